This is an optimization exercise on Yosys and OpenROAD, whose aim is a short achievable clock period and few clock cycles, not a production implementation.
The RTL was checked by simulation tests, not by an equivalence proof against the original design.
Order is by start time. A run may have started before the one above it ended, and the first run may already hold edits.
The series may have gaps, and a smaller design here may also do less where the tests do not look.
In runs 3 to 10 the design's own scripts or RTL, not TritonCTS, make the clock network.
The clock input has no modelled driver; a real chip could not lean on it and would need a root buffer or a full tree.

===== flow/config.mk =====
export PLATFORM = sky130hd
export DESIGN_NAME = ifmap_loader_top
export DESIGN_NICKNAME = ifmap_loader_top
export VERILOG_FILES = /design/flow/design.v
export SDC_FILE = /design/flow/constraint.sdc
export NUM_CORES = 4
export LEC_CHECK = 0
export CAP_MARGIN = 20
export CORE_MARGIN = 2
export CORE_UTILIZATION = 35
export SLEW_MARGIN = 20

===== flow/constraint.sdc =====
create_clock -name core_clock -period 5.0 [get_ports {clk}]
set_input_delay 1.0000 -clock core_clock [delete_from_list [all_inputs] [get_ports {clk}]]
set_output_delay 1.0000 -clock core_clock [all_outputs]
set_load 0.01 [all_outputs]

===== flow/design.v =====
`default_nettype none
package ifmap_pkg;
	localparam int MAP_SIZE = 32;
	localparam int ADDR_W = 10;
	localparam int ROW_W = 5;
	localparam int FETCH_W = 8;
	localparam int SPIKES_PER_PKT = 5;
	localparam int NUM_PE = 10;
	localparam int PE_W = 4;
	localparam int LAST_ROW_OFFSET = 27;
	localparam int LAST_COL_OFFSET = 27;
	localparam int COL_STEP = 3;
	localparam int NODE_W = 4;
	localparam logic [NODE_W-1:0] SRC_NODE = 4'b0000;
	localparam logic [NUM_PE*NODE_W-1:0] PE_NODE = {
		4'b1110, 4'b1010, 4'b0110, 4'b0010, 4'b1101,
		4'b1001, 4'b0101, 4'b0001, 4'b1100, 4'b1000
	};
	localparam int PKT_W = 35;
	localparam logic [2:0] PKT_TYPE_SPIKE = 3'b001;
	localparam int CTRL_W = 27;
	localparam logic [CTRL_W-1:0] CTRL_DONE = 27'd1;
	localparam int PAD_W = PKT_W - 2 * NODE_W - 3 - SPIKES_PER_PKT;
	typedef union packed {
		struct packed {
			logic [NODE_W-1:0] src;
			logic [NODE_W-1:0] dst;
			logic [2:0] ptype;
			logic [PAD_W-1:0] pad;
			logic [SPIKES_PER_PKT-1:0] spikes;
		} spike;
		struct packed {
			logic [NODE_W-1:0] src;
			logic [NODE_W-1:0] dst;
			logic [CTRL_W-1:0] word;
		} ctrl;
	} pkt_t;
	localparam int STATE_W = 3;
	localparam logic [STATE_W-1:0] S_IDLE = 3'd0;
	localparam logic [STATE_W-1:0] S_ISSUE = 3'd1;
	localparam logic [STATE_W-1:0] S_WAIT_WIN = 3'd2;
	localparam logic [STATE_W-1:0] S_WAIT_MAP = 3'd3;
	localparam logic [STATE_W-1:0] S_FINISH = 3'd4;
endpackage
`default_nettype wire
`timescale 1ns/1ps
`default_nettype none
import ifmap_pkg::*;
module ifmap_store (
	input  wire                             clk,
	input  wire                             reset,
	input  wire                             load_valid,
	input  wire                             load_map,
	input  wire  [ifmap_pkg::ADDR_W-1:0]    load_addr,
	input  wire                             load_spike,
	input  wire                             fetch_valid,
	input  wire                             fetch_map,
	input  wire  [ifmap_pkg::ROW_W-1:0]     fetch_row,
	input  wire  [ifmap_pkg::ROW_W-1:0]     fetch_col,
	input  wire  [ifmap_pkg::PE_W-1:0]      fetch_pe,
	output logic                            row_valid,
	output logic [ifmap_pkg::FETCH_W-1:0]   row_bits,
	output logic [ifmap_pkg::PE_W-1:0]      row_pe,
	output logic                            maps_loaded
);
	logic [MAP_SIZE-1:0] rows [2][MAP_SIZE];
	logic [ADDR_W:0] load_count [2];
	logic [ROW_W-1:0] load_row;
	logic [ROW_W-1:0] load_col;
	logic [2*MAP_SIZE-1:0] row_wide;
	logic [FETCH_W-1:0] fetch_slice;
	assign load_row = load_addr[ADDR_W-1:ROW_W];
	assign load_col = load_addr[ROW_W-1:0];
	always_ff @(posedge clk) begin
		if (load_valid) begin
			rows[load_map][load_row][load_col] <= load_spike;
		end
	end
	always_ff @(posedge clk) begin
		if (reset) begin
			load_count[0] <= '0;
			load_count[1] <= '0;
		end else if (load_valid && !load_count[load_map][ADDR_W]) begin
			load_count[load_map] <= load_count[load_map] + 1'b1;
		end
	end
	assign maps_loaded = load_count[0][ADDR_W] & load_count[1][ADDR_W];
	always_comb begin
		row_wide = {{MAP_SIZE{1'b0}}, rows[fetch_map][fetch_row]} >> fetch_col;
		for (int i = 0; i < FETCH_W; i++) begin
			fetch_slice[FETCH_W-1-i] = row_wide[i];
		end
	end
	always_ff @(posedge clk) begin
		if (reset) begin
			row_valid <= 1'b0;
		end else begin
			row_valid <= fetch_valid;
		end
	end
	always_ff @(posedge clk) begin
		if (fetch_valid) begin
			row_bits <= fetch_slice;
			row_pe <= fetch_pe;
		end
	end
endmodule
`default_nettype wire
`timescale 1ns/1ps
`default_nettype none
import ifmap_pkg::*;
module window_scanner (
	input  wire                             clk,
	input  wire                             reset,
	input  wire                             start,
	input  wire                             maps_loaded,
	input  wire                             ctrl_valid,
	input  wire  ifmap_pkg::pkt_t           ctrl_pkt,
	output logic                            fetch_valid,
	output logic                            fetch_map,
	output logic [ifmap_pkg::ROW_W-1:0]     fetch_row,
	output logic [ifmap_pkg::ROW_W-1:0]     fetch_col,
	output logic [ifmap_pkg::PE_W-1:0]      fetch_pe,
	output logic                            busy,
	output logic                            scan_done
);
	logic [STATE_W-1:0] state;
	logic [ROW_W-1:0] row_off;
	logic [ROW_W-1:0] col_off;
	logic done_pkt;
	logic last_pe;
	logic last_col;
	logic last_row;
	assign done_pkt = ctrl_valid && (ctrl_pkt.ctrl.word == CTRL_DONE);
	assign last_pe = (fetch_pe == PE_W'(NUM_PE - 1));
	assign last_col = (col_off == ROW_W'(LAST_COL_OFFSET));
	assign last_row = (row_off == ROW_W'(LAST_ROW_OFFSET));
	always_ff @(posedge clk) begin
		if (reset) begin
			state <= S_IDLE;
			fetch_pe <= '0;
			fetch_map <= 1'b0;
			row_off <= '0;
			col_off <= '0;
		end else begin
			case (state)
				S_IDLE: begin
					if (start && maps_loaded) begin
						state <= S_ISSUE;
					end
				end
				S_ISSUE: begin
					if (last_pe) begin
						fetch_pe <= '0;
						state <= S_WAIT_WIN;
					end else begin
						fetch_pe <= fetch_pe + 1'b1;
					end
				end
				S_WAIT_WIN: begin
					if (done_pkt) begin
						state <= S_ISSUE;
						if (!last_col) begin
							col_off <= col_off + ROW_W'(COL_STEP);
						end else begin
							col_off <= '0;
							if (!last_row) begin
								row_off <= row_off + 1'b1;
							end else begin
								row_off <= '0;
								state <= fetch_map ? S_FINISH : S_WAIT_MAP;
							end
						end
					end
				end
				S_WAIT_MAP: begin
					if (done_pkt) begin
						fetch_map <= 1'b1;
						state <= S_ISSUE;
					end
				end
				S_FINISH: begin
					fetch_map <= 1'b0;
					state <= S_IDLE;
				end
				default: begin
					state <= S_IDLE;
				end
			endcase
		end
	end
	assign fetch_valid = (state == S_ISSUE);
	assign fetch_row = row_off + ROW_W'(fetch_pe[PE_W-1:1]);
	assign fetch_col = col_off + (fetch_pe[0] ? ROW_W'(COL_STEP) : '0);
	assign busy = (state != S_IDLE);
	assign scan_done = (state == S_FINISH);
endmodule
`default_nettype wire
`timescale 1ns/1ps
`default_nettype none
import ifmap_pkg::*;
module packet_builder (
	input  wire                             clk,
	input  wire                             reset,
	input  wire                             row_valid,
	input  wire  [ifmap_pkg::FETCH_W-1:0]   row_bits,
	input  wire  [ifmap_pkg::PE_W-1:0]      row_pe,
	output logic                            pkt_valid,
	output ifmap_pkg::pkt_t                 pkt
);
	ifmap_pkg::pkt_t pkt_next;
	always_comb begin
		pkt_next.spike.src = SRC_NODE;
		pkt_next.spike.dst = ifmap_pkg::PE_NODE[row_pe*NODE_W +: NODE_W];
		pkt_next.spike.ptype = PKT_TYPE_SPIKE;
		pkt_next.spike.pad = '0;
		pkt_next.spike.spikes = row_bits[FETCH_W-1 -: SPIKES_PER_PKT];
	end
	always_ff @(posedge clk) begin
		if (reset) begin
			pkt_valid <= 1'b0;
		end else begin
			pkt_valid <= row_valid;
		end
	end
	always_ff @(posedge clk) begin
		if (row_valid) begin
			pkt <= pkt_next;
		end
	end
endmodule
`default_nettype wire
`timescale 1ns/1ps
`default_nettype none
import ifmap_pkg::*;
module ifmap_loader_top (
	input  wire                             clk,
	input  wire                             reset,
	input  wire                             load_valid,
	input  wire                             load_map,
	input  wire  [ifmap_pkg::ADDR_W-1:0]    load_addr,
	input  wire                             load_spike,
	input  wire                             start,
	input  wire                             ctrl_valid,
	input  wire  ifmap_pkg::pkt_t           ctrl_pkt,
	output logic                            pkt_valid,
	output ifmap_pkg::pkt_t                 pkt,
	output logic                            busy,
	output logic                            scan_done
);
	wire fetch_valid;
	wire fetch_map;
	wire [ROW_W-1:0] fetch_row;
	wire [ROW_W-1:0] fetch_col;
	wire [PE_W-1:0] fetch_pe;
	wire row_valid;
	wire [FETCH_W-1:0] row_bits;
	wire [PE_W-1:0] row_pe;
	wire maps_loaded;
	ifmap_store u_store (
		.clk         (clk),
		.reset       (reset),
		.load_valid  (load_valid),
		.load_map    (load_map),
		.load_addr   (load_addr),
		.load_spike  (load_spike),
		.fetch_valid (fetch_valid),
		.fetch_map   (fetch_map),
		.fetch_row   (fetch_row),
		.fetch_col   (fetch_col),
		.fetch_pe    (fetch_pe),
		.row_valid   (row_valid),
		.row_bits    (row_bits),
		.row_pe      (row_pe),
		.maps_loaded (maps_loaded)
	);
	window_scanner u_scanner (
		.clk         (clk),
		.reset       (reset),
		.start       (start),
		.maps_loaded (maps_loaded),
		.ctrl_valid  (ctrl_valid),
		.ctrl_pkt    (ctrl_pkt),
		.fetch_valid (fetch_valid),
		.fetch_map   (fetch_map),
		.fetch_row   (fetch_row),
		.fetch_col   (fetch_col),
		.fetch_pe    (fetch_pe),
		.busy        (busy),
		.scan_done   (scan_done)
	);
	packet_builder u_builder (
		.clk       (clk),
		.reset     (reset),
		.row_valid (row_valid),
		.row_bits  (row_bits),
		.row_pe    (row_pe),
		.pkt_valid (pkt_valid),
		.pkt       (pkt)
	);
endmodule
`default_nettype wire

===== flow/run.sh =====
#!/bin/bash
# synth_recipe.tcl (not shown) runs the flow's synth.tcl, then flattens the netlist and writes it again
# the make line also repeats each setting of config.mk as NAME=value (left out here)
make -C /OpenROAD-flow-scripts/flow DESIGN_CONFIG=/design/flow/config.mk WORK_HOME=/design/flow/orfs CLKGATE_MAP_FILE= SYNTH_SCRIPT=/design/flow/synth_recipe.tcl finish

==> results of run 1 <==
timing repair:
| item | CTS | global route |
|---|---|---|
| hold buffers | 0 | 0 |
| resized for setup | 2 | 5 |
| pin swaps | 0 | 0 |
| endpoints found under the setup margin | 3 | 4 |
area by class of cell:
| class | instances | share of cell area, % |
|---|---|---|
| Sequential cell | 2108 | 59.4 |
| Multi-Input combinational cell | 3871 | 26.0 |
| Clock buffer | 280 | 5.37 |
| Tap cell | 3533 | 4.16 |
| Timing Repair Buffer | 421 | 3.90 |
| Clock inverter | 121 | 1.10 |
| Inverter | 17 | 0.0600 |
| Antenna cell | 12 | 0.0282 |
logic make-up after synthesis:
kind of cell / Yosys count / synth area share [%]
and+or+nand+nor: 2860 / 12.3
DFF: 2108 / 67.8
buffers and inverters: 680 / 3.40
muxes: 622 / 13.6
AOI/OAI and AO/OA: 332 / 2.54
xor gates and xnor gates: 18 / 0.190
adders and majority gates: 13 / 0.191
other: 2 / 0.00807
sequential cells by signal, indices dropped and copies added (netlist names):
register	count
u_scanner.fetch_pe	4
u_store.row_pe	4
u_store.rows	2048
u_scanner.col_off	5
u_scanner.row_off	5
u_store.row_valid	1
u_store.load_count	22
u_scanner.fetch_map	1
u_builder.pkt_valid	1
u_store.row_bits	5
u_scanner.state	3
u_builder.pkt	9
cell usage in the layout (no fill, tap or decap), types with 49 or more instances in the layout:
cell type | netlist | final
buf_12 | 0 | 68
buf_4 | 77 | 298
clkbuf_1 | 471 | 61
clkbuf_16 | 0 | 219
clkdlybuf4s50_1 | 0 | 55
edfxtp_1 | 2088 | 2088
mux2i_1 | 91 | 91
mux4_2 | 491 | 491
nand2_1 | 327 | 229
nand2_2 | 0 | 89
nand3_1 | 168 | 167
nor2_1 | 2183 | 2149
nor3_1 | 50 | 49
o21ai_0 | 80 | 80
synth_stat cells, types with 20 or more instances:
| cell type | instances | area, um^2 |
|---|---|---|
| nand2_1 | 327 | 1230 |
| mux2i_1 | 91 | 911 |
| nand3_1 | 168 | 841 |
| o21ai_0 | 80 | 400 |
| a21oi_1 | 49 | 245 |
| buf_2 | 72 | 360 |
| nor2_1 | 2183 | 8190 |
| dfxtp_1 | 20 | 400 |
| edfxtp_1 | 2088 | 62700 |
| nand4_1 | 24 | 150 |
| a32oi_1 | 32 | 280 |
| clkbuf_1 | 471 | 1770 |
| mux2_2 | 26 | 293 |
| mux4_2 | 491 | 11100 |
| nor3_1 | 50 | 250 |
| buf_4 | 77 | 578 |
| nor2b_1 | 21 | 131 |
| buf_6 | 31 | 349 |
worst paths after layout:
path                            cells after the start  slack, ns                  end
worst min register to register                      1       0.52    u_builder.pkt[29]
worst min-delay path                                1       0.52    u_builder.pkt[29]
worst max-delay path                               16       0.19  u_store.row_bits[6]
worst max register to register                     16       0.19  u_store.row_bits[6]
worst max-delay path, stage by stage (launching register included):
cell and delay (ns):
dfxtp_1 0.44, ha_4 0.17, inv_1 0.05, fa_4 0.88, buf_12 0.20, buf_12 0.28
buf_4 0.22, mux4_2 0.18, nand2_1 0.06, nand3_1 0.14, nand3_1 0.22, nor4b_2 0.56
buf_4 0.24, a21oi_1 0.15, mux2_2 0.36, a22o_1 0.19, o22ai_1 0.23
stage by stage:
| stage | utilization [%] | cells | area, um^2 |
|---|---|---|---|
| after CTS | 40.1 | 10351 | 106000 |
| after global placement | 37.5 | 9950 | 99400 |
| after detailed placement | 37.5 | 9950 | 99400 |
| after floorplan | - | 6659 | 93200 |
| final | 40.1 | 10363 | 106000 |
| after global routing | 40.1 | 10359 | 106000 |
per-layer routing:
metal / global-route usage, % / vias up / part of all wire (%)
li1: - / 24319 / -
met5: 0 / - / 0.017
met4: 8.40 / 8 / 4.3
met1: 29.4 / 31172 / 37
met2: 34.3 / 3567 / 46
met3: 5.67 / 649 / 13
==> flow_summary.json, run 1 <==
{
  "num_rows": 189,
  "worstPathMaxFanout": 36,
  "netlist_area_um2": 93100,
  "place_hpwl_mm": 173,
  "cts_tree": "built",
  "vias": 59715,
  "worst_pin_slew_ns": 1.08,
  "rr_startpoint": "u_scanner.row_off[0]",
  "ys_types": 94,
  "fp.dieH_um": 520,
  "drc": 0,
  "synth_cells": 6635,
  "layout-drive-gt1-share_pct": 19.9,
  "setup_viol": 0,
  "startpoint": "u_scanner.row_off[0]",
  "die-area_um2": 270000,
  "regArea_um2": 63100,
  "tns_ns": 0,
  "critPathCaptureType": "register",
  "place_congestion": 0.891,
  "initial_core_util_pct": 35.1,
  "clk_path_buf_depth": 3,
  "cts-root-buf": "clkbuf_16",
  "fin_crit_ns": 4.81,
  "numPortBuffers": 55,
  "n_fill_cell": 24563,
  "whs_ns": 0.520,
  "drtIter0Drc": 9635,
  "nets": 6702,
  "slew_violations": 0,
  "drv_cap": 0,
  "syn_to_final_growth_pct": 14.2,
  "hold_viol_final": 0,
  "ys_ff_latch": 2108,
  "crit_required_ns": 5.68,
  "pre_cts_ws_ns": 0.0198,
  "skew_ns": 0.0512,
  "grt-ovfl-total": 0,
  "grt_first_pass_wirelength_mm": 424,
  "yosys_most_used_dff": "edfxtp_1",
  "min_from": "u_store.row_pe[0]",
  "dieWidth_um": 520,
  "worstHoldPathType": "reg2reg",
  "outcome": "complete, no violations",
  "first_pass_iters": 6,
  "cts_buffers": 218,
  "grt_max_degree": 65,
  "routed_wl_mm": 303,
  "period_share_pct": 96.2,
  "maxSlewHeadroom_pct": 27.7,
  "worstPathArrival_ns": 5.50,
  "grt_use_total_pct": 21.9,
  "postSynth.asyncResetShare_pct": 0,
  "antenna_found_initial": 30,
  "cts.sinks": 2108,
  "grt_pass1_vias": 57671,
  "via_per_inst": 5.76,
  "clkLatencyLatePin_ns": 0.87,
  "clkSlewWorstSetupHoldPaths_ns": 0.06,
  "yosysWarnings": 3,
  "syn_avg_cell_area_um2": 14.0,
  "htreeDepth": 4,
  "wire_per_inst_um": 29.2,
  "ys_seq_area_share_pct": 67.8,
  "io_pins": 90,
  "critical_path_class": "reg2reg",
  "multiInputGateArea_um2": 27700,
  "fmax_mhz": 208,
  "rsz0062_at_grt": "false",
  "cp-start-kind": "register",
  "setup_slack_ns": 0.189,
  "drtAntennaViolNets": 0,
  "cts_setup_buffers": 0,
  "design.core.area_um2": 265000,
  "synth_edf_count": 2088
}
Testbench counts, summed over its fixed seeds: cycles 26,888.
Power of run 1 is not shown: the default activity estimate is doubtful for this run.
==> run 2, diff against run 1 <==
==> flow/design.v (replaced) <==
`default_nettype none
package ifmap_pkg;
	localparam int MAP_SIZE = 32;
	localparam int ADDR_W = 10;
	localparam int ROW_W = 5;
	localparam int FETCH_W = 8;
	localparam int SPIKES_PER_PKT = 5;
	localparam int NUM_PE = 10;
	localparam int PE_W = 4;
	localparam int LAST_ROW_OFFSET = 27;
	localparam int LAST_COL_OFFSET = 27;
	localparam int COL_STEP = 3;
	localparam int NODE_W = 4;
	localparam logic [NODE_W-1:0] SRC_NODE = 4'b0000;
	localparam logic [NUM_PE*NODE_W-1:0] PE_NODE = {
		4'b1110, 4'b1010, 4'b0110, 4'b0010, 4'b1101,
		4'b1001, 4'b0101, 4'b0001, 4'b1100, 4'b1000
	};
	localparam int PKT_W = 35;
	localparam logic [2:0] PKT_TYPE_SPIKE = 3'b001;
	localparam int CTRL_W = 27;
	localparam logic [CTRL_W-1:0] CTRL_DONE = 27'd1;
	localparam int PAD_W = PKT_W - 2 * NODE_W - 3 - SPIKES_PER_PKT;
	typedef union packed {
		struct packed {
			logic [NODE_W-1:0] src;
			logic [NODE_W-1:0] dst;
			logic [2:0] ptype;
			logic [PAD_W-1:0] pad;
			logic [SPIKES_PER_PKT-1:0] spikes;
		} spike;
		struct packed {
			logic [NODE_W-1:0] src;
			logic [NODE_W-1:0] dst;
			logic [CTRL_W-1:0] word;
		} ctrl;
	} pkt_t;
	localparam int STATE_W = 3;
	localparam logic [STATE_W-1:0] S_IDLE = 3'd0;
	localparam logic [STATE_W-1:0] S_ISSUE = 3'd1;
	localparam logic [STATE_W-1:0] S_WAIT_WIN = 3'd2;
	localparam logic [STATE_W-1:0] S_WAIT_MAP = 3'd3;
	localparam logic [STATE_W-1:0] S_FINISH = 3'd4;
endpackage
`default_nettype wire
`timescale 1ns/1ps
`default_nettype none
module ifmap_loader_top (
	input  wire         clk,
	input  wire         reset,
	input  wire         load_valid,
	input  wire         load_map,
	input  wire  [9:0]  load_addr,
	input  wire         load_spike,
	input  wire         start,
	input  wire         ctrl_valid,
	input  wire  [34:0] ctrl_pkt,
	output logic        pkt_valid,
	output logic [34:0] pkt,
	output logic        busy,
	output logic        scan_done
);
	logic       w_v, w_m, w_s;
	logic [9:0] w_a;
	logic [63:0] w_rs;    
	logic [31:0] w_cs;    
	logic        w_d;
	logic [2047:0] mb;    
	always_ff @(posedge clk) begin
		w_v <= load_valid & ~reset;
		w_m <= load_map;
		w_a <= load_addr;
		w_s <= load_spike;
	end
	always_ff @(posedge clk) begin
		for (int r = 0; r < 64; r++)
			w_rs[r] <= w_v && ({w_m, w_a[9:5]} == 6'(r));
		for (int c = 0; c < 32; c++)
			w_cs[c] <= (w_a[4:0] == 5'(c));
		w_d <= w_s;
	end
	always_ff @(posedge clk) begin
		for (int r = 0; r < 64; r++)
			for (int c = 0; c < 32; c++)
				if (w_rs[r] && w_cs[c]) mb[r*32 + c] <= w_d;
	end
	logic [10:0] cnt0, cnt1;
	logic        loaded;
	always_ff @(posedge clk) begin
		if (reset) begin
			cnt0 <= '0;
			cnt1 <= '0;
		end else if (w_v) begin
			if (!w_m && !cnt0[10]) cnt0 <= cnt0 + 1'b1;
			if (w_m && !cnt1[10]) cnt1 <= cnt1 + 1'b1;
		end
	end
	assign loaded = (cnt0[10] | (w_v & ~w_m & (&cnt0[9:0]))) &
	                (cnt1[10] | (w_v &  w_m & (&cnt1[9:0])));
	logic done;
	logic start_take;
	logic st_r;           
	logic first;          
	logic snd;            
	logic wt;             
	logic gap;            
	logic last0, last1;   
	logic rel;
	logic [9:0] pe_oh;    
	logic [9:0] sc;       
	logic nx_rdy;
	logic [49:0] nx;      
	logic [44:0] sr;      
	logic [4:0]  pkt_spk;
	logic [3:0]  pkt_dst;
	assign done = ctrl_valid && (ctrl_pkt[26:0] == 27'd1);
	assign start_take = start && !reset && !busy && loaded;
	assign rel = (wt && done && !last0 && !last1) || (gap && done) || (first && nx_rdy);
	always_ff @(posedge clk) begin
		if (reset) begin
			busy <= 1'b0;
			scan_done <= 1'b0;
			st_r <= 1'b0;
			first <= 1'b0;
			snd <= 1'b0;
			wt <= 1'b0;
			gap <= 1'b0;
			pkt_valid <= 1'b0;
		end else begin
			busy <= start_take || (busy && !scan_done);
			scan_done <= wt && done && last1;
			st_r <= start_take;
			first <= st_r || (first && !nx_rdy);
			if (snd) begin
				pkt_valid <= 1'b1;
				snd <= !pe_oh[8];
				wt <= pe_oh[8];
			end else begin
				pkt_valid <= rel;
				snd <= rel;
				wt <= wt && !done;
			end
			gap <= (wt && done && last0) || (gap && !done);
		end
	end
	function automatic [3:0] pe_node(input [9:0] oh);
		pe_node = 4'd0;
		for (int p = 0; p < 10; p++)
			if (oh[p]) pe_node = pe_node | ((40'hEA62D951C8 >> (4*p)) & 4'hF);
	endfunction
	always_ff @(posedge clk) begin
		if (snd) begin
			pe_oh <= pe_oh << 1;
			pkt_spk <= sr[4:0];
			sr <= sr >> 5;
			pkt_dst <= pe_node(pe_oh << 1);
		end else begin
			pe_oh <= 10'd1;
			pkt_spk <= nx[4:0];
			sr <= nx[49:5];
			pkt_dst <= 4'd8;
		end
	end
	always_ff @(posedge clk) begin
		if (st_r) begin
			sc <= '0;
		end else if (pkt_valid && pe_oh[0]) begin
			sc <= sc + 1'b1;
		end
		last0 <= (sc == 10'd280);
		last1 <= (sc == 10'd560);
	end
	assign pkt = {4'b0000, pkt_dst, 3'b001, 19'd0, pkt_spk};
	logic       freq;
	logic       fm;           
	logic [4:0] fr, fcol;
	logic       sm;
	logic [4:0] srow, scol;
	logic       ract;
	logic [2:0] rk;
	logic [63:0] rsel;        
	logic [9:0]  csel;        
	logic [31:0] s1;
	logic        s1_v;
	logic [2:0]  s1_k;
	assign freq = st_r || (pkt_valid && pe_oh[0]);
	assign sm   = st_r ? 1'b0 : fm;
	assign srow = st_r ? 5'd0 : fr;
	assign scol = st_r ? 5'd0 : fcol;
	always_ff @(posedge clk) begin
		if (reset) begin
			ract <= 1'b0;
			s1_v <= 1'b0;
			nx_rdy <= 1'b0;
		end else begin
			if (freq) begin
				ract <= 1'b1;
			end else if (rk == 3'd4) begin
				ract <= 1'b0;
			end
			s1_v <= ract;
			if (freq) nx_rdy <= 1'b0;
			else if (s1_v && s1_k == 3'd4) nx_rdy <= 1'b1;
		end
	end
	always_ff @(posedge clk) begin
		if (freq) begin
			if (scol == 5'd27) begin
				fcol <= 5'd0;
				if (srow == 5'd27) begin
					fr <= 5'd0;
					fm <= ~sm;
				end else begin
					fr <= srow + 1'b1;
					fm <= sm;
				end
			end else begin
				fcol <= scol + 5'd3;
				fr <= srow;
				fm <= sm;
			end
			for (int r = 0; r < 64; r++)
				rsel[r] <= ({sm, srow} == 6'(r));
			for (int i = 0; i < 10; i++)
				csel[i] <= (scol == 5'(3*i));
			rk <= 3'd0;
		end else begin
			rsel <= rsel << 1;
			rk <= rk + 1'b1;
		end
	end
	always_ff @(posedge clk) begin
		for (int c = 0; c < 32; c++) begin
			logic b;
			b = 1'b0;
			for (int r = 0; r < 64; r++)
				b = b | (rsel[r] & mb[r*32 + c]);
			s1[c] <= b;
		end
		s1_k <= rk;
	end
	logic [7:0] win8;
	always_comb begin
		win8 = 8'd0;
		for (int i = 0; i < 10; i++)
			for (int j = 0; j < 8; j++)
				if (3*i + j < 32)
					win8[j] = win8[j] | (csel[i] & s1[(3*i + j) % 32]);
	end
	always_ff @(posedge clk) begin
		if (s1_v) begin
			for (int k = 0; k < 5; k++) begin
				if (s1_k == 3'(k)) begin
					for (int j = 0; j < 5; j++) begin
						nx[10*k + 4 - j] <= win8[j];
						nx[10*k + 5 + 4 - j] <= win8[j + 3];
					end
				end
			end
		end
	end
endmodule
`default_nettype wire
--- a/flow/config.mk
+++ b/flow/config.mk
@@ -5,7 +5,9 @@
 export SDC_FILE = /design/flow/constraint.sdc
 export NUM_CORES = 4
 export LEC_CHECK = 0
+export ABC_CLOCK_PERIOD_IN_PS = 2000
 export CAP_MARGIN = 20
 export CORE_MARGIN = 2
 export CORE_UTILIZATION = 35
+export SETUP_SLACK_MARGIN = 3.0
 export SLEW_MARGIN = 20
==> run 2 against run 1 <==
Final area up 13%. Global-route usage up 7.8 points. Core utilization is 2.3 points higher. The layout now fails its checks (antenna rules). Worst hold slack worse by 0.19 ns. Area after synthesis increased by 6.7%.
==> flow_summary.json, run 2 <==
{
  "largest_reg_flops": 2048,
  "netlist_area_um2": 99300,
  "rsz0062_at_grt": "true",
  "numPortBuffers": 55,
  "grt_first_pass_wirelength_mm": 574,
  "drc": 0,
  "clkSlewWorstSetupHoldPaths_ns": 0.06,
  "initial_core_util_pct": 35.2,
  "synth_area_leader_cell": "edfxtp_1",
  "clkLatencyLatePin_ns": 0.92,
  "yosys_most_used_dff": "edfxtp_1",
  "clk_path_buf_depth": 3,
  "worst_path_largest_cell_delay_ns": 0.34,
  "path_depth": 1,
  "so_faults": "antenna rules",
  "place_hpwl_mm": 213,
  "drtIter0Drc": 16053,
  "regMostFlops": "mb",
  "crit_required_ns": 4.00,
  "dpl.cell_count": 10375,
  "fin_crit_ns": 2.36,
  "worstPathMaxFanout": 2,
  "syn_to_final_growth_pct": 20.6,
  "cts-root-buf": "clkbuf_16",
  "synth_top_cell_area_share_pct": 63.8,
  "hold_depth": 0,
  "ys_seq_area_share_pct": 70.2,
  "worstHoldPathType": "reg2reg",
  "drv_cap": 0,
  "synth_edf_count": 2109,
  "period_share_pct": 47.3,
  "grt_use_total_pct": 29.7,
  "yosysWarnings": 1,
  "via_per_inst": 6.43,
  "slew_violations": 0,
  "antenna_found_initial": 119,
  "dieWidth_um": 537,
  "first_pass_iters": 7,
  "place_congestion": 0.886,
  "fp.dieH_um": 537,
  "cts.sinks": 2429,
  "final_cell_mix": "2,109 x edfxtp_1, 2,062 x and2_1, 524 x a22o_1, 279 x a221oi_1, 256 x buf_4",
  "grt-ovfl-total": 0,
  "cp-start-kind": "register",
  "die-area_um2": 288000,
  "ctsHoldBuffers": 0,
  "reg2reg_slack_ns": 2.75,
  "setup_viol": 0,
  "worst_r2r_path_depth": 5,
  "outcome": "complete, but fails checks",
  "critPathCaptureType": "output port",
  "critPathTopFamily": "flip-flops",
  "final_common_cell": "edfxtp_1",
  "grt_pass1_vias": 63840,
  "drtAntennaViolNets": 6,
  "synth_cells": 7068,
  "io_pins": 90,
  "grt_max_degree": 240,
  "critPathSlowestCell": "dfxtp_4",
  "skew_ns": 0.0525,
  "ys_types": 55,
  "wire_per_inst_um": 39.1,
  "yosys-top-cells-count": "2,109 x edfxtp_1, 2,062 x and2_1, 629 x clkbuf_1, 529 x a22o_1, 520 x a221oi_1",
  "worstPathArrival_ns": 1.36,
  "fmax_mhz": 423,
  "postSynth.asyncResetShare_pct": 0,
  "worst_pin_slew_ns": 1.31,
  "maxSlewHeadroom_pct": 12.8,
  "layout-drive-gt1-share_pct": 18.1,
  "path_buf_inv": 1,
  "nets": 7240,
  "worstPathCellList": "buf_6",
  "ys_ff_latch": 2429,
  "design.core.area_um2": 282000,
  "num_rows": 195,
  "synth_area_leaders": "edfxtp_1 64%, and2_1 13%, dfxtp_1 6.5%",
  "critical_path_class": "reg2out",
  "cts_buffers": 237,
  "reg_top3": "mb: 2048 flops, rsel: 64 flops, w_rs: 64 flops",
  "routed_wl_mm": 444,
  "cts_tree": "built",
  "yosysMostFrequentCell": "edfxtp_1",
  "vias": 73070,
  "instances_no_fill": 11358,
  "syn_avg_cell_area_um2": 14.0,
  "hold_viol_final": 0,
  "htreeDepth": 4
}
==> run 2: changes by cell type after synthesis, moves of 184 or more <==
cell,delta
nand2_1,-184
and2_1,+2060
mux4_2,-491
dfxtp_1,+300
a22o_1,+519
nor2_1,-2027
a221oi_1,+510
==> run 2: cell families (layout without fill, tap and decap cells) <==
family	after synthesis	count (layout)	share of synthesized area, %
XOR/XNOR	29	29	0.256
other	2	253	0.00756
AO/OA/AOI/OAI	1156	1156	9.89
flip-flops	2429	2429	70.2
multiplexers	31	31	0.348
adder cells (fa/ha/maj)	15	15	0.189
AND/OR/NAND/NOR	2668	2668	16.1
buffers and inverters	738	1034	2.95
==> run 2: worst paths after layout <==
path | from | end
worst max-delay path | pkt_valid | pkt_valid
worst min-delay path | w_s | w_d
worst max register to register | rsel[9] | s1[10]
worst min register to register | w_s | w_d
==> run 2: through the flow <==
step	utilization [%]	TNS, ns	hold slack [ns]	setup slack, ns	area, um^2
2_1_floorplan	-	-9267.23	0.309	-4.53	99400
3_3_place_gp	36.7	0	0.312	2.26	104000
3_5_place_dp	36.8	0	0.326	2.25	104000
4_1_cts	41.6	0	0.335	2.60	118000
5_1_grt	42.2	0	0.340	2.61	119000
6_report	42.4	0	0.331	2.64	120000
==> run 2: layer usage <==
layer / wire (um) / vias up / GRT usage [%] / share of wire [%]
met5: 770 / - / 0.345 / 0.17
met3: 79800 / 1939 / 10.8 / 18
met4: 36600 / 30 / 19.5 / 8.2
met2: 183000 / 7771 / 42.5 / 41
li1: - / 26818 / - / -
met1: 144000 / 36512 / 37.9 / 33
==> run 2: timing repair <==
action / CTS / global route
resized for setup: 543 / 172
pin swaps: 73 / 73
setup buffers: 214 / 45
hold endpoints to repair: 0 / 0
setup endpoints to repair: 1778 / 588
gates cloned: 34 / 9
==> run 2: area by class of cell <==
cell class              instances  area [um^2]
clock buffers                 335         6780
diodes                        227          568
flip-flops and latches       2429        70100
multi-input cells            3925        28500
clock inverters               119         1410
inverters                      18         73.8
repair buffers                562         7600
well taps                    3743         4680
fillers                     25111       163000
Testbench counts for the RTL of run 2, summed over its fixed seeds: cycles 22,440.
Power of run 2 is not shown: the default activity estimate is doubtful for this run.
==> run 3, diff against run 2 <==
--- a/flow/design.v
+++ b/flow/design.v
@@ -84,6 +84,13 @@
 			for (int c = 0; c < 32; c++)
 				if (w_rs[r] && w_cs[c]) mb[r*32 + c] <= w_d;
 	end
+	logic [39:0] w0;      
+	always_ff @(posedge clk) begin
+		for (int r = 0; r < 5; r++)
+			for (int c = 0; c < 8; c++)
+				if (load_valid && !reset && !load_map && load_addr == 10'(r*32 + c))
+					w0[r*8 + c] <= load_spike;
+	end
 	logic [10:0] cnt0, cnt1;
 	logic        loaded;
 	always_ff @(posedge clk) begin
@@ -100,7 +107,6 @@
 	logic done;
 	logic start_take;
 	logic st_r;           
-	logic first;          
 	logic snd;            
 	logic wt;             
 	logic gap;            
@@ -108,20 +114,19 @@
 	logic rel;
 	logic [9:0] pe_oh;    
 	logic [9:0] sc;       
-	logic nx_rdy;
+	logic [49:0] w0p;     
 	logic [49:0] nx;      
 	logic [44:0] sr;      
 	logic [4:0]  pkt_spk;
 	logic [3:0]  pkt_dst;
 	assign done = ctrl_valid && (ctrl_pkt[26:0] == 27'd1);
 	assign start_take = start && !reset && !busy && loaded;
-	assign rel = (wt && done && !last0 && !last1) || (gap && done) || (first && nx_rdy);
+	assign rel = (wt && done && !last0 && !last1) || (gap && done) || start_take;
 	always_ff @(posedge clk) begin
 		if (reset) begin
 			busy <= 1'b0;
 			scan_done <= 1'b0;
 			st_r <= 1'b0;
-			first <= 1'b0;
 			snd <= 1'b0;
 			wt <= 1'b0;
 			gap <= 1'b0;
@@ -130,7 +135,6 @@
 			busy <= start_take || (busy && !scan_done);
 			scan_done <= wt && done && last1;
 			st_r <= start_take;
-			first <= st_r || (first && !nx_rdy);
 			if (snd) begin
 				pkt_valid <= 1'b1;
 				snd <= !pe_oh[8];
@@ -156,17 +160,20 @@
 			pkt_dst <= pe_node(pe_oh << 1);
 		end else begin
 			pe_oh <= 10'd1;
-			pkt_spk <= nx[4:0];
-			sr <= nx[49:5];
+			pkt_spk <= busy ? nx[4:0] : w0p[4:0];
+			sr <= busy ? nx[49:5] : w0p[49:5];
 			pkt_dst <= 4'd8;
 		end
 	end
-	always_ff @(posedge clk) begin
-		if (st_r) begin
-			sc <= '0;
-		end else if (pkt_valid && pe_oh[0]) begin
-			sc <= sc + 1'b1;
-		end
+	always_comb begin
+		for (int k = 0; k < 5; k++)
+			for (int j = 0; j < 5; j++) begin
+				w0p[10*k + 4 - j] = w0[8*k + j];
+				w0p[10*k + 5 + 4 - j] = w0[8*k + j + 3];
+			end
+	end
+	always_ff @(posedge clk) begin
+		sc <= (st_r ? 10'd0 : sc) + 10'(pkt_valid && pe_oh[0]);
 		last0 <= (sc == 10'd280);
 		last1 <= (sc == 10'd560);
 	end
@@ -180,18 +187,18 @@
 	logic [2:0] rk;
 	logic [63:0] rsel;        
 	logic [9:0]  csel;        
-	logic [31:0] s1;
+	logic [31:0] s1q [4];     
 	logic        s1_v;
 	logic [2:0]  s1_k;
+	logic [31:0] s1;
 	assign freq = st_r || (pkt_valid && pe_oh[0]);
 	assign sm   = st_r ? 1'b0 : fm;
 	assign srow = st_r ? 5'd0 : fr;
-	assign scol = st_r ? 5'd0 : fcol;
+	assign scol = st_r ? 5'd3 : fcol;
 	always_ff @(posedge clk) begin
 		if (reset) begin
 			ract <= 1'b0;
 			s1_v <= 1'b0;
-			nx_rdy <= 1'b0;
 		end else begin
 			if (freq) begin
 				ract <= 1'b1;
@@ -199,8 +206,6 @@
 				ract <= 1'b0;
 			end
 			s1_v <= ract;
-			if (freq) nx_rdy <= 1'b0;
-			else if (s1_v && s1_k == 3'd4) nx_rdy <= 1'b1;
 		end
 	end
 	always_ff @(posedge clk) begin
@@ -230,15 +235,17 @@
 		end
 	end
 	always_ff @(posedge clk) begin
-		for (int c = 0; c < 32; c++) begin
-			logic b;
-			b = 1'b0;
-			for (int r = 0; r < 64; r++)
-				b = b | (rsel[r] & mb[r*32 + c]);
-			s1[c] <= b;
-		end
+		for (int q = 0; q < 4; q++)
+			for (int c = 0; c < 32; c++) begin
+				logic b;
+				b = 1'b0;
+				for (int r = 16*q; r < 16*q + 16; r++)
+					b = b | (rsel[r] & mb[r*32 + c]);
+				s1q[q][c] <= b;
+			end
 		s1_k <= rk;
 	end
+	assign s1 = s1q[0] | s1q[1] | s1q[2] | s1q[3];
 	logic [7:0] win8;
 	always_comb begin
 		win8 = 8'd0;
==> flow/flow/run.sh (new file) <==
#!/bin/bash
# The standard layout, except that the clock tree is built by flow/cts_hook.tcl (a balanced
# two-level tree: the clock port drives four root buffers, each root drives the leaf buffers of
# one quarter of the registers) in place of TritonCTS. Everything else is the standard flow.
set -euo pipefail
here=$(pwd)
export PRE_CTS_TCL=$here/flow/cts_hook.tcl
bash standard.sh finish > standard_finish.log 2>&1
==> flow/flow/cts_hook.tcl (new file) <==
# PRE_CTS hook: build the clock tree here and make the flow's clock_tree_synthesis call a no-op.
source [file join [file dirname [info script]] mytree.tcl]
set mt_leaf_max 30
if {[info exists ::env(MT_LEAF_MAX)]} { set mt_leaf_max $::env(MT_LEAF_MAX) }
mt_build sky130_fd_sc_hd__clkbuf_16 sky130_fd_sc_hd__clkbuf_16 $mt_leaf_max
rename clock_tree_synthesis mt_orig_cts
proc clock_tree_synthesis {args} {
  puts "mytree: clock tree built by the PRE_CTS hook, clock_tree_synthesis skipped"
  set_propagated_clock [all_clocks]
}
==> flow/flow/mytree.tcl (new file) <==
# Build a two-level clock tree: clk port -> NROOT root buffers -> leaf buffers -> registers.
# Sinks are split by recursive bisection (alternating x/y at the median) into leaf clusters
# of at most LEAF_MAX sinks; the first two levels of the split give the root groups.
proc mt_center {its} {
  set sx 0; set sy 0; set n 0
  foreach it $its {
    set bb [[$it getInst] getBBox]
    set sx [expr {$sx + ([$bb xMin] + [$bb xMax]) / 2.0}]
    set sy [expr {$sy + ([$bb yMin] + [$bb yMax]) / 2.0}]
    incr n
  }
  return [list [expr {$sx / $n}] [expr {$sy / $n}]]
}
proc mt_key {it axis} {
  set bb [[$it getInst] getBBox]
  if {$axis == 0} { return [expr {[$bb xMin] + [$bb xMax]}] }
  return [expr {[$bb yMin] + [$bb yMax]}]
}
proc mt_split {its axis {frac 0.5}} {
  set l {}
  foreach it $its { lappend l [list [mt_key $it $axis] $it] }
  set l [lsort -real -index 0 $l]
  set h [expr {int(round([llength $l] * $frac))}]
  set a {}; set b {}
  set i 0
  foreach e $l { if {$i < $h} { lappend a [lindex $e 1] } else { lappend b [lindex $e 1] }; incr i }
  return [list $a $b]
}
# returns a list of leaf clusters of at most maxn sinks each, as even as the count allows
proc mt_leaves {its axis maxn} {
  set n [llength $its]
  if {$n <= $maxn} { return [list $its] }
  set k [expr {($n + $maxn - 1) / $maxn}]
  set k1 [expr {$k / 2}]
  lassign [mt_split $its $axis [expr {double($k1) / $k}]] a b
  return [concat [mt_leaves $a [expr {1 - $axis}] $maxn] [mt_leaves $b [expr {1 - $axis}] $maxn]]
}
proc mt_place {inst xy} {
  set m [$inst getMaster]
  set x [expr {int([lindex $xy 0] - [$m getWidth] / 2)}]
  set y [expr {int([lindex $xy 1] - [$m getHeight] / 2)}]
  $inst setLocation $x $y
  $inst setPlacementStatus PLACED
}
proc mt_build {root_cell leaf_cell leaf_max} {
  set block [ord::get_db_block]
  set db [ord::get_db]
  set clk [$block findNet clk]
  set sinks {}
  foreach it [$clk getITerms] { lappend sinks $it }
  puts "mytree: [llength $sinks] sinks"
  set rm [$db findMaster $root_cell]
  set lm [$db findMaster $leaf_cell]
  # four root groups: split x then y
  lassign [mt_split $sinks 0] h0 h1
  set groups [concat [mt_split $h0 1] [mt_split $h1 1]]
  set r 0; set nl 0
  foreach g $groups {
    set leaves [mt_leaves $g 0 $leaf_max]
    set rnet [odb::dbNet_create $block "clknet_r$r"]
    $rnet setSigType CLOCK
    set lxy {}
    foreach lv $leaves {
      set lnet [odb::dbNet_create $block "clknet_l$nl"]
      $lnet setSigType CLOCK
      set li [odb::dbInst_create $block $lm "clkbuf_l$nl"]
      set xy [mt_center $lv]
      lappend lxy $xy
      mt_place $li $xy
      foreach it $lv { $it disconnect; $it connect $lnet }
      [$li findITerm X] connect $lnet
      [$li findITerm A] connect $rnet
      incr nl
    }
    set ri [odb::dbInst_create $block $rm "clkbuf_r$r"]
    set sx 0; set sy 0
    foreach xy $lxy { set sx [expr {$sx + [lindex $xy 0]}]; set sy [expr {$sy + [lindex $xy 1]}] }
    mt_place $ri [list [expr {$sx / [llength $lxy]}] [expr {$sy / [llength $lxy]}]]
    [$ri findITerm X] connect $rnet
    [$ri findITerm A] connect $clk
    puts "mytree: root $r drives [llength $leaves] leaves"
    incr r
  }
}
==> flow/standard.sh (new file) <==
#!/bin/bash
# synth_recipe.tcl (not shown) runs the flow's synth.tcl, then flattens the netlist and writes it again
# the make line also repeats each setting of config.mk as NAME=value (left out here)
make -C /OpenROAD-flow-scripts/flow DESIGN_CONFIG=/design/flow/config.mk WORK_HOME=/design/flow/orfs CLKGATE_MAP_FILE= SYNTH_SCRIPT=/design/flow/synth_recipe.tcl "${@:-finish}"
--- a/flow/config.mk
+++ b/flow/config.mk
@@ -8,6 +8,7 @@
 export ABC_CLOCK_PERIOD_IN_PS = 2000
 export CAP_MARGIN = 20
 export CORE_MARGIN = 2
-export CORE_UTILIZATION = 35
+export CORE_UTILIZATION = 65
+export PLACE_DENSITY = 0.8
 export SETUP_SLACK_MARGIN = 3.0
 export SLEW_MARGIN = 20
removed: flow/run.sh
==> run 3 against run 2 <==
Via count decreased by 14%. Clock skew fell by 0.025 ns. Register-to-register slack improved by 0.19 ns. Area after synthesis up 3.8%. Final cell count shrank 20%. Worst setup slack gained 0.30 ns. Critical path type unchanged. Maximum frequency is 14% higher. Highest routed layer unchanged. Now clean on timing, DRC and antenna.
==> flow_summary.json, run 3 <==
{
  "synth_top_cell_area_share_pct": 62.6,
  "drtAntennaViolNets": 0,
  "cp-start-kind": "register",
  "design.core.area_um2": 158000,
  "fp.dieH_um": 402,
  "hold_viol_final": 0,
  "reg2reg_slack_ns": 2.94,
  "worst_r2r_path_depth": 4,
  "via_per_inst": 6.93,
  "syn_to_final_growth_pct": 5.51,
  "yosys_most_used_dff": "edfxtp_1",
  "critical_path_class": "reg2out",
  "worstPathArrival_ns": 1.07,
  "numPortBuffers": 55,
  "ys_ff_latch": 2563,
  "crit_required_ns": 4.00,
  "io_pins": 90,
  "worstPathCellList": "buf_6",
  "vias": 62924,
  "setup_slack_ns": 2.93,
  "worst_pin_slew_ns": 1.06,
  "drc": 0,
  "antenna_found_initial": 26,
  "grt_use_total_pct": 34.1,
  "outcome": "complete, no violations",
  "fmax_mhz": 484,
  "reg_top3": "mb: 2048 flops, s1q: 128 flops",
  "whs_endpoint": "w_d",
  "first_pass_iters": 7,
  "grt-ovfl-total": 0,
  "ys_types": 57,
  "worstHoldPathType": "reg2reg",
  "min_from": "w_s",
  "critPathSlowestCell": "dfxtp_4",
  "nets": 7065,
  "initial_core_util_pct": 65.3,
  "synth_area_leader_cell": "edfxtp_1",
  "drtIter0Drc": 10394,
  "yosys-top-cells-count": "2,149 x edfxtp_1, 2,059 x and2_1, 691 x clkbuf_1, 541 x a22o_1, 521 x a221oi_1",
  "yosysMostFrequentCell": "edfxtp_1",
  "wire_per_inst_um": 31.5,
  "fin_util_pct": 68.9,
  "path_buf_inv": 1,
  "ctsHoldBuffers": 0,
  "drv_cap": 0,
  "pre_cts_ws_ns": 1.79,
  "place_hpwl_mm": 149,
  "whs_ns": 0.364,
  "num_rows": 146,
  "largest_reg_flops": 2048,
  "clkSlewWorstSetupHoldPaths_ns": 0.11,
  "rr_startpoint": "rsel[31]",
  "routed_wl_mm": 286,
  "worstPathMaxFanout": 2,
  "final_cell_mix": "2,149 x edfxtp_1, 2,059 x and2_1, 541 x a22o_1, 501 x a221oi_1, 296 x dfxtp_1",
  "syn_avg_cell_area_um2": 14.1,
  "setup_viol": 0,
  "dieWidth_um": 402,
  "hold_depth": 0,
  "ys_seq_area_share_pct": 70.7,
  "final_common_cell": "edfxtp_1",
  "slew_violations": 0,
  "layout-drive-gt1-share_pct": 8.12,
  "regMostFlops": "mb",
  "postSynth.asyncResetShare_pct": 0,
  "maxSlewHeadroom_pct": 29.3,
  "grt_max_degree": 289,
  "n_fill_cell": 10242,
  "skew_ns": 0.0273,
  "critPathCaptureType": "output port",
  "critPathTopFamily": "flip-flops",
  "synth_area_leaders": "edfxtp_1 63%, and2_1 13%, dfxtp_1 8.0%",
  "r2r_end": "s1q[1][25]",
  "period_share_pct": 41.4,
  "yosysWarnings": 2,
  "grt_first_pass_wirelength_mm": 401,
  "worst_path_largest_cell_delay_ns": 0.36,
  "clkLatencyLatePin_ns": 0.62,
  "synth_cells": 7330,
  "grt_pass1_vias": 60064,
  "synth_edf_count": 2149,
  "die-area_um2": 162000,
  "fin_crit_ns": 2.07,
  "netlist_area_um2": 103000,
  "rsz0062_at_grt": "true",
  "place_congestion": 0.951
}
-- run 3: worst max path at each step --
stage	cells after the start	startpoint	end
floorplan	0	w_d	mb[0]
global placement	6	reset	w0[31]
detailed placement	6	reset	w0[29]
CTS	1	w_d	mb[958]
global route	1	pkt_valid	pkt_valid
finish	1	pkt_valid	pkt_valid
-- run 3: metal layers --
layer | GRT usage (%) | wire, um | share of wire, %
met5 | 0 | 95 | 0.033
met4 | 15.4 | 16400 | 5.7
met3 | 7.85 | 41000 | 14
met2 | 54.1 | 131000 | 46
met1 | 45.2 | 98200 | 34
-- run 3: logic make-up after synthesis --
logic type	after synthesis	share of synthesized area [%]
compound gates	1211	9.89
xor+xnor	25	0.212
fa+ha+maj	15	0.182
buf+inv	779	2.97
flops	2563	70.7
mux	38	0.374
other cells	2	0.00729
simple gates	2697	15.7
-- run 3: layout make-up --
class	instances	area, um^2	share of cell area (%)
antenna	8	20.0	0.0184
inverter	30	116	0.107
buffer	92	2300	2.12
multi-input combinational	4012	27700	25.5
timing repair inverter	1	7.51	0.00690
timing repair buffer	298	2870	2.64
tap	2072	2590	2.38
sequential	2563	73100	67.2
-- run 3: repair_timing --
item | 4_1_cts | 5_1_grt
resized for setup | 162 | 108
gates cloned | 2 | 4
pin swaps | 29 | 35
setup endpoints to repair | 1154 | 1488
setup buffers | 40 | 34
-- run 3: per-stage QoR --
| step | instance area [um^2] | cells | TNS (ns) |
|---|---|---|---|
| after global placement | 105000 | 8895 | 0 |
| after floorplan | 103000 | 7354 | -9267.23 |
| final | 109000 | 9076 | 0 |
| after detailed placement | 105000 | 8896 | 0 |
| after CTS | 108000 | 9030 | 0 |
| after global routing | 109000 | 9069 | 0 |
Testbench counts for the RTL of run 3, summed over its fixed seeds: cycles 22,408.
Power of run 3 is not shown: the default activity estimate is doubtful for this run.
==> run 4, diff against run 3 <==
--- a/flow/design.v
+++ b/flow/design.v
@@ -64,7 +64,7 @@
 	logic [9:0] w_a;
 	logic [63:0] w_rs;    
 	logic [31:0] w_cs;    
-	logic        w_d;
+	logic [63:0] w_d;     
 	logic [2047:0] mb;    
 	always_ff @(posedge clk) begin
 		w_v <= load_valid & ~reset;
@@ -73,16 +73,17 @@
 		w_s <= load_spike;
 	end
 	always_ff @(posedge clk) begin
-		for (int r = 0; r < 64; r++)
+		for (int r = 0; r < 64; r++) begin
 			w_rs[r] <= w_v && ({w_m, w_a[9:5]} == 6'(r));
+			if (w_v && ({w_m, w_a[9:5]} == 6'(r))) w_d[r] <= w_s;
+		end
 		for (int c = 0; c < 32; c++)
 			w_cs[c] <= (w_a[4:0] == 5'(c));
-		w_d <= w_s;
 	end
 	always_ff @(posedge clk) begin
 		for (int r = 0; r < 64; r++)
 			for (int c = 0; c < 32; c++)
-				if (w_rs[r] && w_cs[c]) mb[r*32 + c] <= w_d;
+				if (w_rs[r] && w_cs[c]) mb[r*32 + c] <= w_d[r];
 	end
 	logic [39:0] w0;      
 	always_ff @(posedge clk) begin
@@ -173,7 +174,7 @@
 			end
 	end
 	always_ff @(posedge clk) begin
-		sc <= (st_r ? 10'd0 : sc) + 10'(pkt_valid && pe_oh[0]);
+		sc <= (st_r ? 10'd0 : sc) + 10'(snd && pe_oh[0]);
 		last0 <= (sc == 10'd280);
 		last1 <= (sc == 10'd560);
 	end
@@ -191,7 +192,7 @@
 	logic        s1_v;
 	logic [2:0]  s1_k;
 	logic [31:0] s1;
-	assign freq = st_r || (pkt_valid && pe_oh[0]);
+	assign freq = st_r || (snd && pe_oh[0]);
 	assign sm   = st_r ? 1'b0 : fm;
 	assign srow = st_r ? 5'd0 : fr;
 	assign scol = st_r ? 5'd3 : fcol;
--- a/flow/flow/cts_hook.tcl
+++ b/flow/flow/cts_hook.tcl
@@ -2,6 +2,24 @@
 source [file join [file dirname [info script]] mytree.tcl]
 set mt_leaf_max 30
 if {[info exists ::env(MT_LEAF_MAX)]} { set mt_leaf_max $::env(MT_LEAF_MAX) }
+
+# Placement buffers the ports with small delay cells; give them plain buffers before the
+# timing repair, which may only swap a cell for one of the same footprint.
+foreach bt [[ord::get_db_block] getBTerms] {
+  set net [$bt getNet]
+  if {$net == "NULL" || [$bt getName] == "clk"} { continue }
+  foreach it [$net getITerms] {
+    set inst [$it getInst]
+    set m [[$inst getMaster] getName]
+    if {![regexp {buf|dly} $m]} { continue }
+    if {[$bt getIoType] == "OUTPUT" && [$it isOutputSignal]} {
+      replace_cell [$inst getName] sky130_fd_sc_hd__buf_6
+    } elseif {[$bt getIoType] == "INPUT" && [$it isInputSignal]} {
+      replace_cell [$inst getName] sky130_fd_sc_hd__buf_4
+    }
+  }
+}
+
 mt_build sky130_fd_sc_hd__clkbuf_16 sky130_fd_sc_hd__clkbuf_16 $mt_leaf_max
 rename clock_tree_synthesis mt_orig_cts
 proc clock_tree_synthesis {args} {
==> run 4 against run 3 <==
First-iteration DRC count up 13%. Still clean. Area after synthesis grew 1.8%. Flip-flop and latch count is 63 higher. Critical path depth unchanged.
==> flow_summary.json, run 4 <==
{
  "outcome": "complete, no violations",
  "fp.dieH_um": 406,
  "layout-drive-gt1-share_pct": 8.14,
  "yosysWarnings": 2,
  "met1_usage_pct": 49.7,
  "cp-start-kind": "register",
  "instances_no_fill": 9222,
  "nets": 7117,
  "worstPathMaxFanout": 2,
  "critPathCaptureType": "output port",
  "synth_area_leaders": "edfxtp_1 63%, and2_1 12%, dfxtp_1 7.9%",
  "ys_types": 58,
  "design.core.area_um2": 160000,
  "worstHoldPathType": "reg2reg",
  "tns_ns": 0,
  "postSynth.asyncResetShare_pct": 0,
  "synth_cells": 7398,
  "path_buf_inv": 1,
  "grt_use_met2_pct": 59.5,
  "reg_top3": "mb: 2048 flops, s1q: 128 flops",
  "n_fill_cell": 10623,
  "clkLatencyLatePin_ns": 0.63,
  "final_common_cell": "edfxtp_1",
  "place_congestion": 0.940,
  "fmax_mhz": 485,
  "yosysMostFrequentCell": "edfxtp_1",
  "place_hpwl_mm": 167,
  "routed_wl_mm": 321,
  "critPathSlowestCell": "dfxtp_2",
  "dieWidth_um": 406,
  "via_per_inst": 7.19,
  "startpoint": "busy",
  "syn_to_final_growth_pct": 4.90,
  "synth_top_cell_area_share_pct": 63.3,
  "rsz0062_at_grt": "true",
  "critPathTopFamily": "flip-flops",
  "worst_pin_slew_ns": 1.17,
  "synth_area_leader_cell": "edfxtp_1",
  "regMostFlops": "mb",
  "ys_seq_area_share_pct": 71.2,
  "num_rows": 147,
  "largest_reg_flops": 2048,
  "synth_edf_count": 2213,
  "period_share_pct": 41.3,
  "grt-ovfl-total": 0,
  "grt_max_degree": 92,
  "min_from": "rk[1]",
  "antenna_found_initial": 29,
  "numPortBuffers": 55,
  "fin_crit_ns": 2.06,
  "final_cell_mix": "2,213 x edfxtp_1, 2,058 x and2_1, 538 x a22o_1, 504 x a221oi_1, 293 x dfxtp_1",
  "yosys-top-cells-count": "2,213 x edfxtp_1, 2,058 x and2_1, 697 x clkbuf_1, 538 x a22o_1, 519 x a221oi_1",
  "io_pins": 90,
  "initial_core_util_pct": 65.4,
  "critical_path_class": "reg2out",
  "worst_path_largest_cell_delay_ns": 0.34,
  "grt_first_pass_wirelength_mm": 449,
  "drv_cap": 0,
  "met3_usage_pct": 11.0,
  "busiest_layer": "met2",
  "ctsHoldBuffers": 0,
  "worstPathArrival_ns": 1.06,
  "maxSlewHeadroom_pct": 22.2,
  "ys_ff_latch": 2626,
  "slew_violations": 0,
  "wire_per_inst_um": 34.8,
  "first_pass_iters": 8,
  "dpl.cell_count": 9099,
  "drc": 0,
  "crit_required_ns": 4.00,
  "grt_use_total_pct": 38.4,
  "rr_startpoint": "rsel[58]",
  "drtAntennaViolNets": 0,
  "setup_viol": 0,
  "yosys_most_used_dff": "edfxtp_1",
  "syn_avg_cell_area_um2": 14.2,
  "skew_ns": 0.0257,
  "worstPathCellList": "buf_6",
  "grt_pass1_vias": 64279,
  "clkSlewWorstSetupHoldPaths_ns": 0.11,
  "drtIter0Drc": 11784,
  "die-area_um2": 165000,
  "netlist_area_um2": 105000,
  "hold_viol_final": 0,
  "vias": 66289
}
[run 4: changes by cell type in the layout (fill, tap and decap cells not counted), moves of 13 or more]
| cell | previous run | this run |
|---|---|---|
| clkdlybuf4s50_1 | 36 | 0 |
| edfxtp_1 | 2149 | 2213 |
| buf_6 | 33 | 46 |
| dfxtp_4 | 50 | 32 |
| buf_4 | 184 | 230 |
| dfxtp_2 | 68 | 88 |
[run 4: layer usage]
metal	up-vias	part of all wire, %
met2	5792	44
met3	1209	16
li1	26421	-
met1	32857	32
met4	10	6.8
met5	-	0.12
[run 4: worst paths after layout]
| check | endpoint | slack, ns | cells past startpoint |
|---|---|---|---|
| max | busy | 2.94 | 1 |
| min reg2reg | s1_k[1] | 0.39 | 0 |
| max reg2reg | s1q[3][15] | 2.94 | 3 |
| min | s1_k[1] | 0.39 | 0 |
[run 4: area by class of cell]
cell class	count	area (um^2)	share of cell area, %
antenna	14	35.0	0.0318
buffer	92	2300	2.09
inverter	33	131	0.119
multi-input combinational	4016	27600	25.1
sequential	2626	75000	68.1
tap	2160	2700	2.46
timing repair buffer	281	2350	2.14
[run 4: cells by family (layout without fill, tap and decap cells)]
logic type	after synthesis	count (layout)	share of synthesized area, %
buffers and inverters	780	406	2.90
adders and majority gates	15	15	0.179
DFF	2626	2626	71.2
AOI/OAI and AO/OA	1213	1213	9.71
other	2	40	0.00716
xor gates and xnor gates	25	25	0.209
and+or+nand+nor	2700	2700	15.4
muxes	37	37	0.358
[run 4: through the flow]
stage	utilization, %	setup WS, ns	hold WS, ns	area, um^2
global route	68.6	2.91	0.399	110000
CTS	68.4	2.93	0.382	110000
detailed placement	66.8	1.53	0.365	107000
global placement	66.8	1.55	0.368	107000
finish	68.6	2.94	0.386	110000
floorplan	-	2.81	0.355	105000
[run 4: what timing repair did]
| item | 4_1_cts | 5_1_grt |
|---|---|---|
| resized for setup | 63 | 68 |
| pin swaps | 21 | 31 |
| setup endpoints to repair | 314 | 117 |
| setup buffers | 10 | 7 |
Testbench counts for the RTL of run 4, summed over its fixed seeds: cycles 22,408.
Power of run 4 is not shown: the default activity estimate is doubtful for this run.
==> run 5, diff against run 4 <==
--- a/flow/design.v
+++ b/flow/design.v
@@ -86,11 +86,14 @@
 				if (w_rs[r] && w_cs[c]) mb[r*32 + c] <= w_d[r];
 	end
 	logic [39:0] w0;      
-	always_ff @(posedge clk) begin
+	logic [39:0] w0f;     
+	always_comb begin
 		for (int r = 0; r < 5; r++)
 			for (int c = 0; c < 8; c++)
-				if (load_valid && !reset && !load_map && load_addr == 10'(r*32 + c))
-					w0[r*8 + c] <= load_spike;
+				w0f[r*8 + c] = (w_v && !w_m && w_a == 10'(r*32 + c)) ? w_s : w0[r*8 + c];
+	end
+	always_ff @(posedge clk) begin
+		w0 <= w0f;
 	end
 	logic [10:0] cnt0, cnt1;
 	logic        loaded;
@@ -109,7 +112,7 @@
 	logic start_take;
 	logic st_r;           
 	logic snd;            
-	logic wt;             
+	logic wtr, wt0, wt1;
 	logic gap;            
 	logic last0, last1;   
 	logic rel;
@@ -122,30 +125,36 @@
 	logic [3:0]  pkt_dst;
 	assign done = ctrl_valid && (ctrl_pkt[26:0] == 27'd1);
 	assign start_take = start && !reset && !busy && loaded;
-	assign rel = (wt && done && !last0 && !last1) || (gap && done) || start_take;
+	assign rel = ((wtr || gap) && done) || start_take;
 	always_ff @(posedge clk) begin
 		if (reset) begin
 			busy <= 1'b0;
 			scan_done <= 1'b0;
 			st_r <= 1'b0;
 			snd <= 1'b0;
-			wt <= 1'b0;
+			wtr <= 1'b0;
+			wt0 <= 1'b0;
+			wt1 <= 1'b0;
 			gap <= 1'b0;
 			pkt_valid <= 1'b0;
 		end else begin
 			busy <= start_take || (busy && !scan_done);
-			scan_done <= wt && done && last1;
+			scan_done <= wt1 && done;
 			st_r <= start_take;
 			if (snd) begin
 				pkt_valid <= 1'b1;
 				snd <= !pe_oh[8];
-				wt <= pe_oh[8];
+				wtr <= pe_oh[8] && !last0 && !last1;
+				wt0 <= pe_oh[8] && last0;
+				wt1 <= pe_oh[8] && last1;
 			end else begin
 				pkt_valid <= rel;
 				snd <= rel;
-				wt <= wt && !done;
-			end
-			gap <= (wt && done && last0) || (gap && !done);
+				wtr <= wtr && !done;
+				wt0 <= wt0 && !done;
+				wt1 <= wt1 && !done;
+			end
+			gap <= (wt0 && done) || (gap && !done);
 		end
 	end
 	function automatic [3:0] pe_node(input [9:0] oh);
@@ -169,8 +178,8 @@
 	always_comb begin
 		for (int k = 0; k < 5; k++)
 			for (int j = 0; j < 5; j++) begin
-				w0p[10*k + 4 - j] = w0[8*k + j];
-				w0p[10*k + 5 + 4 - j] = w0[8*k + j + 3];
+				w0p[10*k + 4 - j] = w0f[8*k + j];
+				w0p[10*k + 5 + 4 - j] = w0f[8*k + j + 3];
 			end
 	end
 	always_ff @(posedge clk) begin
@@ -180,10 +189,10 @@
 	end
 	assign pkt = {4'b0000, pkt_dst, 3'b001, 19'd0, pkt_spk};
 	logic       freq;
-	logic       fm;           
-	logic [4:0] fr, fcol;
-	logic       sm;
-	logic [4:0] srow, scol;
+	logic [63:0] frow;        
+	logic [9:0]  fcol;        
+	logic [63:0] srow;
+	logic [9:0]  scol;
 	logic       ract;
 	logic [2:0] rk;
 	logic [63:0] rsel;        
@@ -193,9 +202,8 @@
 	logic [2:0]  s1_k;
 	logic [31:0] s1;
 	assign freq = st_r || (snd && pe_oh[0]);
-	assign sm   = st_r ? 1'b0 : fm;
-	assign srow = st_r ? 5'd0 : fr;
-	assign scol = st_r ? 5'd3 : fcol;
+	assign srow = st_r ? 64'd1 : frow;
+	assign scol = st_r ? 10'd2 : fcol;
 	always_ff @(posedge clk) begin
 		if (reset) begin
 			ract <= 1'b0;
@@ -211,24 +219,15 @@
 	end
 	always_ff @(posedge clk) begin
 		if (freq) begin
-			if (scol == 5'd27) begin
-				fcol <= 5'd0;
-				if (srow == 5'd27) begin
-					fr <= 5'd0;
-					fm <= ~sm;
-				end else begin
-					fr <= srow + 1'b1;
-					fm <= sm;
-				end
+			if (scol[9]) begin
+				fcol <= 10'd1;
+				frow <= srow[27] ? (64'd1 << 32) : srow[59] ? 64'd1 : (srow << 1);
 			end else begin
-				fcol <= scol + 5'd3;
-				fr <= srow;
-				fm <= sm;
-			end
-			for (int r = 0; r < 64; r++)
-				rsel[r] <= ({sm, srow} == 6'(r));
-			for (int i = 0; i < 10; i++)
-				csel[i] <= (scol == 5'(3*i));
+				fcol <= scol << 1;
+				frow <= srow;
+			end
+			rsel <= srow;
+			csel <= scol;
 			rk <= 3'd0;
 		end else begin
 			rsel <= rsel << 1;
--- a/flow/flow/cts_hook.tcl
+++ b/flow/flow/cts_hook.tcl
@@ -20,7 +20,7 @@
   }
 }
 
-mt_build sky130_fd_sc_hd__clkbuf_16 sky130_fd_sc_hd__clkbuf_16 $mt_leaf_max
+mt_build sky130_fd_sc_hd__buf_16 sky130_fd_sc_hd__buf_12 $mt_leaf_max
 rename clock_tree_synthesis mt_orig_cts
 proc clock_tree_synthesis {args} {
   puts "mytree: clock tree built by the PRE_CTS hook, clock_tree_synthesis skipped"
--- a/flow/flow/mytree.tcl
+++ b/flow/flow/mytree.tcl
@@ -42,6 +42,9 @@
   $inst setLocation $x $y
   $inst setPlacementStatus PLACED
 }
+proc mt_out {inst} {
+  foreach it [$inst getITerms] { if {[$it isOutputSignal]} { return $it } }
+}
 proc mt_build {root_cell leaf_cell leaf_max} {
   set block [ord::get_db_block]
   set db [ord::get_db]
@@ -68,7 +71,7 @@
       lappend lxy $xy
       mt_place $li $xy
       foreach it $lv { $it disconnect; $it connect $lnet }
-      [$li findITerm X] connect $lnet
+      [mt_out $li] connect $lnet
       [$li findITerm A] connect $rnet
       incr nl
     }
@@ -76,7 +79,7 @@
     set sx 0; set sy 0
     foreach xy $lxy { set sx [expr {$sx + [lindex $xy 0]}]; set sy [expr {$sy + [lindex $xy 1]}] }
     mt_place $ri [list [expr {$sx / [llength $lxy]}] [expr {$sy / [llength $lxy]}]]
-    [$ri findITerm X] connect $rnet
+    [mt_out $ri] connect $rnet
     [$ri findITerm A] connect $clk
     puts "mytree: root $r drives [llength $leaves] leaves"
     incr r
==> run 5 against run 4 <==
Die area up 2.7%. First-iteration DRC count up 4.7%. Critical path depth up 3. Sequential share of layout area down 0.14 points. Critical endpoint is now s1q[0][20]. Highest routed layer unchanged.
==> flow_summary.json, run 5 <==
{
  "yosysWarnings": 2,
  "ys_seq_area_share_pct": 70.7,
  "critPathCaptureType": "register",
  "design.core.area_um2": 165000,
  "io_pins": 90,
  "fp.dieH_um": 411,
  "grt_max_degree": 98,
  "drtIter0Drc": 12335,
  "outcome": "complete, no violations",
  "ctsHoldBuffers": 0,
  "yosysMostFrequentCell": "edfxtp_1",
  "fin_area_um2": 112000,
  "yosys-top-cells-count": "2,235 x edfxtp_1, 2,077 x and2_1, 750 x clkbuf_1, 527 x a221oi_1, 519 x a22o_1",
  "rr_startpoint": "rsel[13]",
  "reg_top3": "mb: 2048 flops, s1q: 128 flops",
  "synth_edf_count": 2235,
  "tns_ns": 0,
  "antenna_found_initial": 20,
  "ys_types": 67,
  "worst_pin_slew_ns": 1.16,
  "grt_use_total_pct": 38.3,
  "place_hpwl_mm": 173,
  "n_fill_cell": 10960,
  "syn_avg_cell_area_um2": 13.9,
  "final_cell_mix": "2,235 x edfxtp_1, 2,077 x and2_1, 519 x a22o_1, 516 x a221oi_1, 335 x dfxtp_1",
  "synth_cells": 7729,
  "regArea_um2": 76400,
  "worstPathCellList": "buf_6 -> a22o_1 -> a221oi_1 -> nand4_1",
  "rsz0062_at_grt": "true",
  "yosys_most_used_dff": "edfxtp_1",
  "netlist_area_um2": 108000,
  "multiInputGateArea_um2": 28800,
  "critical_path_class": "reg2reg",
  "clkSlewWorstSetupHoldPaths_ns": 0.11,
  "min_from": "rk[1]",
  "worstPathArrival_ns": 2.43,
  "routed_wl_mm": 332,
  "drv_cap": 0,
  "placed_area_um2": 110000,
  "synth_area_leaders": "edfxtp_1 62%, and2_1 12%, dfxtp_1 8.5%",
  "final_common_cell": "edfxtp_1",
  "via_per_inst": 7.24,
  "synth_top_cell_area_share_pct": 62.3,
  "drtAntennaViolNets": 0,
  "num_rows": 149,
  "die-area_um2": 169000,
  "slew_violations": 0,
  "drc": 0,
  "maxSlewHeadroom_pct": 22.7,
  "hold_viol_final": 0,
  "clkLatencyLatePin_ns": 0.58,
  "largest_reg_flops": 2048,
  "layout-drive-gt1-share_pct": 8.06,
  "setup_viol": 0,
  "grt_pass1_vias": 66603,
  "ys_ff_latch": 2690,
  "critPathTopFamily": "compound AO/OA/AOI/OAI gates",
  "path_buf_inv": 1,
  "whs_ns": 0.381,
  "grt_first_pass_wirelength_mm": 464,
  "place_congestion": 0.949,
  "fin_crit_ns": 2.15,
  "vias": 69024,
  "dpl.cell_count": 9415,
  "fmax_mhz": 465,
  "critPathSlowestCell": "dfxtp_2",
  "nets": 7401,
  "instances_no_fill": 9539,
  "skew_ns": 0.0183,
  "syn_to_final_growth_pct": 4.34,
  "worst_path_largest_cell_delay_ns": 0.50,
  "startpoint": "rsel[13]",
  "first_pass_iters": 8,
  "regMostFlops": "mb",
  "period_share_pct": 43.0,
  "synth_area_leader_cell": "edfxtp_1",
  "dieWidth_um": 411,
  "numPortBuffers": 55,
  "initial_core_util_pct": 65.4,
  "worstPathMaxFanout": 18,
  "postSynth.asyncResetShare_pct": 0,
  "wire_per_inst_um": 34.8,
  "cp-start-kind": "register",
  "crit_required_ns": 5.28,
  "grt-ovfl-total": 0,
  "worstHoldPathType": "reg2reg"
}
run 5: cell types whose count changed after synthesis, sizes merged, moves of 35 or more:
cell,before,now
o21ai,81,46
a22oi,19,75
dfxtp,413,455
a21oi,33,82
nand2,125,222
clkbuf,697,752
run 5: final cells by class:
class / count / area share, %
well taps: 2189 / 2.44
inverters: 27 / 0.0946
flip-flops and latches: 2690 / 68.0
diodes: 9 / 0.0200
multi-input cells: 4236 / 25.6
repair buffers: 292 / 2.17
plain buffers: 96 / 1.74
run 5: logic make-up after synthesis:
family,count (synthesis),synth area share (%)
other cells,2,0.00697
mux,1,0.00929
simple gates,2817,15.6
xor+xnor,24,0.195
flops,2690,70.7
fa+ha+maj,6,0.0696
compound gates,1359,10.4
buf+inv,830,3.02
run 5: worst paths after layout:
check                     to  slack, ns  cells past startpoint
hold reg to reg      s1_k[1]       0.38                      0
setup / recovery  s1q[0][20]       2.85                      4
setup reg to reg  s1q[0][20]       2.85                      4
hold / removal       s1_k[1]       0.38                      0
run 5: routing by layer:
layer	share of wire (%)	GRT usage [%]	vias to the layer above
li1	-	-	27611
met4	6.6	19.7	4
met5	0.0057	0	-
met1	33	50.9	33936
met3	16	9.29	1212
met2	45	59.3	6261
run 5: repair_timing:
| item | CTS | global route |
|---|---|---|
| cloned | 4 | 1 |
| setup buffers | 9 | 5 |
| pin swaps | 17 | 17 |
| gates resized for setup | 84 | 68 |
| setup endpoints to repair | 500 | 219 |
run 5: worst reg2reg max path, delay by kind of cell, from the launching register on:
| kind | cells | cell delay [ns] |
|---|---|---|
| AO/OA/AOI/OAI | 2 | 0.55 |
| flip-flops | 1 | 0.50 |
| buffers and inverters | 1 | 0.30 |
| AND/OR/NAND/NOR | 1 | 0.49 |
run 5: stage by stage:
| stage | worst slack (ns) | utilization (%) |
|---|---|---|
| 2_1_floorplan | 2.94 | - |
| 3_3_place_gp | 2.22 | 66.6 |
| 3_5_place_dp | 2.19 | 66.7 |
| 4_1_cts | 2.92 | 68.0 |
| 5_1_grt | 2.89 | 68.2 |
| 6_report | 2.85 | 68.2 |
Testbench counts for the RTL of run 5, summed over its fixed seeds: cycles 22,408.
Power of run 5 is not shown: the default activity estimate is doubtful for this run.
==> run 6, diff against run 5 <==
--- a/flow/design.v
+++ b/flow/design.v
@@ -86,14 +86,11 @@
 				if (w_rs[r] && w_cs[c]) mb[r*32 + c] <= w_d[r];
 	end
 	logic [39:0] w0;      
-	logic [39:0] w0f;     
-	always_comb begin
+	always_ff @(posedge clk) begin
 		for (int r = 0; r < 5; r++)
 			for (int c = 0; c < 8; c++)
-				w0f[r*8 + c] = (w_v && !w_m && w_a == 10'(r*32 + c)) ? w_s : w0[r*8 + c];
-	end
-	always_ff @(posedge clk) begin
-		w0 <= w0f;
+				if (load_valid && !reset && !load_map && load_addr == 10'(r*32 + c))
+					w0[r*8 + c] <= load_spike;
 	end
 	logic [10:0] cnt0, cnt1;
 	logic        loaded;
@@ -178,8 +175,8 @@
 	always_comb begin
 		for (int k = 0; k < 5; k++)
 			for (int j = 0; j < 5; j++) begin
-				w0p[10*k + 4 - j] = w0f[8*k + j];
-				w0p[10*k + 5 + 4 - j] = w0f[8*k + j + 3];
+				w0p[10*k + 4 - j] = w0[8*k + j];
+				w0p[10*k + 5 + 4 - j] = w0[8*k + j + 3];
 			end
 	end
 	always_ff @(posedge clk) begin
@@ -197,10 +194,10 @@
 	logic [2:0] rk;
 	logic [63:0] rsel;        
 	logic [9:0]  csel;        
-	logic [31:0] s1q [4];     
-	logic        s1_v;
-	logic [2:0]  s1_k;
-	logic [31:0] s1;
+	logic [31:0] s1q [8];     
+	logic        s1_v, s2_v;
+	logic [2:0]  s1_k, s2_k;
+	logic [31:0] s1;          
 	assign freq = st_r || (snd && pe_oh[0]);
 	assign srow = st_r ? 64'd1 : frow;
 	assign scol = st_r ? 10'd2 : fcol;
@@ -208,6 +205,7 @@
 		if (reset) begin
 			ract <= 1'b0;
 			s1_v <= 1'b0;
+			s2_v <= 1'b0;
 		end else begin
 			if (freq) begin
 				ract <= 1'b1;
@@ -215,6 +213,7 @@
 				ract <= 1'b0;
 			end
 			s1_v <= ract;
+			s2_v <= s1_v;
 		end
 	end
 	always_ff @(posedge clk) begin
@@ -235,17 +234,20 @@
 		end
 	end
 	always_ff @(posedge clk) begin
-		for (int q = 0; q < 4; q++)
+		for (int q = 0; q < 8; q++)
 			for (int c = 0; c < 32; c++) begin
 				logic b;
 				b = 1'b0;
-				for (int r = 16*q; r < 16*q + 16; r++)
+				for (int r = 8*q; r < 8*q + 8; r++)
 					b = b | (rsel[r] & mb[r*32 + c]);
 				s1q[q][c] <= b;
 			end
 		s1_k <= rk;
-	end
-	assign s1 = s1q[0] | s1q[1] | s1q[2] | s1q[3];
+		s2_k <= s1_k;
+	end
+	always_ff @(posedge clk) begin
+		s1 <= s1q[0] | s1q[1] | s1q[2] | s1q[3] | s1q[4] | s1q[5] | s1q[6] | s1q[7];
+	end
 	logic [7:0] win8;
 	always_comb begin
 		win8 = 8'd0;
@@ -255,9 +257,9 @@
 					win8[j] = win8[j] | (csel[i] & s1[(3*i + j) % 32]);
 	end
 	always_ff @(posedge clk) begin
-		if (s1_v) begin
+		if (s2_v) begin
 			for (int k = 0; k < 5; k++) begin
-				if (s1_k == 3'(k)) begin
+				if (s2_k == 3'(k)) begin
 					for (int j = 0; j < 5; j++) begin
 						nx[10*k + 4 - j] <= win8[j];
 						nx[10*k + 5 + 4 - j] <= win8[j + 3];
==> run 6 against run 5 <==
Critical path type is now reg2out. Register-to-register slack improved by 0.12 ns. Flip-flop and latch count increased by 164. Worst hold slack got worse by 0.047 ns. Worst setup slack improved by 0.11 ns. Final area increased by 2.3%. Routed wire length decreased by 7.8%. Die area increased by 2.5%. Clock skew increased by 0.011 ns. Maximum frequency increased by 5.4%.
==> flow_summary.json, run 6 <==
{
  "outcome": "complete, no violations",
  "ys_ff_latch": 2854,
  "grt_pass1_vias": 66044,
  "drv_cap": 0,
  "drc": 0,
  "synth_cells": 7983,
  "syn_avg_cell_area_um2": 13.8,
  "num_rows": 151,
  "final_common_cell": "edfxtp_1",
  "clkSlewWorstSetupHoldPaths_ns": 0.11,
  "io_pins": 90,
  "worstPathCellList": "buf_6",
  "via_per_inst": 6.79,
  "hold_viol_final": 0,
  "synth_edf_count": 2275,
  "busiest_layer": "met2",
  "fp.dieH_um": 416,
  "ys_seq_area_share_pct": 72.3,
  "clkLatencyLatePin_ns": 0.60,
  "wire_per_inst_um": 31.0,
  "worst_pin_slew_ns": 1.38,
  "worstPathArrival_ns": 1.04,
  "grt_first_pass_wirelength_mm": 436,
  "critical_path_class": "reg2out",
  "antenna_found_initial": 9,
  "numPortBuffers": 55,
  "cp-start-kind": "register",
  "yosysWarnings": 2,
  "final_cell_mix": "2,275 x edfxtp_1, 2,068 x and2_1, 1,098 x a22oi_1, 521 x dfxtp_1, 290 x buf_4",
  "reg2reg_slack_ns": 2.97,
  "maxSlewHeadroom_pct": 7.00,
  "netlist_area_um2": 110000,
  "rsz0062_at_grt": "true",
  "die-area_um2": 173000,
  "syn_to_final_growth_pct": 4.13,
  "critPathTopFamily": "flip-flops",
  "vias": 66967,
  "regMostFlops": "mb",
  "first_pass_iters": 6,
  "slew_violations": 0,
  "ys_types": 53,
  "grt_max_degree": 96,
  "critPathCaptureType": "output port",
  "skew_ns": 0.0288,
  "routed_wl_mm": 306,
  "largest_reg_flops": 2048,
  "setup_viol": 0,
  "tns_ns": 0,
  "met3_usage_pct": 6.86,
  "path_buf_inv": 1,
  "drtIter0Drc": 10026,
  "worstPathMaxFanout": 2,
  "ctsHoldBuffers": 0,
  "synth_area_leader_cell": "edfxtp_1",
  "drtAntennaViolNets": 0,
  "crit_required_ns": 4.00,
  "place_congestion": 0.927,
  "yosys_most_used_dff": "edfxtp_1",
  "grt_use_total_pct": 34.5,
  "worst_path_largest_cell_delay_ns": 0.35,
  "postSynth.asyncResetShare_pct": 0,
  "synth_top_cell_area_share_pct": 61.8,
  "grt-ovfl-total": 0,
  "grt_use_met2_pct": 54.9,
  "initial_core_util_pct": 65.3,
  "synth_area_leaders": "edfxtp_1 62%, and2_1 12%, dfxtp_1 10%",
  "place_hpwl_mm": 169,
  "nets": 7697,
  "fin_crit_ns": 2.04,
  "fmax_mhz": 490,
  "whs_ns": 0.334,
  "n_fill_cell": 11285,
  "period_share_pct": 40.8,
  "yosysMostFrequentCell": "edfxtp_1",
  "worstHoldPathType": "reg2reg",
  "reg_top3": "mb: 2048 flops, s1q: 256 flops",
  "yosys-top-cells-count": "2,275 x edfxtp_1, 2,068 x and2_1, 1,098 x a22oi_1, 734 x clkbuf_1, 579 x dfxtp_1",
  "critPathSlowestCell": "dfxtp_2",
  "dieWidth_um": 416,
  "layout-drive-gt1-share_pct": 6.72,
  "met1_usage_pct": 44.8,
  "design.core.area_um2": 169000
}
[run 6: cell types whose count changed after synthesis, sizes merged, moves of 27 or more]
cell    change
a22oi    +1023
a221oi    -522
a22o      -511
nand4     +131
dfxtp     +124
nor4       +59
nor2       +51
edfxtp     +40
or4        -33
mux2i      +31
a31oi      -28
o22ai      -27
[run 6: final cells by class]
type                       count  area (um^2)  share of cell area (%)
buffer                       100         2030                    1.77
inverter                      28          120                   0.104
tap                         2218         2780                    2.41
timing repair buffer         309         2420                    2.10
timing repair inverter         2         17.5                  0.0152
sequential                  2854        80000                    69.5
antenna                        6         15.0                  0.0131
multi-input combinational   4344        27700                    24.1
[run 6: logic make-up after synthesis]
group / Yosys count / share of synthesized area, %
other cells: 2 / 0.00680
xor+xnor: 23 / 0.182
compound gates: 1260 / 8.32
flops: 2854 / 72.3
mux: 36 / 0.331
fa+ha+maj: 6 / 0.0679
buf+inv: 810 / 2.86
simple gates: 2992 / 15.9
[run 6: worst paths after layout]
check / from / end / cells past startpoint
setup / recovery: busy / busy / 1
setup reg to reg: csel[6] / nx[43] / 3
hold reg to reg: s1_k[2] / s2_k[2] / 0
hold / removal: s1_k[2] / s2_k[2] / 0
[run 6: routing by layer]
metal	vias up	wire length, um
li1	28062	-
met1	33272	104000
met2	4794	140000
met3	833	38900
met4	6	22000
met5	-	37
[run 6: per-stage QoR]
stage          std cells  util [%]  setup WS [ns]  area [um^2]
2_1_floorplan       8007         -           2.86       111000
3_3_place_gp        9743      66.7           2.09       113000
3_5_place_dp        9745      66.7           2.01       113000
4_1_cts             9849      67.9           2.87       115000
5_1_grt             9855      68.0           2.94       115000
6_report            9861      68.0           2.96       115000
[run 6: repair_timing]
| action | in CTS | in global routing |
|---|---|---|
| pin swaps | 3 | 2 |
| setup buffers | 4 | 2 |
| gates cloned | 0 | 3 |
| resized for setup | 20 | 21 |
| endpoints found under the setup margin | 170 | 125 |
Testbench counts for the RTL of run 6, summed over its fixed seeds: cycles 22,408.
Power of run 6 is not shown: the default activity estimate is doubtful for this run.
==> run 7, diff against run 6 <==
--- a/flow/design.v
+++ b/flow/design.v
@@ -62,6 +62,8 @@
 );
 	logic       w_v, w_m, w_s;
 	logic [9:0] w_a;
+	logic [15:0] w_hi;    
+	logic [3:0]  w_lo;    
 	logic [63:0] w_rs;    
 	logic [31:0] w_cs;    
 	logic [63:0] w_d;     
@@ -71,11 +73,15 @@
 		w_m <= load_map;
 		w_a <= load_addr;
 		w_s <= load_spike;
+		for (int i = 0; i < 16; i++)
+			w_hi[i] <= load_valid && !reset && ({load_map, load_addr[9:7]} == 4'(i));
+		for (int i = 0; i < 4; i++)
+			w_lo[i] <= (load_addr[6:5] == 2'(i));
 	end
 	always_ff @(posedge clk) begin
 		for (int r = 0; r < 64; r++) begin
-			w_rs[r] <= w_v && ({w_m, w_a[9:5]} == 6'(r));
-			if (w_v && ({w_m, w_a[9:5]} == 6'(r))) w_d[r] <= w_s;
+			w_rs[r] <= w_hi[r/4] && w_lo[r%4];
+			if (w_hi[r/4] && w_lo[r%4]) w_d[r] <= w_s;
 		end
 		for (int c = 0; c < 32; c++)
 			w_cs[c] <= (w_a[4:0] == 5'(c));
==> run 7 against run 6 <==
Sequential share of layout area is 0.16 points lower. Area after synthesis is 0.43% higher. Critical path depth is 1 higher. Worst setup slack worse by 0.12 ns. Worst hold slack better by 0.0057 ns. Critical path type unchanged. Largest cell class unchanged.
==> flow_summary.json, run 7 <==
{
  "regMostFlops": "mb",
  "synth_top_cell_area_share_pct": 61.6,
  "rr_startpoint": "rsel[21]",
  "ys_seq_area_share_pct": 72.3,
  "critical_path_class": "reg2out",
  "worst_path_largest_cell_delay_ns": 0.37,
  "place_hpwl_mm": 168,
  "fmax_mhz": 463,
  "whs_endpoint": "s2_k[2]",
  "worstPathMaxFanout": 2,
  "n_fill_cell": 11247,
  "antenna_found_initial": 20,
  "worst_r2r_path_depth": 3,
  "design.core.area_um2": 169000,
  "synth_cells": 7999,
  "initial_core_util_pct": 65.5,
  "crit_required_ns": 4.00,
  "netlist_area_um2": 111000,
  "drc": 0,
  "fin_crit_ns": 2.16,
  "hold_depth": 0,
  "yosys-top-cells-count": "2,275 x edfxtp_1, 2,136 x and2_1, 1,097 x a22oi_1, 741 x clkbuf_1, 594 x dfxtp_1",
  "syn_to_final_growth_pct": 4.30,
  "drtIter0Drc": 9905,
  "worstPathArrival_ns": 1.16,
  "yosys_most_used_dff": "edfxtp_1",
  "slew_violations": 0,
  "ys_types": 55,
  "clkSlewWorstSetupHoldPaths_ns": 0.11,
  "clkLatencyLatePin_ns": 0.59,
  "routed_wl_mm": 306,
  "maxSlewHeadroom_pct": 11.9,
  "yosysMostFrequentCell": "edfxtp_1",
  "synth_edf_count": 2275,
  "final_cell_mix": "2,275 x edfxtp_1, 2,135 x and2_1, 1,097 x a22oi_1, 541 x dfxtp_1, 297 x buf_4",
  "postSynth.asyncResetShare_pct": 0,
  "synth_area_leader_cell": "edfxtp_1",
  "place_congestion": 0.893,
  "grt_first_pass_wirelength_mm": 436,
  "outcome": "complete, no violations",
  "die-area_um2": 174000,
  "grt_use_total_pct": 34.4,
  "critPathCaptureType": "output port",
  "largest_reg_flops": 2048,
  "io_pins": 90,
  "num_rows": 151,
  "drv_cap": 0,
  "nets": 7726,
  "yosysWarnings": 2,
  "worst_pin_slew_ns": 1.31,
  "dieWidth_um": 417,
  "period_share_pct": 43.2,
  "first_pass_iters": 6,
  "worstHoldPathType": "reg2reg",
  "layout-drive-gt1-share_pct": 6.85,
  "cp-start-kind": "register",
  "wire_per_inst_um": 30.9,
  "synth_area_leaders": "edfxtp_1 62%, and2_1 12%, dfxtp_1 11%",
  "skew_ns": 0.0237,
  "min_from": "s1_k[2]",
  "numPortBuffers": 55,
  "grt_pass1_vias": 65803,
  "syn_avg_cell_area_um2": 13.9,
  "hold_viol_final": 0,
  "fp.dieH_um": 417,
  "r2r_end": "s1q[2][22]",
  "reg2reg_slack_ns": 2.93,
  "rsz0062_at_grt": "true",
  "grt_max_degree": 94,
  "ctsHoldBuffers": 0,
  "vias": 66870,
  "tns_ns": 0,
  "via_per_inst": 6.76,
  "worstPathCellList": "buf_12 -> buf_6",
  "reg_top3": "mb: 2048 flops, s1q: 256 flops",
  "drtAntennaViolNets": 0,
  "ys_ff_latch": 2869,
  "grt-ovfl-total": 0,
  "final_common_cell": "edfxtp_1",
  "critPathSlowestCell": "dfxtp_4",
  "setup_viol": 0
}
-- run 7: changes by cell type after synthesis, sizes merged, moves of 5 or more --
cell,delta
nor2,-56
buf,-9
nand2,-11
dfxtp,+15
nand3,-9
nor3,+5
and2,+68
clkbuf,+8
-- run 7: timing repair --
| action | in CTS | in global routing |
|---|---|---|
| endpoints found under the setup margin | 186 | 118 |
| hold endpoints to repair | 0 | 0 |
| setup buffers | 6 | 6 |
| gates resized for setup | 29 | 18 |
| cloned | 5 | 2 |
| pin swaps | 4 | 6 |
-- run 7: kinds of logic after synthesis --
family                     count (synthesis)  synth area share, %
muxes                                     35                0.320
adders and majority gates                  6               0.0677
DFF                                     2869                 72.3
buffers and inverters                    812                 2.85
AOI/OAI and AO/OA                       1261                 8.29
other                                      2              0.00677
xor gates and xnor gates                  25                0.197
and+or+nand+nor                         2989                 16.0
-- run 7: layout make-up --
type                    count  area (um^2)  share of cell area, %
diodes                      4         10.0                0.00865
well taps                2218         2780                   2.40
inverters                  31          119                  0.103
multi-input cells        4345        27900                   24.1
flip-flops and latches   2869        80300                   69.4
plain buffers             100         2030                   1.76
repair buffers            321         2630                   2.27
-- run 7: layer usage --
layer	vias up	wire (um)	track usage [%]
li1	28140	-	-
met1	33401	105000	44.9
met2	4590	141000	54.8
met3	731	38500	6.64
met4	8	20500	18.9
met5	-	54	0
-- run 7: how the worst max path moves through the flow --
stage	start	endpoint	slack, ns
global placement	reset	w0[18]	1.45
global route	busy	busy	2.81
floorplan	reset	w0[39]	2.60
CTS	busy	busy	2.82
finish	busy	busy	2.84
detailed placement	reset	w0[29]	1.39
-- run 7: stage by stage --
step | hold slack [ns] | area [um^2] | setup slack [ns] | util [%] | std cells
after floorplan | 0.310 | 111000 | 2.60 | - | 8023
after global placement | 0.310 | 113000 | 1.45 | 66.9 | 9764
after detailed placement | 0.315 | 113000 | 1.39 | 66.9 | 9764
after CTS | 0.340 | 116000 | 2.82 | 68.2 | 9875
after global routing | 0.345 | 116000 | 2.81 | 68.3 | 9885
final | 0.340 | 116000 | 2.84 | 68.3 | 9888
-- run 7: critical path, delay by kind of cell, from the launching register on --
kind                   cells  cell delay [ns]
DFF                        1             0.37
buffers and inverters      2             0.23
Testbench counts for the RTL of run 7, summed over its fixed seeds: cycles 22,408.
Power of run 7 is not shown: the default activity estimate is doubtful for this run.
==> run 8, diff against run 7 <==
--- a/flow/flow/cts_hook.tcl
+++ b/flow/flow/cts_hook.tcl
@@ -1,6 +1,6 @@
 # PRE_CTS hook: build the clock tree here and make the flow's clock_tree_synthesis call a no-op.
 source [file join [file dirname [info script]] mytree.tcl]
-set mt_leaf_max 30
+set mt_leaf_max 26
 if {[info exists ::env(MT_LEAF_MAX)]} { set mt_leaf_max $::env(MT_LEAF_MAX) }
 
 # Placement buffers the ports with small delay cells; give them plain buffers before the
==> run 8 against run 7 <==
Still clean. Via count increased by 0.13%. Worst hold slack got worse by 0.0018 ns. Worst setup slack got worse by 0.038 ns.
==> flow_summary.json, run 8 <==
{
  "design.core.area_um2": 169000,
  "yosysWarnings": 2,
  "slew_violations": 0,
  "tns_ns": 0,
  "clkLatencyLatePin_ns": 0.63,
  "nets": 7741,
  "grt_max_degree": 94,
  "grt_pass1_vias": 66030,
  "critPathCaptureType": "output port",
  "worstHoldPathType": "reg2reg",
  "top_layer_used": "met5",
  "syn_avg_cell_area_um2": 13.9,
  "n_fill_cell": 11194,
  "grt_first_pass_wirelength_mm": 437,
  "routed_wl_mm": 306,
  "outcome": "complete, no violations",
  "die-area_um2": 174000,
  "fin_crit_ns": 2.20,
  "syn_to_final_growth_pct": 4.60,
  "first_pass_iters": 8,
  "synth_area_leader_cell": "edfxtp_1",
  "hold_viol_final": 0,
  "yosys-top-cells-count": "2,275 x edfxtp_1, 2,136 x and2_1, 1,097 x a22oi_1, 741 x clkbuf_1, 594 x dfxtp_1",
  "place_hpwl_mm": 168,
  "drv_cap": 0,
  "critical_path_class": "reg2out",
  "via_per_inst": 6.76,
  "regArea_um2": 80300,
  "drtIter0Drc": 9984,
  "synth_edf_count": 2275,
  "period_share_pct": 44.0,
  "synth_area_leaders": "edfxtp_1 62%, and2_1 12%, dfxtp_1 11%",
  "worst_pin_slew_ns": 1.28,
  "fp.dieH_um": 417,
  "ys_ff_latch": 2869,
  "cp-start-kind": "register",
  "grt-ovfl-total": 0,
  "maxSlewHeadroom_pct": 13.7,
  "ys_types": 55,
  "multiInputGateArea_um2": 27900,
  "fmax_mhz": 455,
  "postSynth.asyncResetShare_pct": 0,
  "final_common_cell": "edfxtp_1",
  "numPortBuffers": 55,
  "io_pins": 90,
  "largest_reg_flops": 2048,
  "dr_wl_met2_mm": 141,
  "drtAntennaViolNets": 0,
  "clkSlewWorstSetupHoldPaths_ns": 0.10,
  "place_congestion": 0.893,
  "met1_length_mm": 105,
  "yosys_most_used_dff": "edfxtp_1",
  "dieWidth_um": 417,
  "skew_ns": 0.0243,
  "ys_seq_area_share_pct": 72.3,
  "num_rows": 151,
  "worstPathArrival_ns": 1.20,
  "grt_use_total_pct": 34.5,
  "crit_required_ns": 4.00,
  "reg_top3": "mb: 2048 flops, s1q: 256 flops",
  "wl_met3_mm": 38.5,
  "final_cell_mix": "2,275 x edfxtp_1, 2,135 x and2_1, 1,097 x a22oi_1, 539 x dfxtp_1, 296 x buf_4",
  "netlist_area_um2": 111000,
  "initial_core_util_pct": 65.5,
  "drc": 0,
  "antenna_found_initial": 17,
  "synth_top_cell_area_share_pct": 61.6,
  "vias": 66955,
  "reg2reg_slack_ns": 2.99,
  "rsz0062_at_grt": "true",
  "layout-drive-gt1-share_pct": 7.04,
  "setup_viol": 0,
  "yosysMostFrequentCell": "edfxtp_1",
  "regMostFlops": "mb",
  "synth_cells": 7999,
  "wire_per_inst_um": 30.9,
  "worstPathMaxFanout": 2
}
[run 8: changes by cell type in the layout (fill, tap and decap cells not counted), sizes merged]
| cell | delta |
|---|---|
| buf | +14 |
| clkbuf | +1 |
| diode | -2 |
[run 8: kinds of logic (layout without fill, tap and decap cells)]
kind of cell | Yosys count | in the layout | synth area share (%)
simple gates | 2989 | 2992 | 16.0
flops | 2869 | 2869 | 72.3
fa+ha+maj | 6 | 6 | 0.0677
buf+inv | 812 | 467 | 2.85
xor+xnor | 25 | 25 | 0.197
compound gates | 1261 | 1261 | 8.29
mux | 35 | 35 | 0.320
other cells | 2 | 28 | 0.00677
[run 8: routing by layer]
layer,track usage (%),vias up
li1,-,28182
met4,20.2,6
met2,54.3,4547
met1,44.8,33436
met3,6.98,784
met5,0,-
[run 8: what timing repair did]
item                                    in CTS  in global routing
cloned                                       5                  2
setup buffers                                4                  7
hold endpoints to repair                     0                  0
pin swaps                                    1                  6
gates resized for setup                     27                 24
hold buffers                                 0                  0
endpoints found under the setup margin     188                116
[run 8: through the flow]
| stage | hold WS, ns | worst slack [ns] | instance area [um^2] | utilization [%] | std cells |
|---|---|---|---|---|---|
| after floorplan | 0.310 | 2.60 | 111000 | - | 8023 |
| after global placement | 0.310 | 1.45 | 113000 | 66.9 | 9764 |
| after detailed placement | 0.315 | 1.39 | 113000 | 66.9 | 9764 |
| after CTS | 0.338 | 2.79 | 116000 | 68.3 | 9889 |
| after global routing | 0.342 | 2.78 | 116000 | 68.5 | 9899 |
| final | 0.338 | 2.80 | 116000 | 68.5 | 9901 |
[run 8: worst max-delay path, cell delays in order (launching register included)]
cell     delay (ns)
dfxtp_4        0.36
buf_12         0.12
buf_6          0.11
[run 8: worst paths after layout]
| path | start | end | cells after the start |
|---|---|---|---|
| max | busy | busy | 2 |
| min | s1_k[2] | s2_k[2] | 0 |
| max reg2reg | w_cs[15] | mb[687] | 2 |
| min reg2reg | s1_k[2] | s2_k[2] | 0 |
[run 8: cell type report]
class	instances	area share (%)
Antenna cell	2	0.00431
Tap cell	2218	2.39
Buffer	116	2.03
Inverter	31	0.102
Multi-Input combinational cell	4345	24.0
Sequential cell	2869	69.2
Timing Repair Buffer	320	2.27
Power of run 8 is not shown: the default activity estimate is doubtful for this run.
==> run 9, diff against run 8 <==
--- a/flow/design.v
+++ b/flow/design.v
@@ -114,6 +114,8 @@
 	logic done;
 	logic start_take;
 	logic st_r;           
+	logic act;            
+	logic fin;            
 	logic snd;            
 	logic wtr, wt0, wt1;
 	logic gap;            
@@ -127,12 +129,14 @@
 	logic [4:0]  pkt_spk;
 	logic [3:0]  pkt_dst;
 	assign done = ctrl_valid && (ctrl_pkt[26:0] == 27'd1);
-	assign start_take = start && !reset && !busy && loaded;
+	assign start_take = start && !reset && !(act || fin) && loaded;
 	assign rel = ((wtr || gap) && done) || start_take;
 	always_ff @(posedge clk) begin
 		if (reset) begin
 			busy <= 1'b0;
 			scan_done <= 1'b0;
+			act <= 1'b0;
+			fin <= 1'b0;
 			st_r <= 1'b0;
 			snd <= 1'b0;
 			wtr <= 1'b0;
@@ -141,8 +145,10 @@
 			gap <= 1'b0;
 			pkt_valid <= 1'b0;
 		end else begin
-			busy <= start_take || (busy && !scan_done);
+			busy <= start_take || act;
 			scan_done <= wt1 && done;
+			act <= start_take || (act && !(wt1 && done));
+			fin <= wt1 && done && act;
 			st_r <= start_take;
 			if (snd) begin
 				pkt_valid <= 1'b1;
@@ -173,8 +179,8 @@
 			pkt_dst <= pe_node(pe_oh << 1);
 		end else begin
 			pe_oh <= 10'd1;
-			pkt_spk <= busy ? nx[4:0] : w0p[4:0];
-			sr <= busy ? nx[49:5] : w0p[49:5];
+			pkt_spk <= act ? nx[4:0] : w0p[4:0];
+			sr <= act ? nx[49:5] : w0p[49:5];
 			pkt_dst <= 4'd8;
 		end
 	end
--- a/flow/flow/cts_hook.tcl
+++ b/flow/flow/cts_hook.tcl
@@ -1,6 +1,6 @@
 # PRE_CTS hook: build the clock tree here and make the flow's clock_tree_synthesis call a no-op.
 source [file join [file dirname [info script]] mytree.tcl]
-set mt_leaf_max 26
+set mt_leaf_max 30
 if {[info exists ::env(MT_LEAF_MAX)]} { set mt_leaf_max $::env(MT_LEAF_MAX) }
 
 # Placement buffers the ports with small delay cells; give them plain buffers before the
==> run 9 against run 8 <==
Die area about the same. Final area down 0.18%. Synthesized cell count about the same. Still clean. Worst hold slack worse by 0.0034 ns. First-iteration DRC count up 5.0%. Final cell count about the same. Routed wire length down 1.4%. Highest routed layer unchanged. Flip-flop and latch count up 2. Critical endpoint is now w0[31].
==> flow_summary.json, run 9 <==
{
  "outcome": "complete, no violations",
  "final_cell_mix": "2,275 x edfxtp_1, 2,134 x and2_1, 1,097 x a22oi_1, 542 x dfxtp_1, 301 x buf_4",
  "reg_top3": "mb: 2048 flops, s1q: 256 flops",
  "drtAntennaViolNets": 0,
  "worstHoldPathType": "reg2reg",
  "clkLatencyLatePin_ns": 0.59,
  "synth_top_cell_area_share_pct": 61.5,
  "grt_pass1_vias": 65814,
  "design.core.area_um2": 169000,
  "place_hpwl_mm": 168,
  "initial_core_util_pct": 65.5,
  "drc": 0,
  "yosysWarnings": 2,
  "drtIter0Drc": 10484,
  "tns_ns": 0,
  "period_share_pct": 41.7,
  "rr_startpoint": "csel[3]",
  "vias": 66992,
  "worst_pin_slew_ns": 1.31,
  "worstPathMaxFanout": 8,
  "yosys_most_used_dff": "edfxtp_1",
  "critical_path_class": "in2reg",
  "synth_area_leaders": "edfxtp_1 62%, and2_1 12%, dfxtp_1 11%",
  "yosys-top-cells-count": "2,275 x edfxtp_1, 2,135 x and2_1, 1,097 x a22oi_1, 736 x clkbuf_1, 596 x dfxtp_1",
  "synth_area_leader_cell": "edfxtp_1",
  "wire_per_inst_um": 30.5,
  "fmax_mhz": 480,
  "largest_reg_flops": 2048,
  "ys_types": 57,
  "antenna_found_initial": 8,
  "postSynth.asyncResetShare_pct": 0,
  "layout-drive-gt1-share_pct": 7.17,
  "setup_viol": 0,
  "grt_first_pass_wirelength_mm": 433,
  "final_common_cell": "edfxtp_1",
  "skew_ns": 0.0251,
  "critPathCaptureType": "register",
  "synth_cells": 8006,
  "yosysMostFrequentCell": "edfxtp_1",
  "regMostFlops": "mb",
  "num_rows": 151,
  "syn_avg_cell_area_um2": 13.9,
  "crit_required_ns": 5.31,
  "via_per_inst": 6.77,
  "worst_path_largest_cell_delay_ns": 0.53,
  "place_congestion": 0.918,
  "slew_violations": 0,
  "reg2reg_slack_ns": 3.00,
  "hold_depth": 0,
  "first_pass_iters": 9,
  "path_buf_inv": 2,
  "hold_viol_final": 0,
  "min_from": "s1_k[2]",
  "fin_crit_ns": 2.08,
  "syn_to_final_growth_pct": 4.33,
  "numPortBuffers": 55,
  "grt_max_degree": 94,
  "r2r_end": "nx[23]",
  "netlist_area_um2": 111000,
  "io_pins": 90,
  "die-area_um2": 174000,
  "worstPathArrival_ns": 2.39,
  "rsz0062_at_grt": "true",
  "dieWidth_um": 417,
  "cp-start-kind": "primary input",
  "drv_cap": 0,
  "synth_edf_count": 2275,
  "ys_seq_area_share_pct": 72.3,
  "critPathTopFamily": "simple AND/OR/NAND/NOR gates",
  "worst_r2r_path_depth": 3,
  "grt-ovfl-total": 0,
  "clkSlewWorstSetupHoldPaths_ns": 0.12,
  "fp.dieH_um": 417,
  "maxSlewHeadroom_pct": 11.6,
  "whs_endpoint": "s2_k[2]",
  "worstPathCellList": "buf_8 -> buf_12 -> or4b_4 -> nor2_4 -> nand2_4 -> nor2_1",
  "nets": 7733,
  "critPathSlowestCell": "or4b_4",
  "grt_use_total_pct": 34.0,
  "routed_wl_mm": 302,
  "n_fill_cell": 11338,
  "ys_ff_latch": 2871
}
## run 9: cell types whose count changed in the layout (fill, tap and decap cells not counted), sizes merged, moves of 2 or more
cell,previous run,this run
clkbuf,3,1
dfxtp,594,596
bufbuf,3,1
buf,430,419
## run 9: per-layer routing
layer  up-vias  part of all wire, %  track usage (%)  wire length [um]
met1     33529                   35             45.1            106000
met4         6                  6.5             17.9             19800
li1      28180                    -                -                 -
met3       742                   12             5.57             34900
met2      4535                   47             54.5            141000
met5         -                0.013                0                38
## run 9: logic make-up after synthesis
group | count (synthesis) | share of synthesized area, %
simple gates | 2993 | 16.0
mux | 35 | 0.320
other cells | 2 | 0.00676
xor+xnor | 25 | 0.197
fa+ha+maj | 6 | 0.0676
compound gates | 1263 | 8.30
flops | 2871 | 72.3
buf+inv | 811 | 2.84
## run 9: layout make-up
type                            count  area, um^2  share of cell area [%]
Timing Repair Buffer              321        2540                    2.19
Tap cell                         2218        2780                    2.40
Inverter                           30         115                  0.0994
Antenna cell                        2        5.00                 0.00432
Buffer                            100        2030                    1.75
Sequential cell                  2871       80300                    69.3
Multi-Input combinational cell   4351       28000                    24.2
## run 9: worst max-delay path by stage
| stage | startpoint | end | cells past startpoint |
|---|---|---|---|
| after floorplan | reset | w0[7] | 5 |
| final | reset | w0[31] | 6 |
| after CTS | busy | busy | 1 |
| after detailed placement | load_valid | w0[39] | 5 |
| after global routing | busy | busy | 1 |
| after global placement | load_valid | w0[39] | 5 |
## run 9: per-stage QoR
step	std cells	hold WS [ns]	cell area (um^2)	util, %	worst slack, ns
after floorplan	8030	0.310	111000	-	2.64
after global placement	9772	0.312	113000	66.9	1.71
after detailed placement	9773	0.313	113000	66.9	1.70
after CTS	9882	0.337	116000	68.2	2.93
after global routing	9891	0.346	116000	68.4	2.91
final	9893	0.334	116000	68.4	2.92
## run 9: what timing repair did
action	in CTS	in global routing
gates resized for setup	38	40
setup buffers	6	8
hold buffers	0	0
gates cloned	3	1
pin swaps	8	10
endpoints found under the setup margin	173	251
Testbench counts for the RTL of run 9, summed over its fixed seeds: cycles 22,408.
Power of run 9 is not shown: the default activity estimate is doubtful for this run.
==> run 10, diff against run 9 <==
--- a/flow/flow/cts_hook.tcl
+++ b/flow/flow/cts_hook.tcl
@@ -20,7 +20,7 @@
   }
 }
 
-mt_build sky130_fd_sc_hd__buf_16 sky130_fd_sc_hd__buf_12 $mt_leaf_max
+mt_build sky130_fd_sc_hd__clkbuf_16 sky130_fd_sc_hd__clkbuf_16 $mt_leaf_max
 rename clock_tree_synthesis mt_orig_cts
 proc clock_tree_synthesis {args} {
   puts "mytree: clock tree built by the PRE_CTS hook, clock_tree_synthesis skipped"
==> run 10 against run 9 <==
Maximum frequency shrank 0.30%. Final area grew 0.34%. Global-route usage is essentially flat. Via count grew 0.18%.
==> flow_summary.json, run 10 <==
{
  "yosys_most_used_dff": "edfxtp_1",
  "syn_avg_cell_area_um2": 13.9,
  "layout-drive-gt1-share_pct": 6.97,
  "first_pass_iters": 8,
  "skew_ns": 0.0179,
  "ys_seq_area_share_pct": 72.3,
  "critPathSlowestCell": "dfxtp_2",
  "final_common_cell": "edfxtp_1",
  "synth_cells": 8006,
  "num_rows": 151,
  "instances_no_fill": 9895,
  "setup_viol": 0,
  "pre_cts_ws_ns": 1.70,
  "nets": 7735,
  "yosys-top-cells-count": "2,275 x edfxtp_1, 2,135 x and2_1, 1,097 x a22oi_1, 736 x clkbuf_1, 596 x dfxtp_1",
  "worst_path_largest_cell_delay_ns": 0.34,
  "dpl.cell_count": 9773,
  "wl_met3_mm": 35.1,
  "drtIter0Drc": 10053,
  "critical_path_class": "reg2out",
  "rr_startpoint": "csel[0]",
  "netlist_area_um2": 111000,
  "dieWidth_um": 417,
  "syn_to_final_growth_pct": 4.69,
  "critPathCaptureType": "output port",
  "startpoint": "pkt_spk[1]",
  "slew_violations": 0,
  "place_hpwl_mm": 168,
  "tns_ns": 0,
  "yosysMostFrequentCell": "edfxtp_1",
  "met1_length_mm": 106,
  "drv_cap": 0,
  "dr_wl_met2_mm": 142,
  "yosysWarnings": 2,
  "hold_depth": 0,
  "worst_r2r_path_depth": 3,
  "drc": 0,
  "place_congestion": 0.918,
  "regMostFlops": "mb",
  "die-area_um2": 174000,
  "crit_required_ns": 4.00,
  "routed_wl_mm": 303,
  "grt_max_degree": 94,
  "design.core.area_um2": 169000,
  "fp.dieH_um": 417,
  "io_pins": 90,
  "reg_top3": "mb: 2048 flops, s1q: 256 flops",
  "drtAntennaViolNets": 0,
  "synthAdderAreaFrac_pct": 0.0676,
  "cp-start-kind": "register",
  "maxSlewHeadroom_pct": 12.2,
  "grt_use_total_pct": 33.9,
  "outcome": "complete, no violations",
  "synth_simple_gate_area_share_pct": 16.0,
  "whs_ns": 0.337,
  "top_layer_used": "met5",
  "synth-compound-area-share_pct": 8.30,
  "final_cell_mix": "2,275 x edfxtp_1, 2,134 x and2_1, 1,097 x a22oi_1, 543 x dfxtp_1, 301 x buf_4",
  "worstPathMaxFanout": 1,
  "grt_first_pass_wirelength_mm": 432,
  "synth_area_leader_cell": "edfxtp_1",
  "muxShareOfSynthArea_pct": 0.320,
  "grt-ovfl-total": 0,
  "path_buf_inv": 1,
  "rsz0062_at_grt": "true",
  "synth_comb_area_leader": "simple AND/OR/NAND/NOR gates",
  "synth_area_leaders": "edfxtp_1 62%, and2_1 12%, dfxtp_1 11%",
  "postSynth.asyncResetShare_pct": 0,
  "path_depth": 1,
  "period_share_pct": 41.8,
  "critPathTopFamily": "flip-flops",
  "r2r_end": "nx[34]",
  "worstHoldPathType": "reg2reg",
  "antenna_found_initial": 5,
  "hold_viol_final": 0,
  "fin_crit_ns": 2.09,
  "ys_ff_latch": 2871,
  "initial_core_util_pct": 65.5,
  "setup_slack_ns": 2.91,
  "fmax_mhz": 479,
  "synth_edf_count": 2275,
  "vias": 67110,
  "clkLatencyLatePin_ns": 0.64,
  "whs_endpoint": "s2_k[2]",
  "worstPathCellList": "buf_6",
  "grt_pass1_vias": 65893,
  "clkSlewWorstSetupHoldPaths_ns": 0.11,
  "largest_reg_flops": 2048,
  "synth_xor_xnor_area_share_pct": 0.197,
  "numPortBuffers": 55,
  "via_per_inst": 6.78,
  "worstPathArrival_ns": 1.09,
  "reg2reg_slack_ns": 3.00,
  "ys_types": 57,
  "worst_pin_slew_ns": 1.30,
  "min_from": "s1_k[2]",
  "synth_top_cell_area_share_pct": 61.5,
  "wire_per_inst_um": 30.6
}
run 10: cell types whose count changed in the layout (fill, tap and decap cells not counted), moves of 4 or more:
cell	previous run	this run
buf_12	99	4
buf_16	4	0
clkbuf_16	0	101
nor2_1	156	173
nor2_2	21	13
nor2_4	11	2
run 10: cell families (layout without fill, tap and decap cells):
group	Yosys count	after routing
other	2	28
multiplexers	35	35
buffers and inverters	811	453
adder cells (fa/ha/maj)	6	6
AO/OA/AOI/OAI	1263	1263
XOR/XNOR	25	25
flip-flops	2871	2871
AND/OR/NAND/NOR	2993	2996
run 10: final cells by class:
type	instances	area, um^2
flip-flops and latches	2871	80300
fillers	11254	53200
plain buffers	100	2500
diodes	2	5.00
inverters	30	115
multi-input cells	4351	28000
well taps	2218	2780
repair buffers	323	2560
run 10: worst max-delay path by stage:
stage | to | slack (ns)
final | pkt[1] | 2.91
after global routing | busy | 2.87
after CTS | csel[7] | 2.85
after detailed placement | w0[39] | 1.70
after global placement | w0[39] | 1.71
after floorplan | w0[7] | 2.64
run 10: metrics by stage:
step / utilization (%) / area [um^2]
global route: 68.6 / 116000
finish: 68.6 / 116000
floorplan: - / 111000
global placement: 66.9 / 113000
detailed placement: 66.9 / 113000
CTS: 68.4 / 116000
run 10: repair_timing:
action / CTS / global route
setup buffers: 3 / 13
resized for setup: 22 / 26
gates cloned: 0 / 4
hold buffers: 0 / 0
pin swaps: 5 / 6
endpoints found under the setup margin: 172 / 200
run 10: routing by layer:
layer  GRT usage, %  vias up
met2           54.4     4518
met4           18.0        8
met1           44.8    33656
li1               -    28182
met5              0        -
met3           5.76      746
Power of run 10 is not shown: the default activity estimate is doubtful for this run.

## static timing again, ports no longer ideal
In the flow no input, the clock included, has a driving cell. The finished layouts below were timed again as built, in two steps. Step 1 (the two cells are an assumption about what drives the block):
set clk [get_ports {clk}]
set_driving_cell -lib_cell sky130_fd_sc_hd__clkbuf_16 $clk
set_driving_cell -lib_cell sky130_fd_sc_hd__buf_2 [delete_from_list [all_inputs] $clk]
Step 2, shift: input delay + t, output delay - t, t = (earliest + latest rising clock arrival at the registers) / 2. This alone moves slack from input paths to output paths. Three values: ideal ports, drivers, drivers and shift; two values: the first two.
| run | t, ns | slack for setup (ns) | worst setup path after step 2 | clock arrival spread, ns | slew at the worst register clock pin (ns) |
|---|---|---|---|---|---|
| run 1 | 0.943 | 0.189 / 0.189 / 0.189 | register to register | 0.066 / 0.066 | 0.07 / 0.07 |
| run 2 | 1.002 | 2.635 / 2.526 / 2.241 | input to register | 0.058 / 0.057 | 0.07 / 0.07 |
| run 3 | 0.785 | 2.932 / 2.746 / 2.365 | input to register | 0.033 / 0.034 | 0.11 / 0.11 |
| run 4 | 0.806 | 2.937 / 2.743 / 2.429 | input to register | 0.030 / 0.030 | 0.12 / 0.12 |
| run 5 | 0.780 | 2.850 / 2.751 / 2.515 | input to register | 0.025 / 0.025 | 0.12 / 0.12 |
| run 6 | 0.786 | 2.960 / 2.757 / 2.488 | input to register | 0.034 / 0.034 | 0.12 / 0.12 |
| run 7 | 0.772 | 2.840 / 2.647 / 2.322 | input to register | 0.027 / 0.027 | 0.12 / 0.12 |
| run 8 | 0.809 | 2.802 / 2.609 / 2.311 | input to register | 0.026 / 0.026 | 0.11 / 0.11 |
| run 9 | 0.781 | 2.917 / 2.745 / 2.292 | input to register | 0.030 / 0.030 | 0.12 / 0.12 |
| run 10 | 0.816 | 2.911 / 2.727 / 2.330 | input to register | 0.023 / 0.023 | 0.12 / 0.12 |
For run 9, which loses most, drivers alone change the setup slack by -0.172 ns; drivers and shift together by -0.625 ns.
